This is an optimization exercise on Yosys and OpenROAD, whose aim is small area, not a production implementation. At most, simulation tests tie the RTL to the original design; equivalence was not proved. Order is by start time. A run may have started before the one above it ended, and the first run may already hold edits. Some runs may be left out. An edit can pass the tests and still lose a function that they never use. Function not checked in run 2: the RTL went through the layout flow alone. Power is estimated from default activity; no workload was simulated.

==> flow/design.v <==
module photon_host_ctrl #(
   parameter int NWORDS        = 8,
   parameter int POLL_TIMEOUT  = 1024,
   parameter int SETTLE_CYCLES = 1
) (
   input  logic                 clk,
   input  logic                 rst,
   input  logic                 start,
   input  logic [32*NWORDS-1:0] msg,
   output logic                 busy,
   output logic                 done,
   output logic                 err,
   output logic [32*NWORDS-1:0] digest,
   output logic [2:0]           bus_opcode,
   output logic [2:0]           bus_addr,
   output logic [31:0]          bus_data_in,
   input  logic [31:0]          bus_data_out,
   input  logic                 bus_ready
);
   localparam int MW = 32 * NWORDS;
   localparam logic [2:0] OP_NONE  = 3'd0;
   localparam logic [2:0] OP_READ  = 3'd1;
   localparam logic [2:0] OP_WRITE = 3'd2;
   localparam logic [2:0] OP_HASH  = 3'd3;
   localparam logic [2:0] OP_CHECK = 3'd4;
   localparam logic [2:0] S_IDLE = 3'd0;
   localparam logic [2:0] S_PRE  = 3'd1;    
   localparam logic [2:0] S_POLL = 3'd2;
   localparam logic [2:0] S_RD   = 3'd3;
   localparam logic [2:0] S_FIN  = 3'd4;
   logic [2:0]    st_q, st_d;
   logic [9:0]    cnt_q, cnt_d;
   logic          err_q, err_d;
   logic [MW-1:0] buf_q;
   logic [MW-1:0] digest_q;
   logic unused_bus_ready;
   assign unused_bus_ready = bus_ready;
   wire idle     = (st_q == S_IDLE);
   wire pre      = (st_q == S_PRE);
   wire poll     = (st_q == S_POLL);
   wire rd       = (st_q == S_RD);
   wire fin      = (st_q == S_FIN);
   wire pre_end  = pre & (cnt_q[3:0] == 4'd9);
   wire rd_end   = rd & (cnt_q[2:0] == 3'd7);
   wire poll_hit = poll & bus_data_out[0];
   wire poll_tmo = poll & ~bus_data_out[0] & (&cnt_q);
   always_comb begin
      st_d  = st_q;
      err_d = err_q;
      case (st_q)
         S_IDLE: if (start) begin st_d = S_PRE; err_d = 1'b0; end
         S_PRE:  if (pre_end) st_d = S_POLL;
         S_POLL: begin
            if (bus_data_out[0]) st_d = S_RD;
            else if (&cnt_q) begin st_d = S_FIN; err_d = 1'b1; end
         end
         S_RD:   if (rd_end) st_d = S_FIN;
         default: st_d = S_IDLE;
      endcase
      cnt_d = (idle | pre_end | poll_hit) ? 10'd0 : cnt_q + 10'd1;
   end
   always_ff @(posedge clk or posedge rst) begin
      if (rst) begin
         st_q  <= S_IDLE;
         err_q <= 1'b0;
      end else begin
         st_q  <= st_d;
         err_q <= err_d;
      end
   end
   always_ff @(posedge clk) begin
      cnt_q <= cnt_d;
      if (idle) buf_q <= msg;
      else      buf_q <= {bus_data_out, buf_q[MW-1:32]};
   end
   always_ff @(posedge clk or posedge rst) begin
      if (rst)         digest_q <= '0;
      else if (rd_end) digest_q <= {bus_data_out, buf_q[MW-1:32]};
   end
   always_comb begin
      bus_opcode = OP_NONE;
      if (pre) begin
         if (!cnt_q[3])      bus_opcode = OP_WRITE;
         else if (!cnt_q[0]) bus_opcode = OP_HASH;
      end else if (poll) bus_opcode = OP_CHECK;
      else if (rd)       bus_opcode = OP_READ;
   end
   assign busy        = ~idle;
   assign done        = fin;
   assign err         = err_q;
   assign digest      = digest_q;
   assign bus_addr    = cnt_q[2:0];
   assign bus_data_in = buf_q[31:0];
endmodule
==> flow/run.sh <==
#!/bin/bash
# synth_recipe.tcl (not shown) runs the flow's synth.tcl, then flattens the netlist and writes it again
# the make line also repeats each setting of config.mk as NAME=value (left out here)
make -C /OpenROAD-flow-scripts/flow DESIGN_CONFIG=/design/flow/config.mk WORK_HOME=/design/flow/orfs CLKGATE_MAP_FILE= SYNTH_SCRIPT=/design/flow/synth_recipe.tcl finish
==> flow/config.mk <==
export PLATFORM = sky130hd
export DESIGN_NAME = photon_host_ctrl
export DESIGN_NICKNAME = photon_host_ctrl
export VERILOG_FILES = /design/flow/design.v
export SDC_FILE = /design/flow/constraint.sdc
export NUM_CORES = 4
export LEC_CHECK = 0
export CAP_MARGIN = 20
export CORE_MARGIN = 2
export CORE_UTILIZATION = 40
export PLACE_DENSITY = 0.6
export SLEW_MARGIN = 20
==> flow/constraint.sdc <==
create_clock -name core_clock -period 5.0 [get_ports {clk}]
set_input_delay 1.0000 -clock core_clock [delete_from_list [all_inputs] [get_ports {clk}]]
set_output_delay 1.0000 -clock core_clock [all_outputs]
set_load 0.01 [all_outputs]
==> results of run 1 <==
-- flip-flops by register name (all words and copies together), names as in the netlist --
name	flops
buf_q	256
cnt_q	10
digest_q	256
err_q	1
st_q	3
-- placed cells by master (no fill, tap or decap), drive strengths merged, types with 2 or more instances in the layout --
cell type,Yosys,routed
buf,90,11
mux2,255,255
clkdlybuf4s50,0,587
nor2b,2,2
o21ai,7,7
clkbuf,32,93
nand2,772,772
nand4,2,2
diode,0,4
or3,4,4
nor2,5,5
o31ai,3,3
dfxtp,266,266
a21oi,8,8
nand3,4,4
nor3,2,2
ha,3,3
nor3b,2,2
clkinv,0,8
or4,2,2
dfrtp,260,260
inv,8,8
-- through the flow --
stage | cell area (sq um) | power, mW
after floorplan | 18800 | 10.1
after global placement | 24800 | 13.3
after detailed placement | 24800 | 13.4
after CTS | 26700 | 17.5
after global routing | 26700 | 18.3
final | 26700 | 17.3
-- kinds of logic after synthesis --
| group | share of synthesized area |
|---|---|
| AND/OR/NAND/NOR | 0.165 |
| AO/OA/AOI/OAI | 0.00638 |
| XOR/XNOR | 0.000931 |
| multiplexers | 0.153 |
| buffers and inverters | 0.0437 |
| flip-flops | 0.629 |
| adder cells (fa/ha/maj) | 0.00199 |
-- cell type report --
class	count	area (sq um)
fillers	4136	19800
flip-flops and latches	526	11800
multi-input cells	1083	6170
repair buffers	598	6010
clock buffers	93	1760
well taps	607	759
clock inverters	10	78.8
inverters	8	41.3
diodes	4	10.0
-- power groups by stage --
stage	clock network [mW]	logic [mW]	registers, mW
after floorplan	0	2.71	7.41
after global placement	0	6.06	7.20
after detailed placement	0	6.10	7.27
after CTS	4.20	6.12	7.21
after global routing	4.36	6.54	7.44
final	4.09	6.02	7.20
-- worst max-delay path by stage --
stage | from | depth (start not counted) | to
2_1_floorplan | rst | 1 | digest_q[0]
4_1_cts | st_q[1] | 3 | busy
3_5_place_dp | st_q[0] | 5 | buf_q[139]
6_report | st_q[1] | 3 | busy
5_1_grt | st_q[1] | 3 | busy
3_3_place_gp | st_q[1] | 5 | buf_q[204]
-- worst max-delay path, cell delays in order (launching register included) --
cell	delay (ns)
dfrtp_1	0.67
nor3_4	0.12
inv_8	0.43
clkdlybuf4s50_1	0.67
-- metal layers --
metal,routed length [microns],global-route usage,part of all wire,up-vias
li1,-,-,-,6591
met1,22900,0.269,0.41,6397
met2,26100,0.368,0.46,445
met3,5020,0.0854,0.089,104
met4,2150,0.0957,0.038,8
met5,46,0,0.00082,-
==> impl_metrics.tcl, run 1 <==
set metrics [dict create \
    status "no timing/DRC/antenna violations" \
    overflow 0 \
    cts.sink_count 526 \
    antenna_found_initial 8 \
    cts_resized 0 \
    worstPathArrival_ns 2.52 \
    pwr_density_cell_mw_per_mm2 649 \
    whs_ns 0.435 \
    syn-num-nets 2034 \
    hpwl_mm 39.5 \
    maxSlewHeadroom 0.200 \
    synth_edf_count 0 \
    cts_buffers 55 \
    cap_violations 0 \
    synthTopCellsByCount "nand2_1, dfxtp_1, dfrtp_1" \
    synth_area_leaders "dfrtp_1, dfxtp_1, nand2_1, mux2_2, buf_4" \
    reg2regPathDepth 4 \
    io_buffer_count 587 \
    min_period_over_period 0.703 \
    chipWidth_microns 221 \
    num_vias 13500 \
    postCtsHoldBufs 0 \
    routedWlPerCell_microns 19.2 \
    place_inst 2822 \
    fin_skew_ns 0.0129 \
    via_per_inst 4.62 \
    core_area_sq_mm 0.0465 \
    routabilityCongestion 0.840 \
    clock_latency_ns 0.59 \
    syn_to_final_growth_pct 41.7 \
    cts_setup_buffers 0 \
    syn_inst 1739 \
    ys_seq_elements 526 \
    die_area_sq_mm 0.0488 \
    root_buffer "clkbuf_16" \
    routed_wl_mm 56.2 \
    grt_pass1_wl_mm 85.1 \
    setup.worst_path.class "reg2out" \
    hold_path_class "reg2reg" \
    dr.pass1.iters 5 \
    start_util 0.405 \
    rrSetupSlack_ns 2.07 \
    ios 589 \
    rsz0062_at_grt "no" \
    cellLeakagePower_nw 12.5 \
    ys_seq_area_frac 0.629 \
    min_delay_worst_endpoint "buf_q[166]" \
    internal-power_mw 11.8 \
    cts_tree "done" \
    grt_pass1_vias 14100 \
    drc_errors 0 \
    fmax_ghz 0.284 \
    pwr-share-clk 0.236 \
    stdcell_count 2929 \
    yosysMostFrequentCell "nand2_1" \
    yosysUniqueCellTypes 35 \
    ys_warn_count 1 \
    synth_area_sq_mm 0.0188 \
    cp_max_fo 100 \
    p_sw_mw 5.49 \
    drive_gt1_frac 0.155 \
    tightest_slew_ns 1.20 \
    setup_violations 0 \
    fin_tns_setup_ns 0 \
    synth_area_leader_cell "dfrtp_1" \
    die_y_microns 221 \
    seq_power_share 0.416 \
    clockBufferDepth 3 \
    grtUsageTotal 0.226 \
    end_kind "primary output" \
    dp_slack_ns 1.88 \
    slew_violations 0 \
    final_core_util 0.574 \
    async_reset_ff_frac 0.494 \
    synth_top_cell_area_share 0.346 \
    final_nets 2567 \
    r2r-end "buf_q[224]" \
    power_frac_comb 0.348 \
    final.setup.worst_slack_ns 1.48 \
    synth_area_per_cell_sq_um 10.8 \
    crit_path_start_kind "flop" \
    antenna_left 0 \
    ys.flop_type "dfxtp_1" \
    htreeDepth 2 \
    final.min_clock_period_ns 3.52 \
    critPathRequiredTime_ns 4.00 \
    hp-start "buf_q[198]" \
    r2r_start "st_q[1]" \
    hold_violations 0 \
    vdd_drop_max_mv 0.365 \
    grt_max_degree 175 \
    clk_pin_slew_worst_paths_ns 0.06 \
    rows 79 \
    drtIter0Drc 610 \
    hold_depth 2 \
    swShare 0.317 \
]
==> run 2: changes to the inputs <==
removed: flow/run.sh
--- a/flow/design.v
+++ b/flow/design.v
@@ -31,19 +31,21 @@
    logic [2:0]    st_q, st_d;
    logic [9:0]    cnt_q, cnt_d;
    logic          err_q, err_d;
+   logic          busy_q, idle_q;    
+   logic          ld_q, hold_q;      
+   logic          ld_d;
    logic [MW-1:0] buf_q;
    logic [MW-1:0] digest_q;
+   logic [MW-1:0] shift_v;
+   logic [MW-1:0] stage_v;
    logic unused_bus_ready;
    assign unused_bus_ready = bus_ready;
-   wire idle     = (st_q == S_IDLE);
    wire pre      = (st_q == S_PRE);
    wire poll     = (st_q == S_POLL);
    wire rd       = (st_q == S_RD);
    wire fin      = (st_q == S_FIN);
    wire pre_end  = pre & (cnt_q[3:0] == 4'd9);
-   wire rd_end   = rd & (cnt_q[2:0] == 3'd7);
    wire poll_hit = poll & bus_data_out[0];
-   wire poll_tmo = poll & ~bus_data_out[0] & (&cnt_q);
    always_comb begin
       st_d  = st_q;
       err_d = err_q;
@@ -54,28 +56,42 @@
             if (bus_data_out[0]) st_d = S_RD;
             else if (&cnt_q) begin st_d = S_FIN; err_d = 1'b1; end
          end
-         S_RD:   if (rd_end) st_d = S_FIN;
+         S_RD:   if (ld_q) st_d = S_FIN;
          default: st_d = S_IDLE;
       endcase
-      cnt_d = (idle | pre_end | poll_hit) ? 10'd0 : cnt_q + 10'd1;
+      cnt_d = (idle_q | pre_end | poll_hit) ? 10'd0 : cnt_q + 10'd1;
+      ld_d  = rd & (cnt_q[2:0] == 3'd6);
    end
    always_ff @(posedge clk or posedge rst) begin
       if (rst) begin
-         st_q  <= S_IDLE;
-         err_q <= 1'b0;
+         st_q   <= S_IDLE;
+         err_q  <= 1'b0;
+         busy_q <= 1'b0;
+         ld_q   <= 1'b0;
       end else begin
-         st_q  <= st_d;
-         err_q <= err_d;
+         st_q   <= st_d;
+         err_q  <= err_d;
+         busy_q <= (st_d != S_IDLE);
+         ld_q   <= ld_d;
       end
    end
+   always_ff @(posedge clk or posedge rst) begin
+      if (rst) idle_q <= 1'b1;
+      else     idle_q <= (st_d == S_IDLE);
+   end
+   localparam logic [MW-33:0] STAGE_INV = {
+      {32{1'b1}}, {32{1'b0}}, {32{1'b1}}, {32{1'b0}},
+      {32{1'b1}}, {32{1'b0}}, {32{1'b1}}};
+   assign shift_v = {bus_data_out, buf_q[MW-1:32]};
+   assign stage_v = {bus_data_out, buf_q[MW-1:32] ^ STAGE_INV};
    always_ff @(posedge clk) begin
-      cnt_q <= cnt_d;
-      if (idle) buf_q <= msg;
-      else      buf_q <= {bus_data_out, buf_q[MW-1:32]};
+      cnt_q  <= cnt_d;
+      hold_q <= ~ld_d;
+      buf_q  <= ~(({MW{busy_q}} | msg) & ({MW{idle_q}} | shift_v));
    end
    always_ff @(posedge clk or posedge rst) begin
-      if (rst)         digest_q <= '0;
-      else if (rd_end) digest_q <= {bus_data_out, buf_q[MW-1:32]};
+      if (rst) digest_q <= '0;
+      else     digest_q <= ({MW{ld_q}} & stage_v) | ({MW{hold_q}} & digest_q);
    end
    always_comb begin
       bus_opcode = OP_NONE;
@@ -85,10 +101,10 @@
       end else if (poll) bus_opcode = OP_CHECK;
       else if (rd)       bus_opcode = OP_READ;
    end
-   assign busy        = ~idle;
+   assign busy        = busy_q;
    assign done        = fin;
    assign err         = err_q;
    assign digest      = digest_q;
    assign bus_addr    = cnt_q[2:0];
-   assign bus_data_in = buf_q[31:0];
+   assign bus_data_in = buf_q[31:0] ^ {32{~cnt_q[0]}};
 endmodule
==> flow/flow/run.sh (new file) <==
#!/bin/bash
# Standard ORFS layout with small port buffers and a lighter clock tree.
export BUFFER_PORTS_ARGS="-buffer_cell sky130_fd_sc_hd__buf_1"
export CTS_ARGS="-sink_clustering_enable -repair_clock_nets -dont_use_dummy_load -sink_clustering_size 8 -sink_clustering_max_diameter 50 -buf_list sky130_fd_sc_hd__clkbuf_4"
bash standard.sh > standard.log 2>&1
==> flow/standard.sh (new file) <==
#!/bin/bash
# synth_recipe.tcl (not shown) runs the flow's synth.tcl, then flattens the netlist and writes it again
# the make line also repeats each setting of config.mk as NAME=value (left out here)
make -C /OpenROAD-flow-scripts/flow DESIGN_CONFIG=/design/flow/config.mk WORK_HOME=/design/flow/orfs CLKGATE_MAP_FILE= SYNTH_SCRIPT=/design/flow/synth_recipe.tcl "${@:-finish}"
--- a/flow/config.mk
+++ b/flow/config.mk
@@ -7,6 +7,6 @@
 export LEC_CHECK = 0
 export CAP_MARGIN = 20
 export CORE_MARGIN = 2
-export CORE_UTILIZATION = 40
-export PLACE_DENSITY = 0.6
+export CORE_UTILIZATION = 50
+export PLACE_DENSITY = 0.65
 export SLEW_MARGIN = 20
==> impl_metrics.tcl, run 2 <==
set metrics [dict create \
    rrSetupSlack_ns 2.29 \
    crit_slowest_cell "dfxtp_4" \
    routabilityCongestion 0.869 \
    rows 67 \
    cellLeakagePower_nw 8.38 \
    setup_violations 0 \
    fin_skew_ns 0.0421 \
    slew_violations 0 \
    hold_violations 0 \
    hold_path_class "reg2reg" \
    grt_pass1_vias 13300 \
    postCtsHoldBufs 0 \
    root_buffer "clkbuf_4" \
    cts_tree "done" \
    hpwl_mm 37.8 \
    ys_seq_elements 530 \
    cap_violations 0 \
    routedWlPerCell_microns 23.0 \
    antenna_found_initial 9 \
    placed_area_sq_mm 0.0194 \
    die_area_sq_mm 0.0355 \
    async_reset_ff_frac 0.496 \
    syn-num-nets 1684 \
    drive_gt1_frac 0.0572 \
    grt_pass1_wl_mm 82.2 \
    cp_max_fo 40 \
    num_vias 13500 \
    finalPower_mw 13.6 \
    synth_area_leaders "dfrtp_1, dfxtp_1, o22ai_1, a22o_1, o21ai_0" \
    hold_depth 1 \
    path_delay_family "flip-flops" \
    r2r_start "ld_q" \
    routed_wl_mm 55.1 \
    clock_latency_ns 0.71 \
    multiInputGateArea_sq_mm 0.00454 \
    core_area_sq_mm 0.0335 \
    max_stage_delay_ns 0.76 \
    fillers 2921 \
    cp.buffers_inverters 2 \
    crit_path_start_kind "flop" \
    syn_inst 1389 \
    min_delay_worst_endpoint "digest_q[210]" \
    htreeDepth 3 \
    drc_errors 0 \
    ys_seq_area_frac 0.702 \
    setup.worst_path.class "reg2out" \
    synth_area_sq_mm 0.0170 \
    clockBufferDepth 3 \
    cts_setup_buffers 0 \
    yosysUniqueCellTypes 42 \
    pwr_density_cell_mw_per_mm2 681 \
    final_cell_area_sq_mm 0.0200 \
    cts_resized 0 \
    die_y_microns 188 \
    reg2regPathDepth 5 \
    antenna_left 0 \
    synth_top_cell_area_share 0.386 \
    tightest_slew_ns 1.04 \
    start_util 0.506 \
    final_cell_mix "buf_1, dfxtp_1, dfrtp_1" \
    worstPathArrival_ns 2.00 \
    fin_tns_setup_ns 0 \
    synth_area_per_cell_sq_um 12.2 \
    final.min_clock_period_ns 3.00 \
    synthTopCellsByCount "dfxtp_1, dfrtp_1, o22ai_1" \
    synth_area_leader_cell "dfrtp_1" \
    drtIter0Drc 1014 \
    whs_ns 0.406 \
    via_per_inst 5.64 \
    hp-start "buf_q[242]" \
    r2r-end "busy_q" \
    synth_edf_count 0 \
    syn_to_final_growth_pct 18.0 \
    seq_area_sq_mm 0.0119 \
    final_nets 2238 \
    end_kind "primary output" \
    chipWidth_microns 188 \
    dr.pass1.iters 5 \
    cts.sink_count 530 \
    layout_commonest_cell "buf_1" \
    crit_chain "inv_1 > a21oi_1 > nor2_1 > buf_1" \
    yosysMostFrequentCell "dfxtp_1" \
    min_period_over_period 0.600 \
    grt_max_degree 163 \
    ios 589 \
    io_buffer_count 587 \
    vdd_drop_max_mv 0.312 \
    status "no timing/DRC/antenna violations" \
    clk_pin_slew_worst_paths_ns 0.08 \
    biggestRegsByFlops "buf_q (256), digest_q (256), cnt_q (10)" \
    maxSlewHeadroom 0.305 \
    critPathRequiredTime_ns 4.00 \
    ys.flop_type "dfxtp_1" \
    cts_buffers 76 \
    rsz0062_at_grt "no" \
    overflow 0 \
    ys_warn_count 1 \
    fmax_ghz 0.333 \
    crit_path_start "cnt_q[0]" \
    grtUsageTotal 0.304 \
]
-- run 2: cell count changes after synthesis, moves of 9 or more --
cell,previous run,this run
a22o_1,0,128
buf_1,0,9
buf_2,33,4
buf_4,36,3
buf_6,21,1
clkbuf_1,32,104
mux2_2,255,0
nand2_1,772,132
nor2_2,0,10
o21ai_0,7,125
o22ai_1,0,256
xnor2_1,1,33
-- run 2: power by group --
| group | switching [mW] | internal [mW] | total, mW | leakage [nW] |
|---|---|---|---|---|
| Sequential | 1.34 | 6.16 | 7.50 | 5.77 |
| Clock | 1.35 | 0.701 | 2.05 | 0.350 |
| Combinational | 2.40 | 1.70 | 4.10 | 2.26 |
| Total | 5.09 | 8.55 | 13.6 | 8.38 |
-- run 2: worst max-delay path by stage --
stage / to / cells past startpoint
floorplan: busy_q / 1
global placement: busy_q / 5
detailed placement: busy_q / 5
CTS: bus_opcode[0] / 4
global route: bus_opcode[0] / 4
finish: bus_opcode[0] / 4
-- run 2: area by class of cell --
| class | instances | share of cell area |
|---|---|---|
| antenna | 9 | 0.00112 |
| clock buffer | 76 | 0.0285 |
| inverter | 8 | 0.00181 |
| multi-input combinational | 729 | 0.227 |
| sequential | 530 | 0.596 |
| tap | 448 | 0.0280 |
| timing repair buffer | 598 | 0.118 |
-- run 2: per-stage QoR --
| stage | utilization | setup slack (ns) | cells |
|---|---|---|---|
| global placement | 0.579 | 2.32 | 2312 |
| CTS | 0.596 | 1.54 | 2388 |
| floorplan | - | 0.531 | 1389 |
| finish | 0.598 | 2.00 | 2398 |
| global route | 0.598 | 1.86 | 2396 |
| detailed placement | 0.579 | 2.31 | 2312 |
-- run 2: logic make-up after synthesis --
logic type	count (synthesis)	share of synthesized area
XOR/XNOR	40	0.0206
buffers and inverters	130	0.0304
flip-flops	530	0.702
AND/OR/NAND/NOR	165	0.0423
adder cells (fa/ha/maj)	3	0.00221
AO/OA/AOI/OAI	521	0.202
-- run 2: metal layers --
metal,routed length [microns],GRT usage
met1,21500,0.379
met2,27500,0.509
met3,4630,0.0862
met4,1490,0.108
met5,11,0
==> run 3: changes to the inputs <==
==> flow/design.v (replaced) <==
module photon_host_ctrl #(
   parameter int NWORDS        = 8,
   parameter int POLL_TIMEOUT  = 1024,
   parameter int SETTLE_CYCLES = 1
) (
   input  logic                 clk,
   input  logic                 rst,
   input  logic                 start,
   input  logic [32*NWORDS-1:0] msg,
   output logic                 busy,
   output logic                 done,
   output logic                 err,
   output logic [32*NWORDS-1:0] digest,
   output logic [2:0]           bus_opcode,
   output logic [2:0]           bus_addr,
   output logic [31:0]          bus_data_in,
   input  logic [31:0]          bus_data_out,
   input  logic                 bus_ready
);
   localparam int MW = 32 * NWORDS;
   localparam logic [2:0] OP_NONE  = 3'd0;
   localparam logic [2:0] OP_READ  = 3'd1;
   localparam logic [2:0] OP_WRITE = 3'd2;
   localparam logic [2:0] OP_HASH  = 3'd3;
   localparam logic [2:0] OP_CHECK = 3'd4;
   logic          idle_q, busy_q;
   logic          pre_q, poll_q, rd_q, fin_q;
   logic          err_q;
   logic          ld_q, hold_q;      
   logic [9:0]    cnt_q;
   logic [MW-1:0] buf_q;
   logic [MW-1:0] digest_nq;
   logic          nvld_q;
   logic [MW-1:0] shift_v;
   logic [MW-1:0] stage_v;
   logic unused_bus_ready;
   assign unused_bus_ready = bus_ready;
   wire acc      = idle_q & start;
   wire cnt9     = cnt_q[3] & cnt_q[0];         
   wire pre_end  = pre_q & cnt9;
   wire hit      = poll_q & bus_data_out[0];
   wire tmo      = poll_q & ~bus_data_out[0] & (&cnt_q);
   wire ld_d     = rd_q & (cnt_q[2:0] == 3'd6);
   always_ff @(posedge clk or posedge rst) begin
      if (rst) begin
         idle_q <= 1'b1;
         nvld_q <= 1'b1;
      end else begin
         idle_q <= (idle_q & ~start) | fin_q;
         nvld_q <= nvld_q & ~ld_q;
      end
   end
   always_ff @(posedge clk or posedge rst) begin
      if (rst) begin
         busy_q <= 1'b0;
         pre_q  <= 1'b0;
         poll_q <= 1'b0;
         rd_q   <= 1'b0;
         fin_q  <= 1'b0;
         err_q  <= 1'b0;
         ld_q   <= 1'b0;
      end else begin
         busy_q <= (busy_q & ~fin_q) | acc;
         pre_q  <= acc | (pre_q & ~cnt9);
         poll_q <= pre_end | (poll_q & ~bus_data_out[0] & ~(&cnt_q));
         rd_q   <= hit | (rd_q & ~ld_q);
         fin_q  <= tmo | ld_q;
         err_q  <= (err_q & ~acc) | tmo;
         ld_q   <= ld_d;
      end
   end
   always_ff @(posedge clk) begin
      cnt_q  <= (idle_q | pre_end | hit) ? 10'd0 : cnt_q + 10'd1;
      hold_q <= ~ld_d;
   end
   localparam logic [MW-33:0] STAGE_INV = {
      {32{1'b1}}, {32{1'b0}}, {32{1'b1}}, {32{1'b0}},
      {32{1'b1}}, {32{1'b0}}, {32{1'b1}}};
   assign shift_v = {bus_data_out, buf_q[MW-1:32]};
   assign stage_v = {bus_data_out, buf_q[MW-1:32] ^ STAGE_INV};
   always_ff @(posedge clk) begin
      buf_q  <= ~(({MW{busy_q}} | msg) & ({MW{idle_q}} | shift_v));
   end
   always_ff @(posedge clk)
      digest_nq <= ({MW{ld_q}} & ~stage_v) | ({MW{hold_q}} & digest_nq);
   assign bus_opcode = {poll_q,
                        pre_q & ~cnt9,
                        rd_q | (pre_q & cnt_q[3] & ~cnt_q[0])};
   assign busy        = busy_q;
   assign done        = fin_q;
   assign err         = err_q;
   assign digest      = ~(digest_nq | {MW{nvld_q}});
   assign bus_addr    = cnt_q[2:0];
   assign bus_data_in = buf_q[31:0] ^ {32{~cnt_q[0]}};
endmodule
==> flow/flow/run.sh (replaced) <==
#!/bin/bash
# Standard ORFS layout with small port buffers and a lighter clock tree.
export BUFFER_PORTS_ARGS="-buffer_cell sky130_fd_sc_hd__buf_1"
export CTS_ARGS="-sink_clustering_enable -repair_clock_nets -dont_use_dummy_load -sink_clustering_size 20 -sink_clustering_max_diameter 50 -buf_list sky130_fd_sc_hd__clkbuf_8"
bash standard.sh > standard.log 2>&1
==> impl_metrics.tcl, run 3 <==
set metrics [dict create \
    synth_area_per_cell_sq_um 10.0 \
    worstPathArrival_ns 2.68 \
    fillers 3146 \
    synthTopCellsByCount "dfxtp_1, nor2_1, o22ai_1" \
    die_y_microns 187 \
    rsz0062_at_grt "no" \
    path_delay_family "flip-flops" \
    antenna_found_initial 10 \
    status "no timing/DRC/antenna violations" \
    drtIter0Drc 1083 \
    ys_seq_area_frac 0.638 \
    rows 67 \
    crit_path_start_kind "flop" \
    vdd_drop_max_mv 0.414 \
    setup_violations 0 \
    htreeDepth 2 \
    syn_to_final_growth_pct 17.4 \
    setup.worst_path.class "reg2out" \
    chipWidth_microns 187 \
    end_kind "primary output" \
    hold_path_class "in2async" \
    biggestRegsByFlops "buf_q (256), digest_nq (256), cnt_q (10)" \
    tightest_slew_ns 1.07 \
    drc_errors 0 \
    routabilityCongestion 0.905 \
    via_per_inst 5.51 \
    final.min_clock_period_ns 3.68 \
    synth_top_cell_area_share 0.625 \
    clk_pin_slew_worst_paths_ns 0.10 \
    cts.sink_count 532 \
    num_vias 14400 \
    overflow 0 \
    synth_area_sq_mm 0.0168 \
    pwr_density_cell_mw_per_mm2 772 \
    cellLeakagePower_nw 7.63 \
    antenna_left 0 \
    hold_violations 0 \
    fin_skew_ns 0.0486 \
    die_area_sq_mm 0.0350 \
    r2r-end "digest_nq[189]" \
    routed_wl_mm 56.1 \
    place_inst 2571 \
    start_util 0.504 \
    cp_max_fo 96 \
    cts_tree "done" \
    cap_violations 0 \
    crit_chain "buf_12 > nor2_1 > buf_1" \
    cts_buffers 42 \
    syn_inst 1676 \
    critPathCapture "digest[200]" \
    crit_path_start "nvld_q" \
    grt_pass1_vias 13900 \
    routedWlPerCell_microns 21.4 \
    max_stage_delay_ns 1.30 \
    seq_area_sq_mm 0.0107 \
    hpwl_mm 39.5 \
    cts_setup_buffers 0 \
    fmax_ghz 0.272 \
    io_buffer_count 587 \
    ys_warn_count 1 \
    final_cell_mix "buf_1, dfxtp_1, nor2_1" \
    synth_edf_count 0 \
    multiInputGateArea_sq_mm 0.00541 \
    pwr-share-clk 0.135 \
    maxSlewHeadroom 0.290 \
    internal-power_mw 9.31 \
    synth_area_leader_cell "dfxtp_1" \
    postCtsHoldBufs 0 \
    cts_resized 0 \
    root_buffer "clkbuf_8" \
    placed_area_sq_mm 0.0191 \
    grtUsageTotal 0.306 \
    critPathRequiredTime_ns 4.00 \
    finalPower_mw 15.2 \
    clock_latency_ns 0.58 \
    stdcell_count 2620 \
    grt_pass1_wl_mm 83.1 \
    min_period_over_period 0.736 \
    clockBufferDepth 3 \
    layout_commonest_cell "buf_1" \
    ys_seq_elements 532 \
    rrSetupSlack_ns 2.44 \
    cp.buffers_inverters 2 \
    fin_tns_setup_ns 0 \
    drive_gt1_frac 0.0296 \
    yosysMostFrequentCell "dfxtp_1" \
    ios 589 \
    core_area_sq_mm 0.0333 \
    synth_area_leaders "dfxtp_1, o22ai_1, a22o_1, nor2_1, o21ai_0" \
    seq_power_share 0.531 \
    r2r_start "ld_q" \
    syn-num-nets 1970 \
    power_frac_comb 0.334 \
    ys.flop_type "dfxtp_1" \
    slew_violations 0 \
    grt_max_degree 136 \
    async_reset_ff_frac 0.0169 \
    crit_slowest_cell "dfstp_4" \
    final_nets 2461 \
    final_cell_area_sq_mm 0.0197 \
    yosysUniqueCellTypes 34 \
    dr.pass1.iters 5 \
    cp_num_cells 3 \
    p_sw_mw 5.88 \
    swShare 0.387 \
    reg2regPathDepth 3 \
]
==> run 3: cell types whose count changed after synthesis, sizes merged, moves of 3 or more <==
cell    previous run  this run
a21oi              1         5
and4               3         0
buf               17        44
clkbuf           105       110
dfrtp            262         7
dfxtp            267       523
nand3              3         8
nand4              4         1
nor2              12       261
o31ai              0         3
or4                0         3
xor2               7         2
==> run 3: power by group through the flow <==
stage	combinational [mW]	sequential, mW	clock, mW
floorplan	3.70	7.25	0
global placement	5.01	8.08	0
detailed placement	5.09	8.12	0
CTS	5.10	8.04	2.09
global route	5.58	8.30	2.26
finish	5.08	8.06	2.05
==> run 3: through the flow <==
stage                      util  hold WS, ns  setup slack [ns]
after floorplan               -        0.412              2.67
after global placement    0.573        0.416              1.97
after detailed placement  0.573        0.426              1.96
after CTS                 0.591        0.341              1.32
after global routing      0.591        0.352              1.21
final                     0.591        0.356              1.32
==> run 3: how the worst min path moves through the flow <==
stage                     startpoint        endpoint  slack (ns)
after CTS                        rst            rd_q        0.34
after global placement    buf_q[149]  digest_nq[117]        0.42
after floorplan           buf_q[132]  digest_nq[100]        0.41
final                            rst            rd_q        0.36
after global routing             rst            ld_q        0.35
after detailed placement  buf_q[198]  digest_nq[166]        0.43
==> run 3: cell type report <==
cell class              count  share of cell area
diodes                      7            0.000890
clock buffers              42              0.0294
inverters                   8             0.00165
multi-input cells         982               0.275
flip-flops and latches    532               0.545
well taps                 448              0.0285
repair buffers            601               0.120
==> run 3: cell families (layout without fill, tap and decap cells) <==
kind of cell               Yosys count  after routing  synth area share
DFF                                532            532             0.638
AOI/OAI and AO/OA                  528            528             0.206
and+or+nand+nor                    417            417            0.0970
buffers and inverters              162            651            0.0387
xor gates and xnor gates            35             35            0.0183
adders and majority gates            2              2           0.00149
other                                0              7                 0
==> run 3: worst reg2reg max path, cell delays in order, from the launching register on <==
cell and delay [ns]:
dfrtp_4 0.83, inv_4 0.70, buf_4 0.61, o21ai_0 0.25
==> run 3: per-layer routing <==
metal  GRT usage  wire length (microns)  vias to the layer above
li1            -                      -                     6821
met1       0.373                  22100                     6848
met2       0.523                  27400                      641
met3      0.0743                   4460                      121
met4       0.120                   2130                        6
met5           0                     40                        -
==> run 4: changes to the inputs <==
==> flow/flow/run.sh (replaced) <==
#!/bin/bash
# Standard ORFS layout with small port buffers and a lighter clock tree.
export BUFFER_PORTS_ARGS="-buffer_cell sky130_fd_sc_hd__buf_1"
export CTS_ARGS="-sink_clustering_enable -repair_clock_nets -dont_use_dummy_load -sink_clustering_size 10 -sink_clustering_max_diameter 40 -buf_list sky130_fd_sc_hd__clkbuf_4"
bash standard.sh > standard.log 2>&1
==> impl_metrics.tcl, run 4 <==
set metrics [dict create \
    postCtsHoldBufs 0 \
    rsz0062_at_grt "no" \
    synthMuxAreaShare 0 \
    layout_commonest_cell "buf_1" \
    synth_edf_count 0 \
    ios 589 \
    ys_warn_count 1 \
    cts.sink_count 532 \
    via_per_inst 5.52 \
    final_nets 2487 \
    fin_tns_setup_ns 0 \
    reg2regPathDepth 3 \
    synth-xor-area-share 0.0183 \
    grt_use_met1 0.369 \
    hpwl_mm 39.5 \
    maxSlewHeadroom 0.294 \
    synth_area_sq_mm 0.0168 \
    cap_violations 0 \
    cp.buffers_inverters 2 \
    grtUsageMet3 0.0876 \
    drc_errors 0 \
    r2r_start "ld_q" \
    start_util 0.504 \
    setup.worst_path.class "reg2out" \
    clk_pin_slew_worst_paths_ns 0.10 \
    synth_area_leader_cell "dfxtp_1" \
    drtIter0Drc 999 \
    yosysUniqueCellTypes 34 \
    cts_buffers 68 \
    ys_seq_area_frac 0.638 \
    root_buffer "clkbuf_4" \
    pwr_density_cell_mw_per_mm2 770 \
    syn_to_final_growth_pct 17.0 \
    overflow 0 \
    final.min_clock_period_ns 3.80 \
    fmax_ghz 0.263 \
    async_reset_ff_frac 0.0169 \
    syn-num-nets 1970 \
    grtUsageTotal 0.310 \
    cp_max_fo 96 \
    fillers 3172 \
    cts_resized 0 \
    chipWidth_microns 187 \
    synth_comb_area_leader "compound AO/OA/AOI/OAI gates" \
    yosysMostFrequentCell "dfxtp_1" \
    grt_busiest_layer "met2" \
    vdd_drop_max_mv 0.334 \
    die_area_sq_mm 0.0350 \
    grt_pass1_vias 14000 \
    io_buffer_count 587 \
    synth_area_leaders "dfxtp_1, o22ai_1, a22o_1, nor2_1, o21ai_0" \
    ys.flop_type "dfxtp_1" \
    crit_chain "buf_4 > nor2_1 > buf_1" \
    setup_violations 0 \
    cts_tree "done" \
    fin_skew_ns 0.0652 \
    crit_path_start_kind "flop" \
    routabilityCongestion 0.905 \
    max_stage_delay_ns 1.28 \
    routedWlPerCell_microns 21.3 \
    rrSetupSlack_ns 2.49 \
    cts_setup_buffers 0 \
    tightest_slew_ns 1.06 \
    grt_pass1_wl_mm 83.7 \
    htreeDepth 3 \
    slew_violations 0 \
    dr.pass1.iters 5 \
    die_y_microns 187 \
    r2r-end "digest_nq[180]" \
    routed_wl_mm 56.4 \
    whs_ns 0.211 \
    core_area_sq_mm 0.0333 \
    rows 67 \
    antenna_found_initial 9 \
    synthAdderAreaFrac 0.00149 \
    ys_seq_elements 532 \
    min_period_over_period 0.759 \
    antenna_left 0 \
    critPathRequiredTime_ns 4.00 \
    crit_slowest_cell "dfstp_4" \
    biggestRegsByFlops "buf_q (256), digest_nq (256), cnt_q (10)" \
    synth_area_per_cell_sq_um 10.0 \
    status "no timing/DRC/antenna violations" \
    drive_gt1_frac 0.0411 \
    synth_compound_area_frac 0.206 \
    end_kind "primary output" \
    hold_violations 0 \
    path_delay_family "flip-flops" \
    grt_max_degree 136 \
    syn_inst 1676 \
    worstPathArrival_ns 2.80 \
    hold_path_class "in2async" \
    clock_latency_ns 0.75 \
    cellLeakagePower_nw 7.64 \
    yosys.area_share.simple 0.0970 \
    final_cell_mix "buf_1, dfxtp_1, nor2_1" \
    grtUsageMet2 0.526 \
    clockBufferDepth 3 \
    synthTopCellsByCount "dfxtp_1, nor2_1, o22ai_1" \
    num_vias 14600 \
    synth_top_cell_area_share 0.625 \
]
-- run 4: cell types whose count changed in the layout (fill, tap and decap cells not counted) --
cell	previous run	this run
clkbuf_4	0	68
clkbuf_8	42	0
diode_2	7	6
-- run 4: kinds of logic after synthesis --
logic type,after synthesis
flip-flops,532
AO/OA/AOI/OAI,528
AND/OR/NAND/NOR,417
buffers and inverters,162
XOR/XNOR,35
adder cells (fa/ha/maj),2
-- run 4: worst max-delay path by stage --
| stage | slack (ns) | from | depth (start not counted) | end |
|---|---|---|---|---|
| after global routing | 1.04 | nvld_q | 3 | digest[21] |
| final | 1.20 | nvld_q | 3 | digest[42] |
| after CTS | 1.14 | nvld_q | 3 | digest[22] |
| after floorplan | 2.67 | nvld_q | 4 | digest[225] |
| after detailed placement | 1.96 | nvld_q | 3 | digest[22] |
| after global placement | 1.97 | nvld_q | 3 | digest[22] |
-- run 4: final cells by class --
cell class	count	area, sq um	area share
Sequential cell	532	10700	0.547
Multi-Input combinational cell	982	5410	0.276
Timing Repair Buffer	601	2360	0.120
Tap cell	448	561	0.0286
Clock buffer	68	510	0.0260
Inverter	8	32.5	0.00166
Antenna cell	6	15.0	0.000766
-- run 4: metal layers --
metal  wire, microns  vias up
li1                -     6916
met2           27300      694
met4            2080        6
met1           22000     6858
met5              41        -
met3            4890      116
-- run 4: stage by stage --
| stage | setup WS (ns) | instances | util | total power, mW | instance area [sq um] |
|---|---|---|---|---|---|
| finish | 1.20 | 2645 | 0.589 | 15.1 | 19600 |
| detailed placement | 1.96 | 2571 | 0.573 | 13.2 | 19100 |
| global placement | 1.97 | 2571 | 0.573 | 13.1 | 19100 |
| CTS | 1.14 | 2639 | 0.589 | 15.1 | 19600 |
| global route | 1.04 | 2645 | 0.589 | 16.1 | 19600 |
| floorplan | 2.67 | 1676 | - | 10.9 | 16800 |
-- run 4: report_power, final --
group	leakage (nW)	switching [mW]	internal (mW)
clock	0.313	1.33	0.629
combinational	2.81	2.94	2.14
sequential	4.51	1.65	6.41
-- run 4: worst reg2reg max path, cell delays in order (launching register included) --
cell	delay, ns
dfrtp_4	0.83
inv_4	0.70
buf_4	0.60
o21ai_0	0.22
==> run 5: changes to the inputs <==
==> flow/flow/run.sh (replaced) <==
#!/bin/bash
# Standard ORFS layout with small port buffers and a lighter clock tree.
export BUFFER_PORTS_ARGS="-buffer_cell sky130_fd_sc_hd__buf_1"
export CTS_ARGS="-sink_clustering_enable -repair_clock_nets -dont_use_dummy_load -sink_clustering_size 24 -sink_clustering_max_diameter 40 -buf_list sky130_fd_sc_hd__clkbuf_8"
bash standard.sh > standard.log 2>&1
==> impl_metrics.tcl, run 5 <==
set metrics [dict create \
    clk_pin_slew_worst_paths_ns 0.09 \
    antenna_found_initial 10 \
    clock_latency_ns 0.63 \
    synth_top_cell_area_share 0.625 \
    ios 589 \
    whs_ns 0.328 \
    root_buffer "clkbuf_8" \
    synth_edf_count 0 \
    biggestRegsByFlops "buf_q (256), digest_nq (256), cnt_q (10)" \
    grtUsageTotal 0.308 \
    syn-num-nets 1970 \
    end_kind "primary output" \
    routed_wl_mm 56.0 \
    cts_tree "done" \
    max_stage_delay_ns 1.28 \
    status "no timing/DRC/antenna violations" \
    final_cell_area_sq_mm 0.0199 \
    die_y_microns 187 \
    setup_violations 0 \
    via_per_inst 5.50 \
    setup.worst_path.class "reg2out" \
    final_cell_mix "buf_1, dfxtp_1, nor2_1" \
    die_area_sq_mm 0.0350 \
    multiInputGateArea_sq_mm 0.00541 \
    fin_tns_setup_ns 0 \
    cts_setup_buffers 0 \
    final_nets 2474 \
    routedWlPerCell_microns 21.3 \
    synth_area_leaders "dfxtp_1, o22ai_1, a22o_1, nor2_1, o21ai_0" \
    fmax_ghz 0.271 \
    ys.flop_type "dfxtp_1" \
    final.setup.worst_slack_ns 1.31 \
    layout_commonest_cell "buf_1" \
    cellLeakagePower_nw 7.72 \
    postCtsHoldBufs 0 \
    syn_to_final_growth_pct 18.5 \
    cts_resized 0 \
    core_area_sq_mm 0.0333 \
    cts_buffers 55 \
    hpwl_mm 39.5 \
    rsz0062_at_grt "no" \
    io_buffer_count 587 \
    rows 67 \
    ys_warn_count 1 \
    grt_pass1_vias 14000 \
    htreeDepth 2 \
    cts.sink_count 532 \
    synth_area_sq_mm 0.0168 \
    yosysMostFrequentCell "dfxtp_1" \
    yosysUniqueCellTypes 34 \
    seq_area_sq_mm 0.0107 \
    crit_chain "buf_4 > nor2_1 > buf_1" \
    vdd_drop_max_mv 0.407 \
    drtIter0Drc 1160 \
    overflow 0 \
    synth_area_per_cell_sq_um 10.0 \
    drc_errors 0 \
    syn_inst 1676 \
    min_period_over_period 0.738 \
    drive_gt1_frac 0.0354 \
    synth_area_leader_cell "dfxtp_1" \
    tightest_slew_ns 1.07 \
    r2r_start "ld_q" \
    crit_path_start "nvld_q" \
    fillers 3100 \
    start_util 0.504 \
    cp_max_fo 96 \
    ys_seq_area_frac 0.638 \
    grt_pass1_wl_mm 83.5 \
    num_vias 14500 \
    maxSlewHeadroom 0.290 \
    worstPathArrival_ns 2.69 \
    clockBufferDepth 3 \
    async_reset_ff_frac 0.0169 \
    crit_path_start_kind "flop" \
    ys_seq_elements 532 \
    finalPower_mw 15.5 \
    grt_max_degree 136 \
    cap_violations 0 \
    routabilityCongestion 0.905 \
    dp_slack_ns 1.96 \
    place_inst 2571 \
    hold_violations 0 \
    placed_area_sq_mm 0.0191 \
    antenna_left 0 \
    stdcell_count 2633 \
    fin_skew_ns 0.0495 \
    final.min_clock_period_ns 3.69 \
    crit_slowest_cell "dfstp_4" \
    pwr_density_cell_mw_per_mm2 778 \
    hold_path_class "in2async" \
    dr.pass1.iters 5 \
    synthTopCellsByCount "dfxtp_1, nor2_1, o22ai_1" \
    critPathRequiredTime_ns 4.00 \
    slew_violations 0 \
    final_core_util 0.597 \
    chipWidth_microns 187 \
]
## run 5: changes by cell type in the layout (fill, tap and decap cells not counted), sizes merged
cell | before | now
clkbuf | 68 | 55
diode | 6 | 7
## run 5: area by class of cell
type                            instances  area share
Tap cell                              448      0.0282
Clock buffer                           55      0.0381
Multi-Input combinational cell        982       0.273
Antenna cell                            7    0.000882
Timing Repair Buffer                  601       0.119
Sequential cell                       532       0.540
Inverter                                8     0.00164
## run 5: routing by layer
metal  global-route usage  wire, microns  up-vias
li1                     -              -     6856
met1                0.368          21900     6843
met2                0.526          27200      658
met3               0.0837           4590      121
met4                0.124           2200        6
met5                    0             40        -
## run 5: critical path: cells and delay by family, from the launching register on
family        cells  cell delay [ns]
flops             1             1.28
buf+inv           2             0.59
simple gates      1             0.12
## run 5: final timing paths
kind                             endpoint  slack, ns  cells past startpoint
max                            digest[42]       1.31                      3
min                                  rd_q       0.33                      2
max reg2reg                digest_nq[228]       2.48                      3
min reg2reg                digest_nq[187]       0.41                      1
max in group asynchronous          busy_q       4.35                      2
min in group core_clock    digest_nq[187]       0.41                      1
## run 5: kinds of logic (layout without fill, tap and decap cells)
| family | after synthesis | after routing | synth area share |
|---|---|---|---|
| AND/OR/NAND/NOR | 417 | 417 | 0.0970 |
| buffers and inverters | 162 | 664 | 0.0387 |
| adder cells (fa/ha/maj) | 2 | 2 | 0.00149 |
| XOR/XNOR | 35 | 35 | 0.0183 |
| AO/OA/AOI/OAI | 528 | 528 | 0.206 |
| other | 0 | 7 | 0 |
| flip-flops | 532 | 532 | 0.638 |
## run 5: where the power goes
part	switching [mW]	internal (mW)
Sequential	1.64	6.42
Combinational	2.94	2.14
Clock	1.35	0.974
Total	5.93	9.53
==> run 6: changes to the inputs <==
==> flow/flow/run.sh (replaced) <==
#!/bin/bash
# Standard ORFS layout with small port buffers and a lighter clock tree.
export BUFFER_PORTS_ARGS="-buffer_cell sky130_fd_sc_hd__buf_1"
export CTS_ARGS="-sink_clustering_enable -repair_clock_nets -dont_use_dummy_load -sink_clustering_size 10 -sink_clustering_max_diameter 40 -buf_list sky130_fd_sc_hd__clkbuf_4"
bash standard.sh > standard.log 2>&1
--- a/flow/config.mk
+++ b/flow/config.mk
@@ -5,8 +5,8 @@
 export SDC_FILE = /design/flow/constraint.sdc
 export NUM_CORES = 4
 export LEC_CHECK = 0
-export CAP_MARGIN = 20
+export CAP_MARGIN = 0
 export CORE_MARGIN = 2
 export CORE_UTILIZATION = 50
 export PLACE_DENSITY = 0.65
-export SLEW_MARGIN = 20
+export SLEW_MARGIN = 0
==> impl_metrics.tcl, run 6 <==
set metrics [dict create \
    syn_to_final_growth_pct 17.0 \
    min_period_over_period 0.761 \
    start_util 0.504 \
    core_area_sq_mm 0.0333 \
    async_reset_ff_frac 0.0169 \
    maxSlewHeadroom 0.173 \
    clk_pin_slew_worst_paths_ns 0.09 \
    fmax_ghz 0.263 \
    drc_errors 0 \
    status "no timing/DRC/antenna violations" \
    syn-num-nets 1970 \
    synth_area_leader_cell "dfxtp_1" \
    ios 589 \
    crit_slowest_cell "dfstp_4" \
    fin_skew_ns 0.0576 \
    cp_max_fo 96 \
    end_kind "primary output" \
    setup_violations 0 \
    via_per_inst 5.52 \
    root_buffer "clkbuf_4" \
    crit_chain "buf_4 > nor2_1 > buf_1" \
    placed_area_sq_mm 0.0191 \
    rows 67 \
    layout_commonest_cell "buf_1" \
    die_area_sq_mm 0.0350 \
    cts_buffers 68 \
    hpwl_mm 39.5 \
    syn_inst 1676 \
    antenna_found_initial 9 \
    ys.flop_type "dfxtp_1" \
    fin_tns_setup_ns 0 \
    cellLeakagePower_nw 7.64 \
    dp_slack_ns 1.96 \
    critPathRequiredTime_ns 4.00 \
    drive_gt1_frac 0.0411 \
    synth_area_sq_mm 0.0168 \
    yosysUniqueCellTypes 34 \
    final_nets 2487 \
    synthTopCellsByCount "dfxtp_1, nor2_1, o22ai_1" \
    dr.pass1.iters 7 \
    yosysMostFrequentCell "dfxtp_1" \
    cap_violations 0 \
    biggestRegsByFlops "buf_q (256), digest_nq (256), cnt_q (10)" \
    crit_path_start_kind "flop" \
    seq_area_sq_mm 0.0107 \
    chipWidth_microns 187 \
    final.setup.worst_slack_ns 1.19 \
    ys_seq_elements 532 \
    cts_resized 0 \
    routedWlPerCell_microns 21.3 \
    setup.worst_path.class "reg2out" \
    hold_violations 0 \
    grt_max_degree 136 \
    slew_violations 0 \
    place_inst 2571 \
    multiInputGateArea_sq_mm 0.00541 \
    rsz0062_at_grt "no" \
    cts_setup_buffers 0 \
    cts.sink_count 532 \
    tightest_slew_ns 1.24 \
    ys_seq_area_frac 0.638 \
    max_stage_delay_ns 1.28 \
    grtUsageTotal 0.310 \
    drtIter0Drc 995 \
    ys_warn_count 1 \
    io_buffer_count 587 \
    antenna_left 0 \
    vdd_drop_max_mv 0.338 \
    cts_tree "done" \
    postCtsHoldBufs 0 \
    num_vias 14600 \
    worstPathArrival_ns 2.81 \
    htreeDepth 3 \
    fillers 3172 \
    pwr_density_cell_mw_per_mm2 770 \
    overflow 0 \
    stdcell_count 2645 \
    grt_pass1_wl_mm 83.7 \
    routed_wl_mm 56.3 \
    die_y_microns 187 \
    clock_latency_ns 0.75 \
    final_cell_area_sq_mm 0.0196 \
    synth_area_per_cell_sq_um 10.0 \
    synth_area_leaders "dfxtp_1, o22ai_1, a22o_1, nor2_1, o21ai_0" \
    final.min_clock_period_ns 3.81 \
    synth_top_cell_area_share 0.625 \
    clockBufferDepth 3 \
    grt_pass1_vias 14000 \
    final_cell_mix "buf_1, dfxtp_1, nor2_1" \
    synth_edf_count 0 \
    routabilityCongestion 0.905 \
    hold_path_class "in2async" \
]
==> run 6: critical path, delay by kind of cell (launching register included) <==
kind	cells	cell delay, ns
DFF	1	1.28
buffers and inverters	2	0.59
and+or+nand+nor	1	0.12
==> run 6: final timing paths <==
path / from / end / slack [ns] / depth (start not counted)
worst max-delay path: nvld_q / digest[42] / 1.19 / 3
worst min-delay path: rst / poll_q / 0.21 / 2
worst max register to register: ld_q / digest_nq[180] / 2.49 / 3
worst min register to register: buf_q[72] / digest_nq[40] / 0.43 / 1
max in group asynchronous: rst / nvld_q / 4.48 / 2
min in group core_clock: msg[91] / buf_q[91] / 0.42 / 2
==> run 6: metrics by stage <==
| stage | total power, mW | hold slack [ns] | util |
|---|---|---|---|
| after global placement | 13.1 | 0.416 | 0.573 |
| after detailed placement | 13.2 | 0.426 | 0.573 |
| after CTS | 15.1 | 0.157 | 0.589 |
| after floorplan | 10.9 | 0.412 | - |
| after global routing | 16.1 | 0.178 | 0.589 |
| final | 15.1 | 0.209 | 0.589 |
==> run 6: cells by family after synthesis <==
kind of cell	Yosys count	share of synthesized area
flops	532	0.638
compound gates	528	0.206
simple gates	417	0.0970
buf+inv	162	0.0387
xor+xnor	35	0.0183
fa+ha+maj	2	0.00149
==> run 6: power breakdown <==
part | switching (mW) | internal (mW)
Sequential | 1.64 | 6.41
Clock | 1.33 | 0.629
Combinational | 2.94 | 2.14
==> run 6: layout make-up <==
| cell class | count | area share |
|---|---|---|
| Clock buffer | 68 | 0.0260 |
| Antenna cell | 6 | 0.000766 |
| Multi-Input combinational cell | 982 | 0.276 |
| Timing Repair Buffer | 601 | 0.120 |
| Inverter | 8 | 0.00166 |
| Sequential cell | 532 | 0.547 |
| Tap cell | 448 | 0.0286 |
==> run 6: metal layers <==
layer,vias to the layer above,wire [microns],GRT usage,share of wire
met4,6,2110,0.133,0.037
met1,6881,22000,0.369,0.39
met5,-,40,0,0.00071
li1,6910,-,-,-
met2,681,27400,0.526,0.49
met3,118,4750,0.0876,0.084
==> run 7: changes to the inputs <==
==> flow/flow/run.sh (replaced) <==
#!/bin/bash
# Standard ORFS layout with small port buffers and a lighter clock tree.
export BUFFER_PORTS_ARGS="-buffer_cell sky130_fd_sc_hd__buf_1"
export CTS_ARGS="-sink_clustering_enable -repair_clock_nets -dont_use_dummy_load -sink_clustering_size 20 -sink_clustering_max_diameter 60 -buf_list sky130_fd_sc_hd__clkbuf_8"
bash standard.sh > standard.log 2>&1
--- a/flow/config.mk
+++ b/flow/config.mk
@@ -5,8 +5,8 @@
 export SDC_FILE = /design/flow/constraint.sdc
 export NUM_CORES = 4
 export LEC_CHECK = 0
-export CAP_MARGIN = 0
+export CAP_MARGIN = 20
 export CORE_MARGIN = 2
 export CORE_UTILIZATION = 50
 export PLACE_DENSITY = 0.65
-export SLEW_MARGIN = 0
+export SLEW_MARGIN = 20
==> impl_metrics.tcl, run 7 <==
set metrics [dict create \
    drive_gt1_frac 0.0264 \
    cts.sink_count 532 \
    p_sw_mw 5.86 \
    ys.flop_type "dfxtp_1" \
    synth_area_per_cell_sq_um 10.0 \
    start_util 0.504 \
    antenna_left 0 \
    synth_area_sq_mm 0.0168 \
    setup.worst_path.class "reg2out" \
    min_period_over_period 0.734 \
    hpwl_mm 39.5 \
    maxSlewHeadroom 0.302 \
    final_cell_mix "buf_1, dfxtp_1, nor2_1" \
    hold_violations 0 \
    io_buffer_count 587 \
    clockBufferDepth 3 \
    path_delay_family "flip-flops" \
    syn_to_final_growth_pct 16.8 \
    crit_slowest_cell "dfstp_4" \
    worstPathArrival_ns 2.67 \
    cp.buffers_inverters 2 \
    fmax_ghz 0.272 \
    cts_resized 0 \
    ys_seq_elements 532 \
    synth_edf_count 0 \
    ios 589 \
    power_frac_comb 0.338 \
    internal-power_mw 9.18 \
    ys_seq_area_frac 0.638 \
    core_area_sq_mm 0.0333 \
    fin_tns_setup_ns 0 \
    async_reset_ff_frac 0.0169 \
    pwr-share-clk 0.127 \
    antenna_found_initial 9 \
    die_area_sq_mm 0.0350 \
    rsz0062_at_grt "no" \
    max_stage_delay_ns 1.33 \
    grtUsageTotal 0.306 \
    routed_wl_mm 56.0 \
    slew_violations 0 \
    crit_chain "buf_12 > nor2_1 > buf_1" \
    setup_violations 0 \
    cts_tree "done" \
    fin_skew_ns 0.0653 \
    grt_pass1_wl_mm 82.9 \
    vdd_drop_max_mv 0.400 \
    final_cell_area_sq_mm 0.0196 \
    final_nets 2454 \
    synth_top_cell_area_share 0.625 \
    drtIter0Drc 1074 \
    overflow 0 \
    end_kind "primary output" \
    num_vias 14400 \
    yosysMostFrequentCell "dfxtp_1" \
    via_per_inst 5.53 \
    crit_path_start_kind "flop" \
    htreeDepth 2 \
    chipWidth_microns 187 \
    clk_pin_slew_worst_paths_ns 0.12 \
    synthTopCellsByCount "dfxtp_1, nor2_1, o22ai_1" \
    placed_area_sq_mm 0.0191 \
    critPathRequiredTime_ns 4.00 \
    cellLeakagePower_nw 7.58 \
    cts_buffers 35 \
    status "no timing/DRC/antenna violations" \
    cap_violations 0 \
    tightest_slew_ns 1.05 \
    postCtsHoldBufs 0 \
    grt_max_degree 136 \
    synth_area_leaders "dfxtp_1, o22ai_1, a22o_1, nor2_1, o21ai_0" \
    die_y_microns 187 \
    synth_area_leader_cell "dfxtp_1" \
    rows 67 \
    finalPower_mw 15.0 \
    routedWlPerCell_microns 21.4 \
    dr.pass1.iters 6 \
    swShare 0.390 \
    routabilityCongestion 0.905 \
    cp_max_fo 96 \
    pwr_density_cell_mw_per_mm2 768 \
    drc_errors 0 \
    clock_latency_ns 0.58 \
    ys_warn_count 1 \
    biggestRegsByFlops "buf_q (256), digest_nq (256), cnt_q (10)" \
    seq_power_share 0.535 \
    yosysUniqueCellTypes 34 \
    final.min_clock_period_ns 3.67 \
    hold_path_class "in2async" \
    syn-num-nets 1970 \
    grt_pass1_vias 13700 \
    syn_inst 1676 \
    cts_setup_buffers 0 \
    layout_commonest_cell "buf_1" \
    root_buffer "clkbuf_8" \
]
==> run 7: per-stage QoR <==
step / instances / util / setup slack (ns) / hold WS [ns]
finish: 2612 / 0.588 / 1.33 / 0.361
detailed placement: 2571 / 0.573 / 1.96 / 0.426
CTS: 2606 / 0.588 / 1.33 / 0.360
global route: 2612 / 0.588 / 1.20 / 0.372
floorplan: 1676 / - / 2.67 / 0.412
global placement: 2571 / 0.573 / 1.97 / 0.416
==> run 7: power by group through the flow <==
stage                     clock network, mW  registers (mW)  logic (mW)
after floorplan                           0            7.25        3.70
final                                  1.91            8.05        5.08
after CTS                              1.94            8.04        5.10
after global placement                    0            8.08        5.01
after global routing                   2.10            8.30        5.58
after detailed placement                  0            8.12        5.09
==> run 7: final cells by class <==
type,count,area (sq um)
multi-input combinational,982,5410
inverter,8,32.5
sequential,532,10700
timing repair buffer,601,2360
antenna,6,15.0
clock buffer,35,482
fill,3152,13700
tap,448,561
==> run 7: worst paths after layout <==
kind,cells after the start,to,slack [ns],start
setup / recovery,3,digest[200],1.33,nvld_q
hold / removal,2,busy_q,0.36,rst
hold reg to reg,1,digest_nq[39],0.42,buf_q[71]
max in group asynchronous,2,poll_q,4.32,rst
setup reg to reg,3,digest_nq[236],2.46,ld_q
min in group core_clock,1,digest_nq[39],0.42,buf_q[71]
==> run 7: layer usage <==
metal  part of all wire  wire, microns  global-route usage
met2               0.49          27200               0.526
met3              0.078           4380              0.0728
met1               0.40          22400               0.374
met4              0.035           1970               0.109
met5            0.00071             40                   0
==> run 7: worst reg2reg max path, delay by kind of cell, from the launching register on <==
family / cells / cell delay [ns]
buffers and inverters: 2 / 1.30
flip-flops: 1 / 0.84
AO/OA/AOI/OAI: 1 / 0.24
==> run 7: logic make-up (layout without fill, tap and decap cells) <==
group                      count (synthesis)  after routing  synth area share
and+or+nand+nor                          417            417            0.0970
buffers and inverters                    162            644            0.0387
xor gates and xnor gates                  35             35            0.0183
other                                      0              6                 0
DFF                                      532            532             0.638
adders and majority gates                  2              2           0.00149
AOI/OAI and AO/OA                        528            528             0.206
==> run 8: changes to the inputs <==
--- a/flow/design.v
+++ b/flow/design.v
@@ -32,7 +32,6 @@
    logic [MW-1:0] digest_nq;
    logic          nvld_q;
    logic [MW-1:0] shift_v;
-   logic [MW-1:0] stage_v;
    logic unused_bus_ready;
    assign unused_bus_ready = bus_ready;
    wire acc      = idle_q & start;
@@ -73,16 +72,20 @@
       cnt_q  <= (idle_q | pre_end | hit) ? 10'd0 : cnt_q + 10'd1;
       hold_q <= ~ld_d;
    end
-   localparam logic [MW-33:0] STAGE_INV = {
-      {32{1'b1}}, {32{1'b0}}, {32{1'b1}}, {32{1'b0}},
-      {32{1'b1}}, {32{1'b0}}, {32{1'b1}}};
    assign shift_v = {bus_data_out, buf_q[MW-1:32]};
-   assign stage_v = {bus_data_out, buf_q[MW-1:32] ^ STAGE_INV};
-   always_ff @(posedge clk) begin
-      buf_q  <= ~(({MW{busy_q}} | msg) & ({MW{idle_q}} | shift_v));
+   always_ff @(posedge clk)
+      buf_q <= ~(({MW{busy_q}} | msg) & ({MW{idle_q}} | shift_v));
+   for (genvar j = 0; j < NWORDS; j++) begin : g_dig
+      if (j < NWORDS - 1 && j % 2 == 0) begin : g_inv
+         always_ff @(posedge clk)
+            digest_nq[32*j +: 32] <= ({32{ld_q}}   & shift_v[32*j +: 32]) |
+                                     ({32{hold_q}} & digest_nq[32*j +: 32]);
+      end else begin : g_true
+         always_ff @(posedge clk)
+            digest_nq[32*j +: 32] <= ~(({32{hold_q}} | shift_v[32*j +: 32]) &
+                                       ({32{ld_q}}   | digest[32*j +: 32]));
+      end
    end
-   always_ff @(posedge clk)
-      digest_nq <= ({MW{ld_q}} & ~stage_v) | ({MW{hold_q}} & digest_nq);
    assign bus_opcode = {poll_q,
                         pre_q & ~cnt9,
                         rd_q | (pre_q & cnt_q[3] & ~cnt_q[0])};
==> flow/flow/run.sh (replaced) <==
#!/bin/bash
# Standard ORFS layout with small port buffers and a lighter clock tree.
export BUFFER_PORTS_ARGS="-buffer_cell sky130_fd_sc_hd__buf_1"
export CTS_ARGS="-sink_clustering_enable -repair_clock_nets -dont_use_dummy_load -sink_clustering_size 10 -sink_clustering_max_diameter 40 -buf_list sky130_fd_sc_hd__clkbuf_4"
bash standard.sh > standard.log 2>&1
==> impl_metrics.tcl, run 8 <==
set metrics [dict create \
    postCtsHoldBufs 0 \
    die_y_microns 185 \
    cellLeakagePower_nw 7.44 \
    fmax_ghz 0.279 \
    clk_pin_slew_worst_paths_ns 0.11 \
    fillers 3014 \
    p_sw_mw 5.62 \
    layout_commonest_cell "buf_1" \
    async_reset_ff_frac 0.0169 \
    hpwl_mm 36.7 \
    cap_violations 0 \
    clockBufferDepth 3 \
    grt_max_degree 141 \
    ys_seq_elements 532 \
    max_stage_delay_ns 0.89 \
    cts.sink_count 532 \
    setup_violations 0 \
    pwr-share-clk 0.132 \
    drive_gt1_frac 0.0437 \
    seq_area_sq_mm 0.0107 \
    status "no timing/DRC/antenna violations" \
    ys_seq_area_frac 0.651 \
    cts_buffers 68 \
    power_frac_comb 0.347 \
    final_core_util 0.595 \
    end_kind "primary output" \
    placed_area_sq_mm 0.0188 \
    io_buffer_count 587 \
    crit_chain "buf_4 > nor2_1 > buf_1" \
    routedWlPerCell_microns 21.3 \
    crit_slowest_cell "dfstp_4" \
    cts_resized 0 \
    syn-num-nets 1838 \
    tightest_slew_ns 1.06 \
    synth_top_cell_area_share 0.637 \
    reg2regPathDepth 2 \
    min_period_over_period 0.716 \
    grt_pass1_wl_mm 77.4 \
    start_util 0.507 \
    fin_skew_ns 0.0477 \
    grt_pass1_vias 13300 \
    pwr_density_cell_mw_per_mm2 761 \
    internal-power_mw 9.08 \
    synthTopCellsByCount "dfxtp_1, o22ai_1, nor2_1" \
    critPathRequiredTime_ns 4.00 \
    setup.worst_path.class "reg2out" \
    root_buffer "clkbuf_4" \
    chipWidth_microns 185 \
    synth_area_leaders "dfxtp_1, o22ai_1, a22o_1, nor2_1, clkbuf_1" \
    hold_path_class "in2async" \
    antenna_left 0 \
    cp.buffers_inverters 2 \
    path_delay_family "flip-flops" \
    biggestRegsByFlops "buf_q (256), digest_nq (256), cnt_q (10)" \
    via_per_inst 5.61 \
    drtIter0Drc 1117 \
    synth_area_leader_cell "dfxtp_1" \
    drc_errors 0 \
    yosysMostFrequentCell "dfxtp_1" \
    rsz0062_at_grt "no" \
    ios 589 \
    r2r_start "idle_q" \
    yosysUniqueCellTypes 32 \
    clock_latency_ns 0.70 \
    slew_violations 0 \
    multiInputGateArea_sq_mm 0.00509 \
    vdd_drop_max_mv 0.386 \
    routed_wl_mm 53.6 \
    worstPathArrival_ns 2.58 \
    cts_setup_buffers 0 \
    synth_edf_count 0 \
    rows 66 \
    core_area_sq_mm 0.0325 \
    cp_max_fo 58 \
    synth_area_sq_mm 0.0164 \
    htreeDepth 3 \
    grtUsageTotal 0.295 \
    finalPower_mw 14.7 \
    final_cell_mix "buf_1, dfxtp_1, o22ai_1" \
    crit_path_start_kind "flop" \
    antenna_found_initial 17 \
    overflow 0 \
    seq_power_share 0.522 \
    whs_ns 0.238 \
    rrSetupSlack_ns 2.71 \
    cts_tree "done" \
    final.min_clock_period_ns 3.58 \
    syn_to_final_growth_pct 17.6 \
    fin_tns_setup_ns 0 \
    swShare 0.382 \
    crit_path_start "nvld_q" \
    die_area_sq_mm 0.0343 \
    syn_inst 1544 \
    num_vias 14100 \
    hold_violations 0 \
    maxSlewHeadroom 0.294 \
    routabilityCongestion 0.908 \
    ys.flop_type "dfxtp_1" \
    ys_warn_count 1 \
    r2r-end "buf_q[135]" \
    final_cell_area_sq_mm 0.0193 \
    synth_area_per_cell_sq_um 10.6 \
    dr.pass1.iters 5 \
    final_nets 2355 \
]
## run 8: cell count changes after synthesis, moves of 2 or more
cell      before  now
buf_1         26   14
nand2_1      134    5
nand3_1        7    5
clkbuf_1     110  106
o22ai_1      256  384
o21ai_0      133    6
buf_2         12   28
## run 8: worst max path at each step
| stage | to | slack [ns] | depth (start not counted) |
|---|---|---|---|
| floorplan | digest[194] | 2.71 | 4 |
| global placement | digest[44] | 2.17 | 3 |
| detailed placement | digest[44] | 2.15 | 3 |
| CTS | digest[44] | 1.37 | 3 |
| global route | digest[44] | 1.28 | 3 |
| finish | digest[57] | 1.42 | 3 |
## run 8: kinds of logic after synthesis
family          count (synthesis)  share of synthesized area
buf+inv                       160                     0.0398
compound gates                529                      0.220
simple gates                  286                     0.0689
fa+ha+maj                       2                    0.00152
flops                         532                      0.651
xor+xnor                       35                     0.0186
## run 8: final cells by class
class,instances,share of cell area
Inverter,7,0.00136
Clock buffer,68,0.0264
Tap cell,442,0.0286
Multi-Input combinational cell,852,0.263
Antenna cell,17,0.00220
Sequential cell,532,0.555
Timing Repair Buffer,600,0.124
## run 8: metal layers
| layer | global-route usage | wire length, microns | up-vias | share of wire |
|---|---|---|---|---|
| li1 | - | - | 6670 | - |
| met1 | 0.354 | 20500 | 6666 | 0.38 |
| met2 | 0.481 | 26200 | 681 | 0.49 |
| met3 | 0.0873 | 4910 | 110 | 0.092 |
| met4 | 0.145 | 2010 | 2 | 0.038 |
| met5 | 0 | 11 | - | 0.00021 |
## run 8: power groups by stage
stage               Clock [mW]  Combinational [mW]  Sequential [mW]
finish                    1.93                5.10             7.67
global route              2.15                5.59             7.88
CTS                       1.99                5.10             7.65
detailed placement           0                5.09             7.73
global placement             0                4.98             7.70
floorplan                    0                3.62             7.11
## run 8: through the flow
step	worst slack, ns	instances
final	1.42	2518
after global routing	1.28	2516
after CTS	1.37	2501
after detailed placement	2.15	2433
after global placement	2.17	2432
after floorplan	2.71	1544
## run 8: worst reg2reg max path: stages (launching register included)
cell	delay [ns]
dfstp_4	1.07
buf_4	0.67
o22ai_1	0.35
==> run 9: changes to the inputs <==
==> flow/flow/run.sh (replaced) <==
#!/bin/bash
# Standard ORFS layout with small port buffers and a lighter clock tree.
export BUFFER_PORTS_ARGS="-buffer_cell sky130_fd_sc_hd__buf_1"
export CTS_ARGS="-sink_clustering_enable -repair_clock_nets -dont_use_dummy_load -sink_clustering_size 8 -sink_clustering_max_diameter 40 -buf_list \"sky130_fd_sc_hd__clkbuf_2 sky130_fd_sc_hd__clkbuf_4\""
bash standard.sh > standard.log 2>&1
==> impl_metrics.tcl, run 9 <==
set metrics [dict create \
    routabilityCongestion 0.908 \
    yosysUniqueCellTypes 32 \
    fin_tns_setup_ns 0 \
    start_util 0.507 \
    grt_pass1_wl_mm 77.4 \
    num_vias 14100 \
    finalPower_mw 14.8 \
    root_buffer "clkbuf_4" \
    clock_latency_ns 0.75 \
    drc_errors 0 \
    io_buffer_count 587 \
    final_cell_mix "buf_1, dfxtp_1, o22ai_1" \
    drive_gt1_frac 0.0483 \
    hold_path_class "in2async" \
    seq_area_sq_mm 0.0107 \
    grt_pass1_vias 13300 \
    crit_path_start_kind "flop" \
    async_reset_ff_frac 0.0169 \
    antenna_found_initial 17 \
    cts_buffers 78 \
    syn_inst 1544 \
    chipWidth_microns 185 \
    end_kind "primary output" \
    final.min_clock_period_ns 3.60 \
    r2r-end "buf_q[135]" \
    cellLeakagePower_nw 7.48 \
    vdd_drop_max_mv 0.434 \
    drtIter0Drc 1121 \
    htreeDepth 3 \
    yosysMostFrequentCell "dfxtp_1" \
    synth_area_per_cell_sq_um 10.6 \
    ys_warn_count 1 \
    fmax_ghz 0.278 \
    postCtsHoldBufs 0 \
    tightest_slew_ns 1.08 \
    slew_violations 0 \
    ios 589 \
    ys_seq_elements 532 \
    cts_tree "done" \
    final_nets 2365 \
    grtUsageTotal 0.296 \
    layout_commonest_cell "buf_1" \
    synth_area_sq_mm 0.0164 \
    fin_skew_ns 0.0627 \
    via_per_inst 5.57 \
    overflow 0 \
    clk_pin_slew_worst_paths_ns 0.09 \
    cts.sink_count 532 \
    reg2regPathDepth 2 \
    biggestRegsByFlops "buf_q (256), digest_nq (256), cnt_q (10)" \
    synth_area_leaders "dfxtp_1, o22ai_1, a22o_1, nor2_1, clkbuf_1" \
    die_area_sq_mm 0.0343 \
    cap_violations 0 \
    synth_edf_count 0 \
    rsz0062_at_grt "no" \
    fillers 2996 \
    pwr_density_cell_mw_per_mm2 765 \
    hold_violations 0 \
    hpwl_mm 36.7 \
    critPathRequiredTime_ns 4.00 \
    routed_wl_mm 53.8 \
    critPathCapture "digest[44]" \
    routedWlPerCell_microns 21.3 \
    r2r_start "idle_q" \
    rows 66 \
    core_area_sq_mm 0.0325 \
    dr.pass1.iters 5 \
    antenna_left 0 \
    status "no timing/DRC/antenna violations" \
    worstPathArrival_ns 2.60 \
    ys_seq_area_frac 0.651 \
    cts_setup_buffers 0 \
    cts_resized 0 \
    synth_top_cell_area_share 0.637 \
    maxSlewHeadroom 0.283 \
    syn_to_final_growth_pct 18.0 \
    clockBufferDepth 3 \
    rrSetupSlack_ns 2.64 \
    ys.flop_type "dfxtp_1" \
    grt_max_degree 141 \
    min_period_over_period 0.719 \
    synth_area_leader_cell "dfxtp_1" \
    synthTopCellsByCount "dfxtp_1, o22ai_1, nor2_1" \
    crit_path_start "nvld_q" \
    final_core_util 0.598 \
    multiInputGateArea_sq_mm 0.00509 \
    setup_violations 0 \
    syn-num-nets 1838 \
    cp_max_fo 58 \
    die_y_microns 185 \
    setup.worst_path.class "reg2out" \
]
-- run 9: cell counts after synthesis --
No cell type changed its count.
-- run 9: area by class of cell --
type,count,share of cell area
Antenna cell,16,0.00206
Multi-Input combinational cell,852,0.262
Sequential cell,532,0.553
Tap cell,442,0.0285
Timing Repair Buffer,600,0.123
Inverter,7,0.00135
Clock buffer,78,0.0302
-- run 9: kinds of logic (layout without fill, tap and decap cells) --
family	after synthesis	in the layout	synth area share
flip-flops	532	532	0.651
other	0	16	0
AND/OR/NAND/NOR	286	286	0.0689
adder cells (fa/ha/maj)	2	2	0.00152
XOR/XNOR	35	35	0.0186
buffers and inverters	160	685	0.0398
AO/OA/AOI/OAI	529	529	0.220
-- run 9: worst max-delay path, cell delays in order (launching register included) --
cell	delay, ns
dfstp_4	0.89
buf_4	0.61
nor2_1	0.16
buf_1	0.20
-- run 9: worst min-delay path by stage --
stage / from / end / cells after the start
final: rst / pre_q / 2
after global routing: rst / pre_q / 2
after CTS: rst / pre_q / 2
after detailed placement: buf_q[195] / digest_nq[163] / 1
after global placement: buf_q[201] / digest_nq[169] / 1
after floorplan: buf_q[132] / digest_nq[100] / 1
-- run 9: per-layer routing --
layer  vias to the layer above  routed length (microns)  global-route usage
met5                         -                       22                   0
li1                       6693                        -                   -
met4                         4                     2280               0.173
met2                       646                    25900               0.480
met3                       121                     4790              0.0881
met1                      6624                    20800               0.349
-- run 9: through the flow --
step | cells | hold WS [ns] | setup slack [ns] | cell area, sq um
2_1_floorplan | 1544 | 0.422 | 2.71 | 16400
3_3_place_gp | 2432 | 0.425 | 2.17 | 18800
3_5_place_dp | 2433 | 0.432 | 2.15 | 18800
4_1_cts | 2511 | 0.127 | 1.31 | 19400
6_report | 2527 | 0.185 | 1.40 | 19400
5_1_grt | 2525 | 0.175 | 1.26 | 19400
-- run 9: power by group --
part / total (mW) / switching (mW) / internal, mW
registers: 7.67 / 1.32 / 6.36
clock network: 2.06 / 1.35 / 0.719
logic: 5.10 / 3.00 / 2.10
total: 14.8 / 5.66 / 9.17

==> separate check: timing with driven ports <==
The flow's constraints put no driver on any port. The routed layouts listed below were extracted and timed again, unchanged, in two steps. Step 1 (the two cells are an assumption about what drives the block):
set clk [get_ports {clk}]
set_driving_cell -lib_cell sky130_fd_sc_hd__clkbuf_16 $clk
set_driving_cell -lib_cell sky130_fd_sc_hd__buf_2 [delete_from_list [all_inputs] $clk]
Step 2 adds t to the input delays and takes it off the output delays; t is the mean of the earliest and latest rising clock arrival at the registers after step 1. Input paths then give back, and output paths get back, about the clock's delay inside the block. a / b / c = ideal / step 1 / step 2; a / b = the first two.
| run | shift t [ns] | slack for setup (ns) | worst register clock-pin slew, ns |
|---|---|---|---|
| run 1 | 0.639 | 1.484 / 1.427 / 2.066 | 0.06 / 0.06 |
| run 2 | 0.740 | 2.000 / 1.949 / 2.294 | 0.10 / 0.10 |
| run 3 | 0.611 | 1.319 / 1.269 / 1.879 | 0.12 / 0.12 |
| run 4 | 0.770 | 1.204 / 1.154 / 1.923 | 0.11 / 0.11 |
| run 5 | 0.649 | 1.312 / 1.262 / 1.910 | 0.10 / 0.10 |
| run 6 | 0.773 | 1.194 / 1.143 / 1.916 | 0.11 / 0.11 |
| run 7 | 0.601 | 1.330 / 1.279 / 1.880 | 0.12 / 0.12 |
| run 8 | 0.730 | 1.420 / 1.370 / 2.100 | 0.11 / 0.11 |
| run 9 | 0.764 | 1.403 / 1.354 / 2.118 | 0.10 / 0.10 |
After both steps setup and hold are still met in every run listed.
